Context: an optimization exercise on an open-source flow, tuned for small area, a short achievable clock period and few clock cycles. The choices shown serve that exercise and are no tape-out recipe. Where RTL was checked, it was by simulation tests only, not by an equivalence proof against the original. Runs are listed by start time; runs that overlapped did not see each other's results, and the first one shown may already differ from the original design. Some runs may be left out. An edit can pass the tests and still lose a function that they never use. For run 3, only the layout was checked, not whether the RTL still works. No activity file was given, so power comes from the tool's default toggle rates.

### config.mk
export PLATFORM = sky130hd
export DESIGN_NAME = batCpu
export DESIGN_NICKNAME = batCpu
export VERILOG_FILES = /design/flow/design.v
export SDC_FILE = /design/flow/constraint.sdc
export NUM_CORES = 4
export LEC_CHECK = 0
export CAP_MARGIN = 20
export CORE_MARGIN = 2
export CORE_UTILIZATION = 55
export SLEW_MARGIN = 20
export SYNTH_MEMORY_MAX_BITS = 8192
### constraint.sdc
create_clock -name core_clock -period 7.5 [get_ports {CLK}]
set_input_delay 1.5000 -clock core_clock [delete_from_list [all_inputs] [get_ports {CLK}]]
set_output_delay 1.5000 -clock core_clock [all_outputs]
set_load 0.01 [all_outputs]
### design.v
package batPkg;
	localparam int DATA_W = 8;
	localparam int ADDR_W = 8;
	localparam int WORD_W = 16;
	localparam int REG_IDX_W = 3;
	localparam int ALU_OP_W = 5;
	localparam int OPCODE_W = 4;
	localparam int MEM_DEPTH = 256;
	localparam int NUM_REGS = 8;
	localparam int OUT_REG = 7;
	typedef logic [DATA_W-1:0] data_t;
	typedef logic [ADDR_W-1:0] addr_t;
	typedef logic [WORD_W-1:0] word_t;
	typedef logic [REG_IDX_W-1:0] regIdx_t;
	typedef logic [ALU_OP_W-1:0] aluOp_t;
	typedef logic [OPCODE_W-1:0] opcode_t;
	localparam opcode_t OP_LDI = 4'h1;
	localparam opcode_t OP_LD = 4'h2;
	localparam opcode_t OP_ST = 4'h3;
	localparam opcode_t OP_JMP = 4'h4;
	localparam opcode_t OP_JZ = 4'h5;
	localparam opcode_t OP_JNZ = 4'h6;
	localparam opcode_t OP_ALU = 4'h7;
	localparam opcode_t OP_HLT = 4'hF;
	localparam aluOp_t ALU_ADD = 5'd0;
	localparam aluOp_t ALU_SUB = 5'd1;
	localparam aluOp_t ALU_AND = 5'd2;
	localparam aluOp_t ALU_OR = 5'd3;
	localparam aluOp_t ALU_XOR = 5'd4;
	localparam aluOp_t ALU_INC = 5'd30;
	localparam aluOp_t ALU_MOV = 5'd31;
	typedef enum logic [2:0] {FETCH, WAITFETCH, DECODE, MEMOP, WAITMEM, HALT} uState_t;
	typedef struct packed {
		addr_t addr;
		word_t wrData;
		logic write;
	} memReq_t;
	typedef struct packed {
		word_t rdData;
	} memRsp_t;
endpackage
module aluUnit (
	input batPkg::aluOp_t aluOp,
	input batPkg::data_t a,
	input batPkg::data_t b,
	output batPkg::data_t aluResult,
	output logic aluZero
);
	always_comb
	begin
		case (aluOp)
			batPkg::ALU_ADD:
			begin
				aluResult = a + b;
			end
			batPkg::ALU_SUB:
			begin
				aluResult = a - b;
			end
			batPkg::ALU_AND:
			begin
				aluResult = a & b;
			end
			batPkg::ALU_OR:
			begin
				aluResult = a | b;
			end
			batPkg::ALU_XOR:
			begin
				aluResult = a ^ b;
			end
			batPkg::ALU_INC:
			begin
				aluResult = a + batPkg::data_t'(1);
			end
			batPkg::ALU_MOV:
			begin
				aluResult = b;
			end
			default:
			begin
				aluResult = a;
			end
		endcase
	end
	assign aluZero = (aluResult == '0);
endmodule
module registerFile (
	input logic CLK,
	input logic rstN,
	input batPkg::regIdx_t rdSel,
	input batPkg::regIdx_t rsSel,
	input logic regWrite,
	input logic regInc,
	input batPkg::data_t regWrData,
	output batPkg::data_t rdData,
	output batPkg::data_t rsData,
	output batPkg::data_t outValue
);
	batPkg::data_t regs [batPkg::NUM_REGS];
	always_ff @(posedge CLK)
	begin
		if (!rstN)
		begin
			for (int i = 0; i < batPkg::NUM_REGS; i++)
			begin
				regs[i] <= '0;
			end
		end
		else if (regWrite)
		begin
			regs[rdSel] <= regWrData;
		end
		else if (regInc)
		begin
			regs[rdSel] <= regs[rdSel] + batPkg::data_t'(1);
		end
	end
	assign rdData = regs[rdSel];
	assign rsData = regs[rsSel];
	assign outValue = regs[batPkg::OUT_REG];
endmodule
module unifiedMemory (
	input logic CLK,
	input logic memEn,
	input logic memWe,
	input batPkg::addr_t memAddr,
	input batPkg::word_t memWrData,
	output batPkg::word_t memRdData
);
	batPkg::word_t mem [batPkg::MEM_DEPTH];
	always_ff @(posedge CLK)
	begin
		if (memEn)
		begin
			if (memWe)
			begin
				mem[memAddr] <= memWrData;
			end
			memRdData <= mem[memAddr];
		end
	end
endmodule
module memArbiter (
	input logic CLK,
	input logic rstN,
	input logic cpuReq,
	input batPkg::memReq_t cpuReqData,
	input logic hostReq,
	input batPkg::memReq_t hostReqData,
	input batPkg::word_t memRdData,
	output logic cpuAck,
	output logic hostAck,
	output batPkg::memRsp_t cpuRsp,
	output batPkg::memRsp_t hostRsp,
	output logic memEn,
	output logic memWe,
	output batPkg::addr_t memAddr,
	output batPkg::word_t memWrData
);
	typedef enum logic [1:0] {ARB_IDLE, ARB_ACCESS, ARB_CAPTURE, ARB_HOLD} arbState_t;
	arbState_t state;
	logic lastHost;
	logic ackQ;
	logic ownerReq;
	batPkg::memReq_t selReq;
	batPkg::word_t rdDataQ;
	assign selReq = lastHost ? hostReqData : cpuReqData;
	assign ownerReq = lastHost ? hostReq : cpuReq;
	assign memEn = (state == ARB_ACCESS);
	assign memWe = memEn && selReq.write;
	assign memAddr = selReq.addr;
	assign memWrData = selReq.wrData;
	assign cpuAck = ackQ && !lastHost;
	assign hostAck = ackQ && lastHost;
	assign cpuRsp.rdData = rdDataQ;
	assign hostRsp.rdData = rdDataQ;
	always_ff @(posedge CLK)
	begin
		if (!rstN)
		begin
			state <= ARB_IDLE;
			lastHost <= 1'b1;
			ackQ <= 1'b0;
		end
		else
		begin
			case (state)
				ARB_IDLE:
				begin
					if (cpuReq || hostReq)
					begin
						lastHost <= hostReq && (!cpuReq || !lastHost);
						state <= ARB_ACCESS;
					end
				end
				ARB_ACCESS:
				begin
					state <= ARB_CAPTURE;
				end
				ARB_CAPTURE:
				begin
					ackQ <= 1'b1;
					state <= ARB_HOLD;
				end
				ARB_HOLD:
				begin
					if (!ownerReq)
					begin
						ackQ <= 1'b0;
						state <= ARB_IDLE;
					end
				end
				default:
				begin
					state <= ARB_IDLE;
				end
			endcase
		end
	end
	always_ff @(posedge CLK)
	begin
		if (state == ARB_CAPTURE)
		begin
			rdDataQ <= memRdData;
		end
	end
endmodule
module microController (
	input logic CLK,
	input logic rstN,
	input logic run,
	input logic cpuAck,
	input batPkg::memRsp_t cpuRsp,
	input batPkg::data_t rsData,
	input batPkg::data_t rdData,
	input batPkg::data_t aluResult,
	input logic aluZero,
	output logic cpuReq,
	output batPkg::memReq_t cpuReqData,
	output batPkg::regIdx_t rdSel,
	output batPkg::regIdx_t rsSel,
	output logic regWrite,
	output logic regInc,
	output batPkg::data_t regWrData,
	output batPkg::aluOp_t aluOp,
	output logic halted
);
	batPkg::uState_t state;
	batPkg::uState_t nextState;
	batPkg::addr_t pc;
	batPkg::addr_t mar;
	batPkg::word_t ir;
	logic zeroFlag;
	batPkg::opcode_t opcode;
	batPkg::addr_t irAddr;
	logic marFromPc;
	logic marFromIr;
	logic irLoad;
	logic pcInc;
	logic pcLoad;
	logic pcClear;
	logic flagLoad;
	assign opcode = ir[15:12];
	assign irAddr = ir[7:0];
	assign aluOp = ir[11:7];
	assign rdSel = (opcode == batPkg::OP_ALU) ? ir[5:3] : ir[10:8];
	assign rsSel = ir[2:0];
	assign cpuReq = (state == batPkg::WAITFETCH) || (state == batPkg::WAITMEM);
	assign cpuReqData.addr = mar;
	assign cpuReqData.wrData = {8'h00, rdData};
	assign cpuReqData.write = (state == batPkg::WAITMEM) && (opcode == batPkg::OP_ST);
	assign halted = (state == batPkg::HALT);
	always_comb
	begin
		nextState = state;
		marFromPc = 1'b0;
		marFromIr = 1'b0;
		irLoad = 1'b0;
		pcInc = 1'b0;
		pcLoad = 1'b0;
		pcClear = 1'b0;
		flagLoad = 1'b0;
		regWrite = 1'b0;
		regInc = 1'b0;
		regWrData = irAddr;
		case (state)
			batPkg::FETCH:
			begin
				if (run && !cpuAck)
				begin
					marFromPc = 1'b1;
					nextState = batPkg::WAITFETCH;
				end
			end
			batPkg::WAITFETCH:
			begin
				if (cpuAck)
				begin
					irLoad = 1'b1;
					pcInc = 1'b1;
					nextState = batPkg::DECODE;
				end
			end
			batPkg::DECODE:
			begin
				nextState = batPkg::FETCH;
				case (opcode)
					batPkg::OP_LDI:
					begin
						regWrite = 1'b1;
					end
					batPkg::OP_LD, batPkg::OP_ST:
					begin
						nextState = batPkg::MEMOP;
					end
					batPkg::OP_JMP:
					begin
						pcLoad = 1'b1;
					end
					batPkg::OP_JZ:
					begin
						pcLoad = zeroFlag;
					end
					batPkg::OP_JNZ:
					begin
						pcLoad = !zeroFlag;
					end
					batPkg::OP_ALU:
					begin
						if (aluOp == batPkg::ALU_MOV)
						begin
							regWrite = 1'b1;
							regWrData = rsData;
						end
						else if (aluOp == batPkg::ALU_INC)
						begin
							regInc = 1'b1;
							flagLoad = 1'b1;
						end
						else
						begin
							regWrite = 1'b1;
							regWrData = aluResult;
							flagLoad = 1'b1;
						end
					end
					batPkg::OP_HLT:
					begin
						nextState = batPkg::HALT;
					end
					default:
					begin
						nextState = batPkg::FETCH;
					end
				endcase
			end
			batPkg::MEMOP:
			begin
				if (!cpuAck)
				begin
					marFromIr = 1'b1;
					nextState = batPkg::WAITMEM;
				end
			end
			batPkg::WAITMEM:
			begin
				if (cpuAck)
				begin
					if (opcode == batPkg::OP_LD)
					begin
						regWrite = 1'b1;
						regWrData = cpuRsp.rdData[7:0];
					end
					nextState = batPkg::FETCH;
				end
			end
			batPkg::HALT:
			begin
				if (!run)
				begin
					pcClear = 1'b1;
					nextState = batPkg::FETCH;
				end
			end
			default:
			begin
				nextState = batPkg::FETCH;
			end
		endcase
	end
	always_ff @(posedge CLK)
	begin
		if (!rstN)
		begin
			state <= batPkg::FETCH;
			pc <= '0;
			zeroFlag <= 1'b0;
		end
		else
		begin
			state <= nextState;
			if (pcClear)
			begin
				pc <= '0;
			end
			else if (pcLoad)
			begin
				pc <= irAddr;
			end
			else if (pcInc)
			begin
				pc <= pc + batPkg::addr_t'(1);
			end
			if (flagLoad)
			begin
				zeroFlag <= aluZero;
			end
		end
	end
	always_ff @(posedge CLK)
	begin
		if (marFromPc)
		begin
			mar <= pc;
		end
		else if (marFromIr)
		begin
			mar <= irAddr;
		end
		if (irLoad)
		begin
			ir <= cpuRsp.rdData;
		end
	end
endmodule
module batCpu (
	input logic CLK,
	input logic rstN,
	input logic run,
	input logic hostReq,
	input logic [7:0] hostAddr,
	input logic [15:0] hostWrData,
	input logic hostWrite,
	output logic hostAck,
	output logic [15:0] hostRdData,
	output logic halted,
	output logic [7:0] outValue
);
	batPkg::memReq_t hostReqData;
	batPkg::memRsp_t hostRsp;
	assign hostReqData.addr = hostAddr;
	assign hostReqData.wrData = hostWrData;
	assign hostReqData.write = hostWrite;
	assign hostRdData = hostRsp.rdData;
	logic cpuReq;
	logic cpuAck;
	batPkg::memReq_t cpuReqData;
	batPkg::memRsp_t cpuRsp;
	batPkg::regIdx_t rdSel;
	batPkg::regIdx_t rsSel;
	logic regWrite;
	logic regInc;
	batPkg::data_t regWrData;
	batPkg::data_t rdData;
	batPkg::data_t rsData;
	batPkg::aluOp_t aluOp;
	batPkg::data_t aluResult;
	logic aluZero;
	logic memEn;
	logic memWe;
	batPkg::addr_t memAddr;
	batPkg::word_t memWrData;
	batPkg::word_t memRdData;
	microController microController_i (
		.CLK(CLK),
		.rstN(rstN),
		.run(run),
		.cpuAck(cpuAck),
		.cpuRsp(cpuRsp),
		.rsData(rsData),
		.rdData(rdData),
		.aluResult(aluResult),
		.aluZero(aluZero),
		.cpuReq(cpuReq),
		.cpuReqData(cpuReqData),
		.rdSel(rdSel),
		.rsSel(rsSel),
		.regWrite(regWrite),
		.regInc(regInc),
		.regWrData(regWrData),
		.aluOp(aluOp),
		.halted(halted)
	);
	registerFile registerFile_i (
		.CLK(CLK),
		.rstN(rstN),
		.rdSel(rdSel),
		.rsSel(rsSel),
		.regWrite(regWrite),
		.regInc(regInc),
		.regWrData(regWrData),
		.rdData(rdData),
		.rsData(rsData),
		.outValue(outValue)
	);
	aluUnit aluUnit_i (
		.aluOp(aluOp),
		.a(rdData),
		.b(rsData),
		.aluResult(aluResult),
		.aluZero(aluZero)
	);
	memArbiter memArbiter_i (
		.CLK(CLK),
		.rstN(rstN),
		.cpuReq(cpuReq),
		.cpuReqData(cpuReqData),
		.hostReq(hostReq),
		.hostReqData(hostReqData),
		.memRdData(memRdData),
		.cpuAck(cpuAck),
		.hostAck(hostAck),
		.cpuRsp(cpuRsp),
		.hostRsp(hostRsp),
		.memEn(memEn),
		.memWe(memWe),
		.memAddr(memAddr),
		.memWrData(memWrData)
	);
	unifiedMemory unifiedMemory_i (
		.CLK(CLK),
		.memEn(memEn),
		.memWe(memWe),
		.memAddr(memAddr),
		.memWrData(memWrData),
		.memRdData(memRdData)
	);
endmodule
### run.sh
#!/bin/bash
# synth_recipe.tcl (not shown) runs the flow's synth.tcl, then flattens the netlist and writes it again
# the make line also repeats each setting of config.mk as NAME=value (left out here)
make -C /OpenROAD-flow-scripts/flow DESIGN_CONFIG=/design/flow/config.mk WORK_HOME=/design/flow/orfs CLKGATE_MAP_FILE= SYNTH_SCRIPT=/design/flow/synth_recipe.tcl finish
==> insert_results.sql, run 1 <==
INSERT INTO impl_metrics (metric_group, metric, value, unit) VALUES
('detailed_routing', 'drcViolationCount', '0', ''),
('logic_synthesis', 'seq_area_frac_synth', '0.7736', ''),
('die', 'die_w', '550.3', 'microns'),
('logic_synthesis', 'count_of_flip_flops_with_a_built_in_enable_after_synthesis', '4216', ''),
('sta', 'fin_worst_skew', '0.05090', 'ns'),
('sta', 'slew-limit-headroom', '0.1857', ''),
('die', 'placementRows', '200', ''),
('setup_path', 'timing.setup.critical_path_class', 'in2reg', ''),
('clocking', 'cts_hold_buffers', '0', ''),
('placement', 'place.port_buffers', '54', ''),
('global_route', 'pin_count_of_the_biggest_net_entering_global_routing', '196', ''),
('setup_path', 'crit_path_max_fanout', '45', ''),
('detailed_routing', 'postRouteAntennaNets', '0', ''),
('clocking', 'cts.sink_count', '4235', ''),
('detailed_routing', 'routed_wirelength', '451900', 'microns'),
('run_status', 'run_status', 'complete, no violations', ''),
('final_layout', 'final-seq-area', '127000', 'sq um'),
('setup_path', 'timing.critical_path.max_delay_family', 'buffers and inverters', ''),
('logic_synthesis', 'yosys_register_bits', '4235', ''),
('setup_path', 'r2r.worst_path.cells', '12', ''),
('detailed_routing', 'drt-initial-drc-count', '12204', ''),
('clocking', 'cts.path.max_buffers', '4', ''),
('detailed_routing', 'number_of_vias_in_the_routed_layout', '84160', ''),
('logic_synthesis', 'fraction_of_synthesized_cell_area_in_xor_and_xnor_cells', '0.001174', ''),
('sta', 'timing.final.ws_setup', '1.560', 'ns'),
('global_route', 'grt_overflow', '0', ''),
('sta', 'fin_crit_sh', '0.7920', ''),
('logic_synthesis', 'synthesis.instances', '7611', ''),
('die', 'std_cell_core_area', '296800', 'sq um'),
('global_route', 'global_route_wire_length_before_repair', '637000', 'microns'),
('logic_synthesis', 'synth.yosys.warnings', '5', ''),
('setup_path', 'slowest_delay', '0.85', 'ns'),
('setup_path', 'worst_ep_arrival_time', '6.55', 'ns'),
('global_route', 'first_global_vias', '82951', ''),
('die', 'design.die.area', '302800', 'sq um'),
('setup_path', 'capture_instance_of_the_worst_register_to_register_path', 'unifiedMemory_i.memRdData[1]$_DFFE_PN_', ''),
('clocking', 'clock_root_buffer_master', 'sky130_fd_sc_hd__clkbuf_16', ''),
('die', 'floorplan.initialDensity', '0.5530', ''),
('die', 'die-height', '550.3', 'microns'),
('placement', 'detailed_place_hpwl', '265600', 'microns'),
('detailed_routing', 'highest_routed_metal_layer', 'met5', ''),
('logic_synthesis', 'synth_adder_area_share', '0.002256', ''),
('placement', 'gpl.final_weighted_congestion', '0.8688', ''),
('final_layout', 'final_cell_mix', 'sky130_fd_sc_hd__edfxtp_1 (4216), sky130_fd_sc_hd__mux4_2 (1042), sky130_fd_sc_hd__a22oi_1 (524)', ''),
('detailed_routing', 'routed-wl-met3', '41670', 'microns'),
('clocking', 'cts-buffers-inserted', '423', ''),
('clocking', 'cts.reportedPaths.clkPinSlew', '0.06', 'ns'),
('logic_synthesis', 'post-synth-top-area-fraction', '0.7713', ''),
('pwr', 'power_density', '296.2', 'nW/um^2'),
('worst_hold_path', 'holdCritStartpoint', 'memArbiter_i.rdDataQ[13]$_DFFE_PP_', ''),
('sta', 'rsz0062_at_grt', 'false', ''),
('logic_synthesis', 'synthTopCellsByArea', 'sky130_fd_sc_hd__edfxtp_1 (77%), sky130_fd_sc_hd__mux4_2 (14%), sky130_fd_sc_hd__a22oi_1 (2.4%)', ''),
('detailed_routing', 'routed_via_density', '6.748', ''),
('final_layout', 'fin_cells', '12472', ''),
('logic_synthesis', 'synth_async_sr_flop_share', '0', ''),
('final_layout', 'nNetsFinal', '8231', ''),
('logic_synthesis', 'synth-simple-area-share', '0.02022', ''),
('die', 'io_pins', '55', ''),
('sta', 'max_freq', '168.3', 'MHz'),
('logic_synthesis', 'synth-compound-area-share', '0.04182', ''),
('placement', 'pre_cts_slack', '0.6512', 'ns'),
('setup_path', 'timing.reg2reg.setup_slack', '1.60', 'ns'),
('logic_synthesis', 'mappedNetlistNets', '7669', ''),
('setup_path', 'worst_ep_required_time', '8.11', 'ns'),
('pwr', 'peakVddDrop', '205.2', 'uV'),
('final_layout', 'filler_cell_count', '20334', ''),
('detailed_routing', 'routed_length_on_met1', '182400', 'microns'),
('logic_synthesis', 'synth_comb_area_leader', 'multiplexers', ''),
('detailed_routing', 'first_pass_iters', '8', ''),
('sta', 'worst_hold_slack', '0.5052', 'ns'),
('worst_hold_path', 'hold_end', 'microController_i.ir[13]$_DFFE_PP_', '');
## registers in the layout (all words and copies together) (netlist names), named ones only
register / count
memArbiter_i.ackQ: 1
memArbiter_i.lastHost: 1
memArbiter_i.rdDataQ: 16
memArbiter_i.state: 2
microController_i.ir: 16
microController_i.mar: 8
microController_i.pc: 8
microController_i.state: 3
microController_i.zeroFlag: 1
registerFile_i.regs: 64
unifiedMemory_i.mem: 4096
unifiedMemory_i.memRdData: 16
## cell usage after synthesis (all sizes together) (5+ instances only)
cell,number
nor2,375
a221oi,8
nor3,27
inv,23
mux4,1044
o21a,6
or3,6
xnor2,15
or4,13
nor2b,18
edfxtp,4216
a31oi,5
nor3b,6
xor2,7
o2111ai,5
nand2,133
o31ai,8
o211ai,10
a32oi,5
nand2b,18
and3,8
a211oi,18
mux2,27
or2,7
clkbuf,251
dfxtp,19
o22ai,10
nand4,11
a21oi,281
ha,28
a22oi,526
a2111oi,9
mux2i,45
o21ai,55
buf,206
nand3b,9
nor4,29
nand3,36
a21o,5
and2,15
o22a,10
## metal layers
metal / GRT usage / vias to the layer above
met3: 0.05457 / 672
met1: 0.4434 / 45593
met4: 0.08340 / 14
li1: - / 33486
met5: 0 / -
met2: 0.4652 / 4395
## stage by stage
stage / area [sq um] / setup TNS [ns] / util
floorplan: 164200 / -784.07 / -
global placement: 172800 / 0 / 0.5823
detailed placement: 173000 / 0 / 0.5828
CTS: 186300 / 0 / 0.6277
global route: 186400 / 0 / 0.6280
finish: 186400 / 0 / 0.6281
## where the power goes
part | internal, W | switching (W)
Clock | 0.0117 | 0.00884
Sequential | 0.0272 | 0.000231
Combinational | 0.00251 | 0.00479
Total | 0.0413 | 0.0139
## layout make-up
cell class / count / area share
Sequential cell: 4235 / 0.6812
Inverter: 24 / 0.0004833
Multi-Input combinational cell: 2895 / 0.1910
Tap cell: 3939 / 0.02644
Clock buffer: 510 / 0.05899
Antenna cell: 12 / 0.0001611
Timing Repair Buffer: 594 / 0.02911
Clock inverter: 263 / 0.01257
## worst register-to-register path, cell delays in order, from the launching register on
cell	delay, ns
sky130_fd_sc_hd__dfxtp_4	0.93
sky130_fd_sc_hd__mux2_8	0.57
sky130_fd_sc_hd__buf_16	0.37
sky130_fd_sc_hd__buf_12	0.47
sky130_fd_sc_hd__buf_4	0.44
sky130_fd_sc_hd__mux4_2	0.56
sky130_fd_sc_hd__a22oi_1	0.19
sky130_fd_sc_hd__a21oi_1	0.21
sky130_fd_sc_hd__nor4_2	0.85
sky130_fd_sc_hd__buf_4	0.25
sky130_fd_sc_hd__nand2_1	0.05
sky130_fd_sc_hd__o211ai_1	0.44
sky130_fd_sc_hd__o21ai_0	0.26
## worst max path at each step
| stage | from | to | slack [ns] | cells after the start |
|---|---|---|---|---|
| floorplan | microController_i.ir[8]$_DFFE_PP_ | unifiedMemory_i.mem[0][0]$_DFFE_PP_ | -1.54 | 6 |
| global placement | hostAddr[0] | unifiedMemory_i.memRdData[6]$_DFFE_PN_ | 0.09 | 10 |
| detailed placement | hostAddr[0] | unifiedMemory_i.memRdData[1]$_DFFE_PN_ | 0.65 | 11 |
| CTS | memArbiter_i.lastHost$_SDFFE_PN1P_ | unifiedMemory_i.memRdData[1]$_DFFE_PN_ | 1.59 | 11 |
| global route | register | registerFile_i.regs[1][4]$_SDFFCE_PN0P_ | 1.27 | 17 |
| finish | hostAddr[0] | unifiedMemory_i.memRdData[1]$_DFFE_PN_ | 1.56 | 13 |
## cell families (layout without fill, tap and decap cells)
kind of cell,count (synthesis),count (layout)
flip-flops,4235,4235
other,0,12
adder cells (fa/ha/maj),29,29
XOR/XNOR,22,22
AND/OR/NAND/NOR,726,726
AO/OA/AOI/OAI,1002,1002
multiplexers,1116,1116
buffers and inverters,481,1391
Testbench counts, summed over its fixed seeds: cycles 143,332.
==> run 2: changes to the inputs <==
==> design.v (replaced) <==
package batPkg;
	localparam int DATA_W = 8;
	localparam int ADDR_W = 8;
	localparam int WORD_W = 16;
	localparam int MEM_DEPTH = 256;
	localparam int NUM_REGS = 8;
	localparam int OUT_REG = 7;
	typedef logic [DATA_W-1:0] data_t;
	typedef logic [ADDR_W-1:0] addr_t;
	typedef logic [WORD_W-1:0] word_t;
	typedef logic [2:0] regIdx_t;
	typedef logic [4:0] aluOp_t;
	typedef logic [3:0] opcode_t;
	localparam opcode_t OP_LDI = 4'h1;
	localparam opcode_t OP_LD = 4'h2;
	localparam opcode_t OP_ST = 4'h3;
	localparam opcode_t OP_JMP = 4'h4;
	localparam opcode_t OP_JZ = 4'h5;
	localparam opcode_t OP_JNZ = 4'h6;
	localparam opcode_t OP_ALU = 4'h7;
	localparam opcode_t OP_HLT = 4'hF;
	localparam aluOp_t ALU_ADD = 5'd0;
	localparam aluOp_t ALU_SUB = 5'd1;
	localparam aluOp_t ALU_AND = 5'd2;
	localparam aluOp_t ALU_OR = 5'd3;
	localparam aluOp_t ALU_XOR = 5'd4;
	localparam aluOp_t ALU_INC = 5'd30;
	localparam aluOp_t ALU_MOV = 5'd31;
endpackage
module aluUnit (
	input batPkg::aluOp_t aluOp,
	input batPkg::data_t a,
	input batPkg::data_t b,
	output batPkg::data_t aluResult,
	output logic aluZero
);
	always_comb
	begin
		case (aluOp)
			batPkg::ALU_ADD: aluResult = a + b;
			batPkg::ALU_SUB: aluResult = a - b;
			batPkg::ALU_AND: aluResult = a & b;
			batPkg::ALU_OR: aluResult = a | b;
			batPkg::ALU_XOR: aluResult = a ^ b;
			batPkg::ALU_INC: aluResult = a + batPkg::data_t'(1);
			batPkg::ALU_MOV: aluResult = b;
			default: aluResult = a;
		endcase
	end
	assign aluZero = (aluResult == '0);
endmodule
module registerFile (
	input logic CLK,
	input logic rstN,
	input logic regWrite,
	input batPkg::regIdx_t wrSel,
	input batPkg::data_t wrData,
	input batPkg::regIdx_t aSel,
	input batPkg::regIdx_t bSel,
	input batPkg::regIdx_t cSel,
	output batPkg::data_t aData,
	output batPkg::data_t bData,
	output batPkg::data_t cData,
	output batPkg::data_t outValue
);
	batPkg::data_t regs [batPkg::NUM_REGS];
	always_ff @(posedge CLK)
	begin
		if (!rstN)
		begin
			for (int i = 0; i < batPkg::NUM_REGS; i++)
			begin
				regs[i] <= '0;
			end
		end
		else if (regWrite)
		begin
			regs[wrSel] <= wrData;
		end
	end
	assign aData = regs[aSel];
	assign bData = regs[bSel];
	assign cData = regs[cSel];
	assign outValue = regs[batPkg::OUT_REG];
endmodule
module unifiedMemory (
	input logic CLK,
	input logic memWe,
	input batPkg::addr_t wrAddr,
	input batPkg::word_t wrData,
	input batPkg::addr_t rdAddr,
	output batPkg::word_t rdData
);
	batPkg::word_t mem [batPkg::MEM_DEPTH];
	always_ff @(posedge CLK)
	begin
		if (memWe)
		begin
			mem[wrAddr] <= wrData;
		end
	end
	assign rdData = mem[rdAddr];
endmodule
module memArbiter (
	input logic CLK,
	input logic rstN,
	input logic hostReq,
	input batPkg::addr_t hostAddr,
	input batPkg::word_t hostWrData,
	input logic hostWrite,
	input batPkg::word_t memRdData,
	input logic cpuLdNext,
	output logic hostAck,
	output batPkg::word_t hostRdData,
	output logic hostGrant,
	output logic hostRdCyc,
	output logic wbPend,
	output batPkg::addr_t wbAddr,
	output batPkg::word_t wbData
);
	typedef enum logic [1:0] {H_IDLE, H_READ, H_HOLD} hState_t;
	hState_t state;
	assign hostRdCyc = (state == H_READ);
	assign hostGrant = (state == H_IDLE) && hostReq && !hostWrite && !cpuLdNext;
	always_ff @(posedge CLK)
	begin
		if (!rstN)
		begin
			state <= H_IDLE;
			hostAck <= 1'b0;
		end
		else
		begin
			case (state)
				H_IDLE:
				begin
					if (hostReq && hostWrite)
					begin
						hostAck <= 1'b1;
						state <= H_HOLD;
					end
					else if (hostGrant)
					begin
						state <= H_READ;
					end
				end
				H_READ:
				begin
					hostAck <= 1'b1;
					state <= H_HOLD;
				end
				default:
				begin
					if (!hostReq)
					begin
						hostAck <= 1'b0;
						state <= H_IDLE;
					end
				end
			endcase
		end
	end
	always_ff @(posedge CLK)
	begin
		wbPend <= rstN && (state == H_IDLE) && hostReq && hostWrite;
		if (state == H_IDLE)
		begin
			wbAddr <= hostAddr;
			wbData <= hostWrData;
		end
		if (state == H_READ)
		begin
			hostRdData <= memRdData;
		end
	end
endmodule
module microController (
	input logic CLK,
	input logic rstN,
	input logic run,
	input batPkg::word_t memRdData,
	input logic hostGrant,
	input logic hostRdCyc,
	input batPkg::addr_t hostAddr,
	input logic wbPend,
	input batPkg::data_t rdData,
	input batPkg::data_t rsData,
	input batPkg::data_t stData,
	input batPkg::data_t aluResult,
	input logic aluZero,
	output batPkg::addr_t rdAddr,
	output logic cpuLdNext,
	output logic cpuSt,
	output batPkg::addr_t stAddr,
	output batPkg::word_t stWord,
	output batPkg::regIdx_t rdSel,
	output batPkg::regIdx_t rsSel,
	output batPkg::regIdx_t stSel,
	output logic regWrite,
	output batPkg::regIdx_t regWrSel,
	output batPkg::data_t regWrData,
	output batPkg::aluOp_t aluOp,
	output logic halted
);
	typedef enum logic [1:0] {M_IDLE, M_RUN, M_HALT} mode_t;
	mode_t mode;
	batPkg::addr_t pc;
	batPkg::addr_t fa;
	batPkg::word_t ir;
	logic irValid;
	logic ldCyc;
	batPkg::regIdx_t ldRd;
	logic zeroFlag;
	batPkg::opcode_t opcode;
	batPkg::addr_t irK;
	logic isAlu;
	assign opcode = ir[15:12];
	assign irK = ir[7:0];
	assign isAlu = (opcode == batPkg::OP_ALU);
	assign aluOp = ir[11:7];
	assign rdSel = ir[5:3];
	assign rsSel = ir[2:0];
	assign stSel = ir[10:8];
	assign rdAddr = fa;
	assign halted = (mode == M_HALT);
	logic stall;
	logic exec;
	logic fetchOk;
	logic eTaken;
	logic eLd;
	logic eHlt;
	logic eStHaz;
	logic squash;
	batPkg::addr_t pcNext;
	assign stall = hostRdCyc || (wbPend && irValid && opcode == batPkg::OP_ST);
	assign exec = (mode == M_RUN) && irValid && !stall && !ldCyc;
	assign fetchOk = !stall && !ldCyc && ((mode == M_RUN) || (mode == M_IDLE && run));
	always_comb
	begin
		eTaken = 1'b0;
		case (opcode)
			batPkg::OP_JMP: eTaken = 1'b1;
			batPkg::OP_JZ: eTaken = zeroFlag;
			batPkg::OP_JNZ: eTaken = !zeroFlag;
			default: eTaken = 1'b0;
		endcase
		eTaken = eTaken && exec;
	end
	assign eLd = exec && (opcode == batPkg::OP_LD);
	assign eHlt = exec && (opcode == batPkg::OP_HLT);
	assign eStHaz = exec && (opcode == batPkg::OP_ST) && (irK == pc);
	assign squash = eTaken || eHlt || eStHaz;
	assign cpuLdNext = eLd;
	assign cpuSt = exec && (opcode == batPkg::OP_ST);
	assign stAddr = irK;
	assign stWord = {8'h00, stData};
	always_comb
	begin
		regWrite = 1'b0;
		regWrSel = rdSel;
		regWrData = aluResult;
		if (ldCyc)
		begin
			regWrite = 1'b1;
			regWrSel = ldRd;
			regWrData = memRdData[7:0];
		end
		else if (exec && opcode == batPkg::OP_LDI)
		begin
			regWrite = 1'b1;
			regWrSel = stSel;
			regWrData = irK;
		end
		else if (exec && isAlu)
		begin
			regWrite = 1'b1;
		end
	end
	always_comb
	begin
		if (eTaken)
		begin
			pcNext = irK;
		end
		else if (fetchOk && !squash)
		begin
			pcNext = pc + batPkg::addr_t'(1);
		end
		else
		begin
			pcNext = pc;
		end
	end
	always_ff @(posedge CLK)
	begin
		if (!rstN)
		begin
			mode <= M_IDLE;
			pc <= '0;
			fa <= '0;
			irValid <= 1'b0;
			ldCyc <= 1'b0;
			zeroFlag <= 1'b0;
		end
		else
		begin
			ldCyc <= eLd;
			if (exec && isAlu && aluOp != batPkg::ALU_MOV)
			begin
				zeroFlag <= aluZero;
			end
			case (mode)
				M_IDLE:
				begin
					pc <= pcNext;
					if (fetchOk)
					begin
						mode <= M_RUN;
					end
				end
				M_RUN:
				begin
					pc <= pcNext;
					if (eHlt)
					begin
						mode <= M_HALT;
						pc <= '0;
					end
				end
				default:
				begin
					if (!run)
					begin
						mode <= M_IDLE;
					end
				end
			endcase
			if (fetchOk)
			begin
				irValid <= !squash;
			end
			else if (mode != M_RUN || eHlt)
			begin
				irValid <= 1'b0;
			end
			if (hostGrant)
			begin
				fa <= hostAddr;
			end
			else if (eLd)
			begin
				fa <= irK;
			end
			else if (eHlt)
			begin
				fa <= '0;
			end
			else
			begin
				fa <= pcNext;
			end
		end
	end
	always_ff @(posedge CLK)
	begin
		if (fetchOk && !squash)
		begin
			ir <= memRdData;
		end
		if (eLd)
		begin
			ldRd <= stSel;
		end
	end
endmodule
module batCpu (
	input logic CLK,
	input logic rstN,
	input logic run,
	input logic hostReq,
	input logic [7:0] hostAddr,
	input logic [15:0] hostWrData,
	input logic hostWrite,
	output logic hostAck,
	output logic [15:0] hostRdData,
	output logic halted,
	output logic [7:0] outValue
);
	batPkg::addr_t rdAddr;
	batPkg::word_t memRdData;
	logic memWe;
	batPkg::addr_t memWrAddr;
	batPkg::word_t memWrData;
	logic hostGrant;
	logic hostRdCyc;
	logic wbPend;
	batPkg::addr_t wbAddr;
	batPkg::word_t wbData;
	logic cpuLdNext;
	logic cpuSt;
	batPkg::addr_t stAddr;
	batPkg::word_t stWord;
	batPkg::regIdx_t rdSel;
	batPkg::regIdx_t rsSel;
	batPkg::regIdx_t stSel;
	batPkg::data_t rdData;
	batPkg::data_t rsData;
	batPkg::data_t stData;
	logic regWrite;
	batPkg::regIdx_t regWrSel;
	batPkg::data_t regWrData;
	batPkg::aluOp_t aluOp;
	batPkg::data_t aluResult;
	logic aluZero;
	microController microController_i (
		.CLK(CLK),
		.rstN(rstN),
		.run(run),
		.memRdData(memRdData),
		.hostGrant(hostGrant),
		.hostRdCyc(hostRdCyc),
		.hostAddr(hostAddr),
		.wbPend(wbPend),
		.rdData(rdData),
		.rsData(rsData),
		.stData(stData),
		.aluResult(aluResult),
		.aluZero(aluZero),
		.rdAddr(rdAddr),
		.cpuLdNext(cpuLdNext),
		.cpuSt(cpuSt),
		.stAddr(stAddr),
		.stWord(stWord),
		.rdSel(rdSel),
		.rsSel(rsSel),
		.stSel(stSel),
		.regWrite(regWrite),
		.regWrSel(regWrSel),
		.regWrData(regWrData),
		.aluOp(aluOp),
		.halted(halted)
	);
	registerFile registerFile_i (
		.CLK(CLK),
		.rstN(rstN),
		.regWrite(regWrite),
		.wrSel(regWrSel),
		.wrData(regWrData),
		.aSel(rdSel),
		.bSel(rsSel),
		.cSel(stSel),
		.aData(rdData),
		.bData(rsData),
		.cData(stData),
		.outValue(outValue)
	);
	aluUnit aluUnit_i (
		.aluOp(aluOp),
		.a(rdData),
		.b(rsData),
		.aluResult(aluResult),
		.aluZero(aluZero)
	);
	memArbiter memArbiter_i (
		.CLK(CLK),
		.rstN(rstN),
		.hostReq(hostReq),
		.hostAddr(hostAddr),
		.hostWrData(hostWrData),
		.hostWrite(hostWrite),
		.memRdData(memRdData),
		.cpuLdNext(cpuLdNext),
		.hostAck(hostAck),
		.hostRdData(hostRdData),
		.hostGrant(hostGrant),
		.hostRdCyc(hostRdCyc),
		.wbPend(wbPend),
		.wbAddr(wbAddr),
		.wbData(wbData)
	);
	assign memWe = wbPend || cpuSt;
	assign memWrAddr = wbPend ? wbAddr : stAddr;
	assign memWrData = wbPend ? wbData : stWord;
	unifiedMemory unifiedMemory_i (
		.CLK(CLK),
		.memWe(memWe),
		.wrAddr(memWrAddr),
		.wrData(memWrData),
		.rdAddr(rdAddr),
		.rdData(memRdData)
	);
endmodule
==> run 2 against run 1 <==
Die area grew 1.2%. Sequential power up 5%. Non-clock buffer count is 136 lower. Clock skew is 0.014 ns lower. Utilization shrank 0.26 points. Design area grew 0.68%. Register-to-register slack about the same. Sequential share of layout area shrank 0.24 points. Global-route usage grew 0.86 points. Critical path depth down 3. Via count is 3.0% lower. Critical endpoint is now registerFile_i.regs[0][0]$_SDFFCE_PN0P_.
==> insert_results.sql, run 2 <==
INSERT INTO impl_metrics (metric_group, metric, value, unit) VALUES
('final_layout', 'top_regs', 'unifiedMemory_i.mem x4096, registerFile_i.regs x64', ''),
('setup_path', 'cp_common_cell', 'sky130_fd_sc_hd__mux4_2', ''),
('logic_synthesis', 'synth.yosys.warnings', '5', ''),
('clocking', 'cts_hold_buffers', '0', ''),
('clocking', 'cts_tree', 'built', ''),
('setup_path', 'worst_ep_arrival_time', '6.60', 'ns'),
('pwr', 'power_frac_seq', '0.479', ''),
('setup_path', 'cp_cell_sequence', 'buf_12 > mux4_2 > mux4_2 > mux2i_1 > nor3_1 > nor4_1 > a21oi_1 > buf_4 > nand2b_1 > and3b_1', ''),
('placement', 'gpl.final_weighted_congestion', '0.9042', ''),
('die', 'placementRows', '201', ''),
('final_layout', 'final_common_cell', 'sky130_fd_sc_hd__edfxtp_1', ''),
('clocking', 'htreeDepth', '5', ''),
('logic_synthesis', 'count_of_flip_flops_with_a_built_in_enable_after_synthesis', '4219', ''),
('sta', 'fin_crit_sh', '0.7884', ''),
('sta', 'finalMaxSlewViolations', '0', ''),
('sta', 'final.min_clock_period', '5.913', 'ns'),
('final_layout', 'final_cell_mix', 'sky130_fd_sc_hd__edfxtp_1 (4219), sky130_fd_sc_hd__mux4_2 (1283), sky130_fd_sc_hd__clkbuf_16 (435)', ''),
('pwr', 'switching_share', '0.2659', ''),
('sta', 'timing_hold_violations_final', '0', ''),
('die', 'floorplan.initialDensity', '0.5535', ''),
('logic_synthesis', 'mappedNetlistNets', '7304', ''),
('logic_synthesis', 'post-synth-top-area-fraction', '0.7628', ''),
('logic_synthesis', 'ys_dominant_reg_cell', 'sky130_fd_sc_hd__edfxtp_1', ''),
('pwr', 'share_of_power_burned_in_the_clock_network', '0.353', ''),
('pwr', 'power_leakage', '59.12', 'nW'),
('detailed_routing', 'routed_wirelength', '469500', 'microns'),
('logic_synthesis', 'netlist_area', '166100', 'sq um'),
('clocking', 'insertion_delay', '0.97', 'ns'),
('global_route', 'first_global_vias', '80282', ''),
('die', 'io_pins', '55', ''),
('sta', 'timing.setup.tns', '0', 'ns'),
('detailed_routing', 'routed_via_density', '6.761', ''),
('sta', 'rsz0062_at_grt', 'false', ''),
('sta', 'finalSetupViolCount', '0', ''),
('clocking', 'cts-buffers-inserted', '430', ''),
('final_layout', 'layout_cell_share_with_drive_strength_beyond_1', '0.3119', ''),
('logic_synthesis', 'yosys.cell_types.count', '84', ''),
('pwr', 'total_switching_power', '0.01597', 'W'),
('setup_path', 'cp.buffers_inverters', '2', ''),
('setup_path', 'crit_path_max_fanout', '67', ''),
('die', 'die-height', '553.5', 'microns'),
('setup_path', 'timing.reg2reg.setup_slack', '1.59', 'ns'),
('run', 'total_of_max_cap_violations', '0', ''),
('pwr', 'combinationalPowerShare', '0.169', ''),
('sta', 'pin_slew_with_the_least_headroom_to_its_limit', '1.358', 'ns'),
('detailed_routing', 'drt-initial-drc-count', '11891', ''),
('global_route', 'grt_overflow', '0', ''),
('sta', 'max_freq', '169.1', 'MHz'),
('worst_hold_path', 'holdCritPathClass', 'reg2reg', ''),
('final_layout', 'nNetsFinal', '7795', ''),
('die', 'design.die.area', '306400', 'sq um'),
('final_layout', 'filler_cell_count', '20281', ''),
('global_route', 'initial_antenna_violation_count', '24', ''),
('global_route', 'groute.usage.overall', '0.3082', ''),
('logic_synthesis', 'seq_area_frac_synth', '0.7669', ''),
('setup_path', 'r2r.worst_path.cells', '10', ''),
('worst_hold_path', 'holdCritStartpoint', 'microController_i.mode[1]$_SDFFE_PN0P_', ''),
('setup_path', 'max_stage_delay_cell_worst_path', 'sky130_fd_sc_hd__nor4_1', ''),
('setup_path', 'crit_cells', '10', ''),
('global_route', 'pin_count_of_the_biggest_net_entering_global_routing', '241', ''),
('final_layout', 'max_flop_register', 'unifiedMemory_i.mem', ''),
('setup_path', 'worst_ep_required_time', '8.19', 'ns'),
('sta', 'fin_worst_skew', '0.03664', 'ns'),
('sta', 'slew-limit-headroom', '0.09447', ''),
('pwr', 'fin_total_pwr', '0.06005', 'W'),
('pwr', 'internal-power', '0.04408', 'W'),
('die', 'die_w', '553.5', 'microns'),
('pwr', 'power_density', '320.0', 'nW/um^2'),
('detailed_routing', 'postRouteAntennaNets', '0', ''),
('detailed_routing', 'drcViolationCount', '0', ''),
('clocking', 'cts_resized', '0', ''),
('clocking', 'cts.path.max_buffers', '4', ''),
('logic_synthesis', 'yosysMostFrequentCell', 'sky130_fd_sc_hd__edfxtp_1', ''),
('clocking', 'cts.sink_count', '4253', ''),
('detailed_routing', 'first_pass_iters', '8', ''),
('setup_path', 'end_kind', 'register', ''),
('detailed_routing', 'wl_per_cell', '38.91', 'microns'),
('setup_path', 'critical_path.startpoint_type', 'register', ''),
('logic_synthesis', 'synthTopCellsByArea', 'sky130_fd_sc_hd__edfxtp_1 (76%), sky130_fd_sc_hd__mux4_2 (17%), sky130_fd_sc_hd__nor2_1 (0.90%)', ''),
('logic_synthesis', 'synthesis.instances', '7249', ''),
('die', 'std_cell_core_area', '300000', 'sq um'),
('clocking', 'cts_post_setup_buffers_inserted', '0', ''),
('setup_path', 'timing.critical_path.max_delay_family', 'simple AND/OR/NAND/NOR gates', ''),
('setup_path', 'timing.setup.critical_path_class', 'reg2reg', ''),
('logic_synthesis', 'post_synth_top_cells', 'sky130_fd_sc_hd__edfxtp_1 (4219), sky130_fd_sc_hd__mux4_2 (1283), sky130_fd_sc_hd__nor2_1 (400), sky130_fd_sc_hd__nand2_1 (176), sky130_fd_sc_hd__clkbuf_1 (160)', ''),
('logic_synthesis', 'avgSynthCellArea', '22.91', 'sq um'),
('final_layout', 'largest_register_ffs', '4096', ''),
('logic_synthesis', 'synth_async_sr_flop_share', '0', ''),
('clocking', 'cts.reportedPaths.clkPinSlew', '0.07', 'ns'),
('logic_synthesis', 'yosys_register_bits', '4253', ''),
('worst_hold_path', 'hold_path_cell_cnt', '2', ''),
('global_route', 'global_route_wire_length_before_repair', '652200', 'microns'),
('final_layout', 'utilization', '0.6255', ''),
('detailed_routing', 'number_of_vias_in_the_routed_layout', '81597', ''),
('pwr', 'peakVddDrop', '339.9', 'uV'),
('placement', 'place.port_buffers', '54', ''),
('setup_path', 'slowest_delay', '1.02', 'ns'),
('run_status', 'run_status', 'complete, no violations', ''),
('logic_synthesis', 'post-synth-top-area-cell', 'sky130_fd_sc_hd__edfxtp_1', ''),
('placement', 'detailed_place_hpwl', '286000', 'microns'),
('clocking', 'clock_root_buffer_master', 'sky130_fd_sc_hd__clkbuf_16', ''),
('final_layout', 'synthToLayoutAreaGrowth', '13.00', '%');
==> run 2: area by class of cell <==
type	instances	area [sq um]	area share
Timing Repair Buffer	458	4049	0.02158
Multi-Input combinational cell	2562	37240	0.1984
Sequential cell	4253	127400	0.6788
Antenna cell	9	22.52	0.0001200
Inverter	35	146.4	0.0007801
Clock buffer	512	11200	0.05970
Clock inverter	281	2658	0.01416
Tap cell	3958	4952	0.02639
==> run 2: stage by stage <==
step | cell area (sq um) | hold slack (ns) | setup slack [ns] | instances
2_1_floorplan | 166100 | 0.4696 | 1.292 | 7249
3_3_place_gp | 173600 | 0.5307 | 1.541 | 11260
3_5_place_dp | 173700 | 0.5410 | 1.681 | 11262
4_1_cts | 187500 | 0.5498 | 1.668 | 12055
5_1_grt | 187600 | 0.5752 | 1.489 | 12061
6_report | 187700 | 0.5475 | 1.587 | 12068
==> run 2: cell families after synthesis <==
| group | share of synthesized area |
|---|---|
| multiplexers | 0.1819 |
| flip-flops | 0.7669 |
| adder cells (fa/ha/maj) | 0.002004 |
| AND/OR/NAND/NOR | 0.02026 |
| XOR/XNOR | 0.001371 |
| buffers and inverters | 0.01324 |
| AO/OA/AOI/OAI | 0.01424 |
==> run 2: layer usage <==
layer  up-vias  global-route usage  wire length (microns)
li1      31950                   -                      -
met4         8             0.09741                  16940
met2      4331              0.4872                 226100
met1     44659              0.4420                 183600
met3       649             0.05739                  42830
met5         -                   0                     49
==> run 2: worst paths after layout <==
check | endpoint
min reg2reg | microController_i.mode[1]$_SDFFE_PN0P_
max reg2reg | registerFile_i.regs[0][0]$_SDFFCE_PN0P_
min | microController_i.mode[1]$_SDFFE_PN0P_
max | registerFile_i.regs[0][0]$_SDFFCE_PN0P_
==> run 2: tightest hold or removal path, stage by stage (launching register included) <==
cell                       delay [ns]
sky130_fd_sc_hd__dfxtp_1         0.36
sky130_fd_sc_hd__nand2_1         0.07
sky130_fd_sc_hd__a21boi_0        0.07
==> run 2: power groups by stage <==
| stage | Sequential (W) | Clock [W] | Combinational [W] |
|---|---|---|---|
| after floorplan | 0.0294 | 0 | 0.00627 |
| after global placement | 0.0292 | 0 | 0.00985 |
| after detailed placement | 0.0292 | 0 | 0.0101 |
| after CTS | 0.0287 | 0.0214 | 0.0101 |
| after global routing | 0.0287 | 0.0224 | 0.0106 |
| final | 0.0287 | 0.0212 | 0.0101 |
Testbench counts for the RTL of run 2, summed over its fixed seeds: cycles 34,343.
==> run 3: changes to the inputs <==
--- a/design.v
+++ b/design.v
@@ -36,2 +36,45 @@
 );
+	function automatic batPkg::data_t addFast(input batPkg::data_t x, input batPkg::data_t y, input logic cin);
+		logic [7:0] g;
+		logic [7:0] p;
+		logic [7:0] gn;
+		logic [7:0] pn;
+		logic [8:0] c;
+		g = x & y;
+		p = x ^ y;
+		g[0] = g[0] | (p[0] & cin);
+		for (int d = 1; d < 8; d = d * 2)
+		begin
+			gn = g;
+			pn = p;
+			for (int i = d; i < 8; i++)
+			begin
+				gn[i] = g[i] | (p[i] & g[i - d]);
+				pn[i] = p[i] & p[i - d];
+			end
+			g = gn;
+			p = pn;
+		end
+		c[0] = cin;
+		for (int i = 0; i < 8; i++)
+		begin
+			c[i + 1] = g[i];
+		end
+		addFast = (x ^ y) ^ c[7:0];
+	endfunction
+	batPkg::data_t sumAdd;
+	batPkg::data_t sumSub;
+	batPkg::data_t sumInc;
+	logic [7:0] incCarry;
+	assign sumAdd = addFast(a, b, 1'b0);
+	assign sumSub = addFast(a, ~b, 1'b1);
+	always_comb
+	begin
+		incCarry[0] = 1'b1;
+		for (int i = 1; i < 8; i++)
+		begin
+			incCarry[i] = incCarry[i - 1] & a[i - 1];
+		end
+	end
+	assign sumInc = a ^ incCarry;
 	always_comb
@@ -39,4 +82,4 @@
 		case (aluOp)
-			batPkg::ALU_ADD: aluResult = a + b;
-			batPkg::ALU_SUB: aluResult = a - b;
+			batPkg::ALU_ADD: aluResult = sumAdd;
+			batPkg::ALU_SUB: aluResult = sumSub;
 			batPkg::ALU_AND: aluResult = a & b;
@@ -44,3 +87,3 @@
 			batPkg::ALU_XOR: aluResult = a ^ b;
-			batPkg::ALU_INC: aluResult = a + batPkg::data_t'(1);
+			batPkg::ALU_INC: aluResult = sumInc;
 			batPkg::ALU_MOV: aluResult = b;
@@ -49,3 +92,19 @@
 	end
-	assign aluZero = (aluResult == '0);
+	logic zAdd;
+	logic zEq;
+	assign zAdd = ((a ^ b) == {a[6:0] | b[6:0], 1'b0});
+	assign zEq = (a == b);
+	always_comb
+	begin
+		case (aluOp)
+			batPkg::ALU_ADD: aluZero = zAdd;
+			batPkg::ALU_SUB: aluZero = zEq;
+			batPkg::ALU_AND: aluZero = ((a & b) == '0);
+			batPkg::ALU_OR: aluZero = ((a | b) == '0);
+			batPkg::ALU_XOR: aluZero = zEq;
+			batPkg::ALU_INC: aluZero = (a == '1);
+			batPkg::ALU_MOV: aluZero = (b == '0);
+			default: aluZero = (a == '0);
+		endcase
+	end
 endmodule
@@ -54,2 +113,5 @@
 	input logic rstN,
+	input logic ldWrite,
+	input batPkg::regIdx_t ldSel,
+	input batPkg::data_t ldData,
 	input logic regWrite,
@@ -66,14 +128,28 @@
 	batPkg::data_t regs [batPkg::NUM_REGS];
-	always_ff @(posedge CLK)
+	logic [batPkg::NUM_REGS-1:0] regEn;
+	batPkg::data_t regD [batPkg::NUM_REGS];
+	always_comb
 	begin
-		if (!rstN)
+		for (int i = 0; i < batPkg::NUM_REGS; i++)
 		begin
-			for (int i = 0; i < batPkg::NUM_REGS; i++)
+			if (rstN && ldWrite && ldSel == batPkg::regIdx_t'(i))
 			begin
-				regs[i] <= '0;
+				regEn[i] = 1'b1;
+				regD[i] = ldData;
+			end
+			else
+			begin
+				regEn[i] = !rstN || (regWrite && wrSel == batPkg::regIdx_t'(i));
+				regD[i] = rstN ? wrData : '0;
 			end
 		end
-		else if (regWrite)
+	end
+	always_ff @(posedge CLK)
+	begin
+		for (int i = 0; i < batPkg::NUM_REGS; i++)
 		begin
-			regs[wrSel] <= wrData;
+			if (regEn[i])
+			begin
+				regs[i] <= regD[i];
+			end
 		end
@@ -90,14 +166,34 @@
 	input batPkg::word_t wrData,
-	input batPkg::addr_t rdAddr,
+	input logic [15:0] rdHi,
+	input logic [15:0] rdLo,
 	output batPkg::word_t rdData
 );
-	batPkg::word_t mem [batPkg::MEM_DEPTH];
+	logic [255:0][15:0] mem;
 	always_ff @(posedge CLK)
 	begin
-		if (memWe)
+		for (int i = 0; i < batPkg::MEM_DEPTH; i++)
 		begin
-			mem[wrAddr] <= wrData;
+			if (memWe && wrAddr == batPkg::addr_t'(i))
+			begin
+				mem[i] <= wrData;
+			end
+		end
+	end
+	logic [15:0][15:0] grp;
+	always_comb
+	begin
+		for (int g = 0; g < 16; g++)
+		begin
+			grp[g] = '0;
+			for (int l = 0; l < 16; l++)
+			begin
+				grp[g] = grp[g] | (mem[16 * g + l] & {16{rdLo[l]}});
+			end
+		end
+		rdData = '0;
+		for (int g = 0; g < 16; g++)
+		begin
+			rdData = rdData | (grp[g] & {16{rdHi[g]}});
 		end
 	end
-	assign rdData = mem[rdAddr];
 endmodule
@@ -176,3 +272,5 @@
 endmodule
-module microController (
+module microController #(
+	parameter int BTB_N = 4
+) (
 	input logic CLK,
@@ -190,3 +288,4 @@
 	input logic aluZero,
-	output batPkg::addr_t rdAddr,
+	output logic [15:0] rdHi,
+	output logic [15:0] rdLo,
 	output logic cpuLdNext,
@@ -198,2 +297,4 @@
 	output batPkg::regIdx_t stSel,
+	output logic ldWrite,
+	output batPkg::regIdx_t ldSel,
 	output logic regWrite,
@@ -204,8 +305,17 @@
 );
+	localparam int WAY_W = (BTB_N > 1) ? $clog2(BTB_N) : 1;
 	typedef enum logic [1:0] {M_IDLE, M_RUN, M_HALT} mode_t;
+	function automatic logic [15:0] dec4(input logic [3:0] x);
+		dec4 = 16'd1 << x;
+	endfunction
 	mode_t mode;
 	batPkg::addr_t pc;
-	batPkg::addr_t fa;
+	logic [15:0] faHi;
+	logic [15:0] faLo;
 	batPkg::word_t ir;
 	logic irValid;
+	batPkg::addr_t irPc;
+	batPkg::addr_t irSeq;
+	logic irHit;
+	logic [WAY_W-1:0] irWay;
 	logic ldCyc;
@@ -213,8 +323,11 @@
 	logic zeroFlag;
+	logic [BTB_N-1:0] btbValid;
+	batPkg::addr_t btbTag [BTB_N];
+	batPkg::addr_t btbTarget [BTB_N];
+	logic [WAY_W-1:0] btbNext;
 	batPkg::opcode_t opcode;
 	batPkg::addr_t irK;
-	logic isAlu;
+	logic running;
 	assign opcode = ir[15:12];
 	assign irK = ir[7:0];
-	assign isAlu = (opcode == batPkg::OP_ALU);
 	assign aluOp = ir[11:7];
@@ -223,4 +336,5 @@
 	assign stSel = ir[10:8];
-	assign rdAddr = fa;
-	assign halted = (mode == M_HALT);
+	assign rdHi = faHi;
+	assign rdLo = faLo;
+	assign running = (mode == M_RUN);
 	logic stall;
@@ -228,2 +342,3 @@
 	logic fetchOk;
+	logic eJump;
 	logic eTaken;
@@ -232,10 +347,14 @@
 	logic eStHaz;
+	logic eMiss;
 	logic squash;
+	logic fetchGo;
+	batPkg::addr_t pcInc;
+	batPkg::addr_t nextRight;
+	batPkg::addr_t predNext;
 	batPkg::addr_t pcNext;
 	assign stall = hostRdCyc || (wbPend && irValid && opcode == batPkg::OP_ST);
-	assign exec = (mode == M_RUN) && irValid && !stall && !ldCyc;
-	assign fetchOk = !stall && !ldCyc && ((mode == M_RUN) || (mode == M_IDLE && run));
+	assign exec = running && irValid && !stall && !ldCyc;
+	assign fetchOk = !stall && !ldCyc && (running || (mode == M_IDLE && run));
 	always_comb
 	begin
-		eTaken = 1'b0;
 		case (opcode)
@@ -246,9 +365,34 @@
 		endcase
-		eTaken = eTaken && exec;
 	end
+	assign eJump = (opcode == batPkg::OP_JMP) || (opcode == batPkg::OP_JZ) || (opcode == batPkg::OP_JNZ);
 	assign eLd = exec && (opcode == batPkg::OP_LD);
 	assign eHlt = exec && (opcode == batPkg::OP_HLT);
+	assign nextRight = eTaken ? irK : irSeq;
+	assign eMiss = exec && (eTaken ? (irK != pc) : (irSeq != pc));
 	assign eStHaz = exec && (opcode == batPkg::OP_ST) && (irK == pc);
-	assign squash = eTaken || eHlt || eStHaz;
+	assign squash = eMiss || eHlt || eStHaz;
+	assign fetchGo = fetchOk && !squash;
+	logic btbHit;
+	logic [WAY_W-1:0] btbWay;
+	batPkg::addr_t btbPred;
+	always_comb
+	begin
+		btbHit = 1'b0;
+		btbWay = '0;
+		btbPred = '0;
+		for (int i = 0; i < BTB_N; i++)
+		begin
+			if (btbValid[i] && btbTag[i] == pc)
+			begin
+				btbHit = 1'b1;
+				btbWay = WAY_W'(i);
+				btbPred = btbPred | btbTarget[i];
+			end
+		end
+	end
+	assign pcInc = pc + batPkg::addr_t'(1);
+	assign predNext = btbHit ? btbPred : pcInc;
 	assign cpuLdNext = eLd;
+	assign ldWrite = ldCyc;
+	assign ldSel = ldRd;
 	assign cpuSt = exec && (opcode == batPkg::OP_ST);
@@ -261,9 +405,3 @@
 		regWrData = aluResult;
-		if (ldCyc)
-		begin
-			regWrite = 1'b1;
-			regWrSel = ldRd;
-			regWrData = memRdData[7:0];
-		end
-		else if (exec && opcode == batPkg::OP_LDI)
+		if (exec && opcode == batPkg::OP_LDI)
 		begin
@@ -273,3 +411,3 @@
 		end
-		else if (exec && isAlu)
+		else if (exec && opcode == batPkg::OP_ALU)
 		begin
@@ -280,9 +418,9 @@
 	begin
-		if (eTaken)
+		if (squash)
 		begin
-			pcNext = irK;
+			pcNext = nextRight;
 		end
-		else if (fetchOk && !squash)
+		else if (fetchGo)
 		begin
-			pcNext = pc + batPkg::addr_t'(1);
+			pcNext = predNext;
 		end
@@ -298,4 +436,6 @@
 			mode <= M_IDLE;
+			halted <= 1'b0;
 			pc <= '0;
-			fa <= '0;
+			faHi <= 16'd1;
+			faLo <= 16'd1;
 			irValid <= 1'b0;
@@ -303,2 +443,4 @@
 			zeroFlag <= 1'b0;
+			btbValid <= '0;
+			btbNext <= '0;
 		end
@@ -307,3 +449,3 @@
 			ldCyc <= eLd;
-			if (exec && isAlu && aluOp != batPkg::ALU_MOV)
+			if (exec && opcode == batPkg::OP_ALU && aluOp != batPkg::ALU_MOV)
 			begin
@@ -311,2 +453,24 @@
 			end
+			if (mode == M_IDLE)
+			begin
+				btbValid <= '0;
+			end
+			else if (eMiss && eTaken)
+			begin
+				if (irHit)
+				begin
+					btbTarget[irWay] <= irK;
+				end
+				else
+				begin
+					btbValid[btbNext] <= 1'b1;
+					btbTag[btbNext] <= irPc;
+					btbTarget[btbNext] <= irK;
+					btbNext <= (btbNext == WAY_W'(BTB_N - 1)) ? '0 : btbNext + WAY_W'(1);
+				end
+			end
+			else if (eMiss && irHit && !eJump)
+			begin
+				btbValid[irWay] <= 1'b0;
+			end
 			case (mode)
@@ -315,3 +479,3 @@
 					pc <= pcNext;
-					if (fetchOk)
+					if (fetchGo)
 					begin
@@ -326,2 +490,3 @@
 						mode <= M_HALT;
+						halted <= 1'b1;
 						pc <= '0;
@@ -334,2 +499,3 @@
 						mode <= M_IDLE;
+						halted <= 1'b0;
 					end
@@ -341,3 +507,3 @@
 			end
-			else if (mode != M_RUN || eHlt)
+			else if (!running)
 			begin
@@ -347,3 +513,4 @@
 			begin
-				fa <= hostAddr;
+				faHi <= dec4(hostAddr[7:4]);
+				faLo <= dec4(hostAddr[3:0]);
 			end
@@ -351,3 +518,4 @@
 			begin
-				fa <= irK;
+				faHi <= dec4(irK[7:4]);
+				faLo <= dec4(irK[3:0]);
 			end
@@ -355,3 +523,4 @@
 			begin
-				fa <= '0;
+				faHi <= 16'd1;
+				faLo <= 16'd1;
 			end
@@ -359,3 +528,4 @@
 			begin
-				fa <= pcNext;
+				faHi <= dec4(pcNext[7:4]);
+				faLo <= dec4(pcNext[3:0]);
 			end
@@ -365,5 +535,9 @@
 	begin
-		if (fetchOk && !squash)
+		if (fetchGo)
 		begin
 			ir <= memRdData;
+			irPc <= pc;
+			irSeq <= pcInc;
+			irHit <= btbHit;
+			irWay <= btbWay;
 		end
@@ -388,3 +562,4 @@
 );
-	batPkg::addr_t rdAddr;
+	logic [15:0] rdHi;
+	logic [15:0] rdLo;
 	batPkg::word_t memRdData;
@@ -408,2 +583,4 @@
 	batPkg::data_t stData;
+	logic ldWrite;
+	batPkg::regIdx_t ldSel;
 	logic regWrite;
@@ -428,3 +605,4 @@
 		.aluZero(aluZero),
-		.rdAddr(rdAddr),
+		.rdHi(rdHi),
+		.rdLo(rdLo),
 		.cpuLdNext(cpuLdNext),
@@ -436,2 +614,4 @@
 		.stSel(stSel),
+		.ldWrite(ldWrite),
+		.ldSel(ldSel),
 		.regWrite(regWrite),
@@ -445,2 +625,5 @@
 		.rstN(rstN),
+		.ldWrite(ldWrite),
+		.ldSel(ldSel),
+		.ldData(memRdData[7:0]),
 		.regWrite(regWrite),
@@ -488,3 +671,4 @@
 		.wrData(memWrData),
-		.rdAddr(rdAddr),
+		.rdHi(rdHi),
+		.rdLo(rdLo),
 		.rdData(memRdData)
--- a/config.mk
+++ b/config.mk
@@ -10,3 +10,5 @@
 export CORE_UTILIZATION = 55
+export SETUP_SLACK_MARGIN = 4.5
 export SLEW_MARGIN = 20
 export SYNTH_MEMORY_MAX_BITS = 8192
+export TNS_END_PERCENT = 5
==> run 3 against run 2 <==
Still clean. Fmax up 58%. Global-route usage increased by 8.1 points. Hold slack worse by 0.058 ns. Utilization grew 3.6 points. Power increased by 6.7%. First-iteration DRC count increased by 62%. Setup slack gained 2.2 ns. Design area up 3.3%. Routed wire length rose by 27%. Sequential power increased by 4%. Highest routed layer unchanged.
==> insert_results.sql, run 3 <==
INSERT INTO impl_metrics (metric_group, metric, value, unit) VALUES
('run_status', 'run_status', 'complete, no violations', ''),
('global_route', 'globalRouteMet3Util', '0.1115', ''),
('global_route', 'grt_overflow', '0', ''),
('logic_synthesis', 'post_synth_top_cells', 'sky130_fd_sc_hd__edfxtp_1 (4302), sky130_fd_sc_hd__a221oi_1 (748), sky130_fd_sc_hd__a22o_1 (716), sky130_fd_sc_hd__a22oi_1 (688), sky130_fd_sc_hd__nor2_1 (372)', ''),
('die', 'design.die.area', '298600', 'sq um'),
('logic_synthesis', 'post-synth-top-area-cell', 'sky130_fd_sc_hd__edfxtp_1', ''),
('pwr', 'fin_total_pwr', '0.06408', 'W'),
('logic_synthesis', 'mappedNetlistNets', '9109', ''),
('worst_hold_path', 'hold_path_cell_cnt', '2', ''),
('sta', 'fin_worst_skew', '0.06266', 'ns'),
('logic_synthesis', 'yosys_register_bits', '4358', ''),
('detailed_routing', 'routed_wirelength', '596500', 'microns'),
('pwr', 'power_density', '330.5', 'nW/um^2'),
('clocking', 'cts-buffers-inserted', '431', ''),
('worst_hold_path', 'hold_end', 'microController_i.btbValid[0]$_SDFFE_PP0P_', ''),
('pwr', 'total_switching_power', '0.01887', 'W'),
('final_layout', 'multi_input_logic_area', '32970', 'sq um'),
('detailed_routing', 'wl_per_cell', '42.03', 'microns'),
('setup_path', 'end_kind', 'register', ''),
('setup_path', 'r2r.worst_path.cells', '18', ''),
('setup_path', 'worstReg2RegStart', 'microController_i.ir[1]$_DFFE_PP_', ''),
('die', 'io_pins', '55', ''),
('final_layout', 'filler_cell_count', '19808', ''),
('detailed_routing', 'first_pass_iters', '6', ''),
('die', 'die_w', '546.5', 'microns'),
('detailed_routing', 'drcViolationCount', '0', ''),
('pwr', 'power_frac_seq', '0.465', ''),
('die', 'floorplan.initialDensity', '0.5518', ''),
('detailed_routing', 'drt-initial-drc-count', '19246', ''),
('global_route', 'first_global_vias', '96251', ''),
('worst_hold_path', 'holdCritStartpoint', 'microController_i.btbValid[0]$_SDFFE_PP0P_', ''),
('placement', 'pre_cts_slack', '2.304', 'ns'),
('clocking', 'insertion_delay', '0.98', 'ns'),
('pwr', 'share_of_power_burned_in_the_clock_network', '0.330', ''),
('logic_synthesis', 'synth_async_sr_flop_share', '0', ''),
('global_route', 'global_route_wire_length_before_repair', '801600', 'microns'),
('setup_path', 'worst_ep_required_time', '8.19', 'ns'),
('logic_synthesis', 'seq_area_frac_synth', '0.8051', ''),
('clocking', 'cts.path.max_buffers', '4', ''),
('final_layout', 'synthToLayoutAreaGrowth', '19.78', '%'),
('clocking', 'cts_tree', 'built', ''),
('global_route', 'grt_busiest_layer', 'met2', ''),
('sta', 'slew-limit-headroom', '0.05943', ''),
('sta', 'max_freq', '266.7', 'MHz'),
('clocking', 'clock_root_buffer_master', 'sky130_fd_sc_hd__clkbuf_16', ''),
('pwr', 'internal-power', '0.04521', 'W'),
('global_route', 'pin_count_of_the_biggest_net_entering_global_routing', '202', ''),
('die', 'std_cell_core_area', '293300', 'sq um'),
('logic_synthesis', 'yosys.cell_types.count', '88', ''),
('final_layout', 'nNetsFinal', '9969', ''),
('setup_path', 'critical_path.startpoint_type', 'register', ''),
('clocking', 'cts.sink_count', '4358', ''),
('setup_path', 'timing.setup.critical_path_class', 'reg2reg', ''),
('clocking', 'cts_hold_buffers', '0', ''),
('pwr', 'peakVddDrop', '381.8', 'uV'),
('final_layout', 'utilization', '0.6610', ''),
('final_layout', 'final_cell_mix', 'sky130_fd_sc_hd__edfxtp_1 (4302), sky130_fd_sc_hd__a22o_1 (713), sky130_fd_sc_hd__a221oi_1 (684)', ''),
('setup_path', 'capture_instance_of_the_worst_register_to_register_path', 'registerFile_i.regs[5][2]$_DFFE_PP_', ''),
('placement', 'gpl.final_weighted_congestion', '0.9460', ''),
('worst_hold_path', 'holdCritPathClass', 'reg2reg', ''),
('global_route', 'initial_antenna_violation_count', '33', ''),
('logic_synthesis', 'ys_dominant_reg_cell', 'sky130_fd_sc_hd__edfxtp_1', ''),
('setup_path', 'worst_ep_arrival_time', '4.44', 'ns'),
('sta', 'pin_slew_with_the_least_headroom_to_its_limit', '1.411', 'ns'),
('clocking', 'htreeDepth', '5', ''),
('detailed_routing', 'number_of_vias_in_the_routed_layout', '103023', ''),
('placement', 'detailed_place_hpwl', '314500', 'microns'),
('run', 'total_of_max_cap_violations', '0', ''),
('sta', 'timing.setup.tns', '0', 'ns'),
('global_route', 'groute.layer.met2.usage', '0.5757', ''),
('logic_synthesis', 'synth.yosys.warnings', '7', ''),
('detailed_routing', 'postRouteAntennaNets', '0', ''),
('pwr', 'switching_share', '0.2945', ''),
('setup_path', 'timing.reg2reg.setup_slack', '3.75', 'ns'),
('final_layout', 'fin_cells', '14192', ''),
('detailed_routing', 'routed_via_density', '7.259', ''),
('sta', 'timing_hold_violations_final', '0', ''),
('logic_synthesis', 'synthesis.instances', '9043', ''),
('logic_synthesis', 'post-synth-top-area-fraction', '0.7981', ''),
('sta', 'finalMaxSlewViolations', '0', ''),
('logic_synthesis', 'avgSynthCellArea', '17.90', 'sq um'),
('die', 'placementRows', '199', ''),
('final_layout', 'final_common_cell', 'sky130_fd_sc_hd__edfxtp_1', ''),
('placement', 'place.detailed.instances', '12897', ''),
('final_layout', 'max_flop_register', 'unifiedMemory_i.mem', ''),
('final_layout', 'top_regs', 'unifiedMemory_i.mem x4096, registerFile_i.regs x64', ''),
('global_route', 'groute.usage.overall', '0.3891', ''),
('sta', 'fin_crit_sh', '0.4999', ''),
('global_route', 'grt_util_met1', '0.5340', ''),
('sta', 'finalSetupViolCount', '0', ''),
('sta', 'final.min_clock_period', '3.749', 'ns'),
('logic_synthesis', 'netlist_area', '161900', 'sq um'),
('logic_synthesis', 'synthTopCellsByArea', 'sky130_fd_sc_hd__edfxtp_1 (80%), sky130_fd_sc_hd__a221oi_1 (4.0%), sky130_fd_sc_hd__a22o_1 (3.9%)', ''),
('placement', 'place.port_buffers', '54', ''),
('final_layout', 'layout_cell_share_with_drive_strength_beyond_1', '0.2191', ''),
('sta', 'rsz0062_at_grt', 'true', ''),
('pwr', 'combinationalPowerShare', '0.206', ''),
('clocking', 'cts.reportedPaths.clkPinSlew', '0.06', 'ns'),
('pwr', 'power_leakage', '62.20', 'nW'),
('logic_synthesis', 'count_of_flip_flops_with_a_built_in_enable_after_synthesis', '4302', ''),
('die', 'die-height', '546.5', 'microns'),
('final_layout', 'final-seq-area', '130400', 'sq um'),
('setup_path', 'crit_path_max_fanout', '8', ''),
('final_layout', 'largest_register_ffs', '4096', ''),
('sta', 'timing.final.ws_setup', '3.751', 'ns'),
('logic_synthesis', 'yosysMostFrequentCell', 'sky130_fd_sc_hd__edfxtp_1', '');
run 3: cell families after synthesis:
group,share of synthesized area
AND/OR/NAND/NOR,0.03629
multiplexers,0.006323
flip-flops,0.8051
AO/OA/AOI/OAI,0.1307
adder cells (fa/ha/maj),0.002953
XOR/XNOR,0.003409
buffers and inverters,0.01522
run 3: worst max-delay path, stage by stage (launching register included):
cell,delay (ns)
sky130_fd_sc_hd__edfxtp_1,0.42
sky130_fd_sc_hd__buf_6,0.16
sky130_fd_sc_hd__buf_6,0.11
sky130_fd_sc_hd__nand2b_4,0.12
sky130_fd_sc_hd__a221o_1,0.32
sky130_fd_sc_hd__o221ai_2,0.08
sky130_fd_sc_hd__o21a_4,0.22
sky130_fd_sc_hd__ha_4,0.15
sky130_fd_sc_hd__inv_2,0.03
sky130_fd_sc_hd__fa_2,0.37
sky130_fd_sc_hd__nor2b_2,0.14
sky130_fd_sc_hd__a21oi_2,0.05
sky130_fd_sc_hd__a21o_1,0.20
sky130_fd_sc_hd__a21oi_1,0.11
sky130_fd_sc_hd__o221ai_1,0.14
sky130_fd_sc_hd__a21oi_1,0.16
sky130_fd_sc_hd__o211ai_1,0.16
sky130_fd_sc_hd__o211a_4,0.22
sky130_fd_sc_hd__mux2_2,0.28
run 3: layer usage:
metal	part of all wire	wire length [microns]
met3	0.14	84640
met4	0.060	35700
met5	0.00029	171
met1	0.36	213300
met2	0.44	262700
run 3: area by class of cell:
class | instances | share of cell area
antenna | 11 | 0.0001420
inverter | 55 | 0.001136
clock inverter | 248 | 0.01175
clock buffer | 544 | 0.05836
sequential | 4358 | 0.6725
timing repair buffer | 1008 | 0.06078
multi-input combinational | 4049 | 0.1700
tap | 3919 | 0.02529
run 3: what timing repair did:
| item | in CTS | in global routing |
|---|---|---|
| setup buffers | 366 | 71 |
| endpoints found under the setup margin | 7479 | 7412 |
| pin swaps | 236 | 74 |
| gates resized for setup | 784 | 179 |
| cloned | 43 | 11 |
run 3: worst max path at each step:
stage,from,end,cells past startpoint
4_1_cts,microController_i.ir[15]$_DFFE_PP_,microController_i.faHi[8]$_SDFF_PN0_,10
5_1_grt,microController_i.ir[1]$_DFFE_PP_,registerFile_i.regs[5][2]$_DFFE_PP_,18
2_1_floorplan,microController_i.ir[9]$_DFFE_PP_,unifiedMemory_i.mem[1009]$_DFFE_PP_,6
3_3_place_gp,microController_i.ir[1]$_DFFE_PP_,registerFile_i.regs[3][7]$_DFFE_PP_,13
3_5_place_dp,microController_i.ir[1]$_DFFE_PP_,registerFile_i.regs[1][7]$_DFFE_PP_,13
6_report,microController_i.ir[1]$_DFFE_PP_,registerFile_i.regs[5][2]$_DFFE_PP_,18
run 3: power groups by stage:
stage / clock network (W) / registers [W] / logic [W]
finish: 0.0211 / 0.0298 / 0.0132
global route: 0.0221 / 0.0298 / 0.0134
CTS: 0.0211 / 0.0297 / 0.0120
detailed placement: 0 / 0.0304 / 0.00997
global placement: 0 / 0.0304 / 0.00977
floorplan: 0 / 0.0303 / 0.00523
run 3: through the flow:
stage / hold slack, ns / instance area (sq um)
5_1_grt: 0.5231 / 193900
2_1_floorplan: 0.4029 / 162100
3_5_place_dp: 0.4652 / 170300
3_3_place_gp: 0.4712 / 169900
4_1_cts: 0.4851 / 192300
6_report: 0.4897 / 193900
==> run 4: changes to the inputs <==
--- a/design.v
+++ b/design.v
@@ -116,8 +116,7 @@
 	input batPkg::data_t ldData,
-	input logic regWrite,
-	input batPkg::regIdx_t wrSel,
+	input logic [7:0] wrOH,
 	input batPkg::data_t wrData,
-	input batPkg::regIdx_t aSel,
-	input batPkg::regIdx_t bSel,
-	input batPkg::regIdx_t cSel,
+	input logic [7:0] aOH,
+	input logic [7:0] bOH,
+	input logic [7:0] cOH,
 	output batPkg::data_t aData,
@@ -141,3 +140,3 @@
 			begin
-				regEn[i] = !rstN || (regWrite && wrSel == batPkg::regIdx_t'(i));
+				regEn[i] = !rstN || wrOH[i];
 				regD[i] = rstN ? wrData : '0;
@@ -156,5 +155,14 @@
 	end
-	assign aData = regs[aSel];
-	assign bData = regs[bSel];
-	assign cData = regs[cSel];
+	always_comb
+	begin
+		aData = '0;
+		bData = '0;
+		cData = '0;
+		for (int i = 0; i < batPkg::NUM_REGS; i++)
+		begin
+			aData = aData | (regs[i] & {8{aOH[i]}});
+			bData = bData | (regs[i] & {8{bOH[i]}});
+			cData = cData | (regs[i] & {8{cOH[i]}});
+		end
+	end
 	assign outValue = regs[batPkg::OUT_REG];
@@ -294,9 +302,8 @@
 	output batPkg::word_t stWord,
-	output batPkg::regIdx_t rdSel,
-	output batPkg::regIdx_t rsSel,
-	output batPkg::regIdx_t stSel,
+	output logic [7:0] rdOH,
+	output logic [7:0] rsOH,
+	output logic [7:0] stOH,
 	output logic ldWrite,
 	output batPkg::regIdx_t ldSel,
-	output logic regWrite,
-	output batPkg::regIdx_t regWrSel,
+	output logic [7:0] regWrOH,
 	output batPkg::data_t regWrData,
@@ -305,4 +312,7 @@
 );
-	localparam int WAY_W = (BTB_N > 1) ? $clog2(BTB_N) : 1;
+	localparam int WAY_W = 2;
 	typedef enum logic [1:0] {M_IDLE, M_RUN, M_HALT} mode_t;
+	function automatic logic [7:0] dec3(input logic [2:0] x);
+		dec3 = 8'd1 << x;
+	endfunction
 	function automatic logic [15:0] dec4(input logic [3:0] x);
@@ -333,5 +343,10 @@
 	assign aluOp = ir[11:7];
-	assign rdSel = ir[5:3];
-	assign rsSel = ir[2:0];
+	batPkg::regIdx_t stSel;
 	assign stSel = ir[10:8];
+	logic [7:0] irRdOH;
+	logic [7:0] irRsOH;
+	logic [7:0] irStOH;
+	assign rdOH = irRdOH;
+	assign rsOH = irRsOH;
+	assign stOH = irStOH;
 	assign rdHi = faHi;
@@ -402,4 +417,3 @@
 	begin
-		regWrite = 1'b0;
-		regWrSel = rdSel;
+		regWrOH = '0;
 		regWrData = aluResult;
@@ -407,4 +421,3 @@
 		begin
-			regWrite = 1'b1;
-			regWrSel = stSel;
+			regWrOH = irStOH;
 			regWrData = irK;
@@ -413,3 +426,3 @@
 		begin
-			regWrite = 1'b1;
+			regWrOH = irRdOH;
 		end
@@ -538,2 +551,5 @@
 			ir <= memRdData;
+			irRdOH <= dec3(memRdData[5:3]);
+			irRsOH <= dec3(memRdData[2:0]);
+			irStOH <= dec3(memRdData[10:8]);
 			irPc <= pc;
@@ -577,5 +593,5 @@
 	batPkg::word_t stWord;
-	batPkg::regIdx_t rdSel;
-	batPkg::regIdx_t rsSel;
-	batPkg::regIdx_t stSel;
+	logic [7:0] rdOH;
+	logic [7:0] rsOH;
+	logic [7:0] stOH;
 	batPkg::data_t rdData;
@@ -585,4 +601,3 @@
 	batPkg::regIdx_t ldSel;
-	logic regWrite;
-	batPkg::regIdx_t regWrSel;
+	logic [7:0] regWrOH;
 	batPkg::data_t regWrData;
@@ -611,9 +626,8 @@
 		.stWord(stWord),
-		.rdSel(rdSel),
-		.rsSel(rsSel),
-		.stSel(stSel),
+		.rdOH(rdOH),
+		.rsOH(rsOH),
+		.stOH(stOH),
 		.ldWrite(ldWrite),
 		.ldSel(ldSel),
-		.regWrite(regWrite),
-		.regWrSel(regWrSel),
+		.regWrOH(regWrOH),
 		.regWrData(regWrData),
@@ -628,8 +642,7 @@
 		.ldData(memRdData[7:0]),
-		.regWrite(regWrite),
-		.wrSel(regWrSel),
+		.wrOH(regWrOH),
 		.wrData(regWrData),
-		.aSel(rdSel),
-		.bSel(rsSel),
-		.cSel(stSel),
+		.aOH(rdOH),
+		.bOH(rsOH),
+		.cOH(stOH),
 		.aData(rdData),
--- a/config.mk
+++ b/config.mk
@@ -10,2 +10,4 @@
 export CORE_UTILIZATION = 55
+export CTS_CLUSTER_DIAMETER = 80
+export CTS_CLUSTER_SIZE = 24
 export SETUP_SLACK_MARGIN = 4.5
@@ -13,2 +15,2 @@
 export SYNTH_MEMORY_MAX_BITS = 8192
-export TNS_END_PERCENT = 5
+export TNS_END_PERCENT = 1
==> run 4 against run 3 <==
Still clean. Sequential power about the same. Clock power decreased by 38%. Register-to-register slack improved by 0.12 ns. Combinational power decreased by 4%. Critical endpoint is now registerFile_i.regs[2][6]$_DFFE_PP_. Largest cell class unchanged.
==> insert_results.sql, run 4 <==
INSERT INTO impl_metrics (metric_group, metric, value, unit) VALUES
('run', 'total_of_max_cap_violations', '0', ''),
('pwr', 'power_frac_seq', '0.535', ''),
('pwr', 'total_switching_power', '0.01678', 'W'),
('final_layout', 'filler_cell_count', '20492', ''),
('clocking', 'cts.reportedPaths.clkPinSlew', '0.10', 'ns'),
('final_layout', 'layout_cell_share_with_drive_strength_beyond_1', '0.1786', ''),
('setup_path', 'worst_ep_required_time', '8.16', 'ns'),
('pwr', 'internal-power', '0.03859', 'W'),
('global_route', 'first_global_vias', '91499', ''),
('setup_path', 'slowest_delay', '0.51', 'ns'),
('logic_synthesis', 'post-synth-top-area-fraction', '0.8011', ''),
('global_route', 'grt_overflow', '0', ''),
('placement', 'place.port_buffers', '54', ''),
('sta', 'timing.setup.tns', '0', 'ns'),
('global_route', 'initial_antenna_violation_count', '35', ''),
('logic_synthesis', 'yosys_register_bits', '4382', ''),
('detailed_routing', 'routed_via_density', '7.456', ''),
('setup_path', 'timing.setup.critical_path_class', 'reg2reg', ''),
('setup_path', 'timing.reg2reg.setup_slack', '3.87', 'ns'),
('clocking', 'htreeDepth', '4', ''),
('die', 'std_cell_core_area', '293600', 'sq um'),
('logic_synthesis', 'seq_area_frac_synth', '0.8080', ''),
('global_route', 'global_route_wire_length_before_repair', '772000', 'microns'),
('placement', 'detailed_place_hpwl', '298800', 'microns'),
('sta', 'finalSetupViolCount', '0', ''),
('clocking', 'cts.sink_count', '4382', ''),
('setup_path', 'critical_path.startpoint_type', 'register', ''),
('detailed_routing', 'first_pass_iters', '9', ''),
('logic_synthesis', 'ys_dominant_reg_cell', 'sky130_fd_sc_hd__edfxtp_1', ''),
('run_status', 'run_status', 'complete, no violations', ''),
('setup_path', 'end_kind', 'register', ''),
('pwr', 'peakVddDrop', '317.8', 'uV'),
('sta', 'fin_crit_sh', '0.4834', ''),
('sta', 'rsz0062_at_grt', 'true', ''),
('logic_synthesis', 'synth.yosys.warnings', '7', ''),
('final_layout', 'top_regs', 'unifiedMemory_i.mem x4096, registerFile_i.regs x64', ''),
('die', 'die-height', '547.0', 'microns'),
('clocking', 'cts.path.max_buffers', '4', ''),
('detailed_routing', 'number_of_vias_in_the_routed_layout', '99407', ''),
('setup_path', 'cp_cell_sequence', 'buf_8 > buf_6 > a22o_1 > a221oi_1 > nand4_1 > a22oi_2 > and4_4 > nand4_1 > buf_6 > buf_12 > nand2_1 > o21ai_2', ''),
('die', 'design.die.area', '299200', 'sq um'),
('setup_path', 'cp.buffers_inverters', '4', ''),
('detailed_routing', 'routed_wirelength', '573400', 'microns'),
('setup_path', 'timing.critical_path.max_delay_family', 'compound AO/OA/AOI/OAI gates', ''),
('logic_synthesis', 'count_of_flip_flops_with_a_built_in_enable_after_synthesis', '4326', ''),
('pwr', 'combinationalPowerShare', '0.229', ''),
('sta', 'pin_slew_with_the_least_headroom_to_its_limit', '1.253', 'ns'),
('sta', 'final.min_clock_period', '3.626', 'ns'),
('die', 'io_pins', '55', ''),
('pwr', 'fin_total_pwr', '0.05537', 'W'),
('sta', 'slew-limit-headroom', '0.1613', ''),
('logic_synthesis', 'post_synth_top_cells', 'sky130_fd_sc_hd__edfxtp_1 (4326), sky130_fd_sc_hd__a221oi_1 (897), sky130_fd_sc_hd__a22o_1 (882), sky130_fd_sc_hd__a22oi_1 (485), sky130_fd_sc_hd__clkbuf_1 (398)', ''),
('setup_path', 'crit_path_max_fanout', '25', ''),
('final_layout', 'final_cell_mix', 'sky130_fd_sc_hd__edfxtp_1 (4326), sky130_fd_sc_hd__a22o_1 (869), sky130_fd_sc_hd__a221oi_1 (777)', ''),
('logic_synthesis', 'netlist_area', '162200', 'sq um'),
('logic_synthesis', 'avgSynthCellArea', '18.25', 'sq um'),
('pwr', 'power_density', '300.7', 'nW/um^2'),
('clocking', 'insertion_delay', '0.97', 'ns'),
('worst_hold_path', 'hold_path_cell_cnt', '2', ''),
('die', 'placementRows', '199', ''),
('final_layout', 'nNetsFinal', '9386', ''),
('logic_synthesis', 'synthesis.instances', '8884', ''),
('sta', 'finalMaxSlewViolations', '0', ''),
('final_layout', 'largest_register_ffs', '4096', ''),
('logic_synthesis', 'yosysMostFrequentCell', 'sky130_fd_sc_hd__edfxtp_1', ''),
('logic_synthesis', 'synth_async_sr_flop_share', '0', ''),
('detailed_routing', 'drt-initial-drc-count', '18555', ''),
('final_layout', 'max_flop_register', 'unifiedMemory_i.mem', ''),
('setup_path', 'r2r.worst_path.cells', '12', ''),
('placement', 'gpl.final_weighted_congestion', '0.9046', ''),
('worst_hold_path', 'holdCritPathClass', 'reg2reg', ''),
('detailed_routing', 'drcViolationCount', '0', ''),
('pwr', 'share_of_power_burned_in_the_clock_network', '0.236', ''),
('setup_path', 'worst_ep_arrival_time', '4.29', 'ns'),
('die', 'floorplan.initialDensity', '0.5524', ''),
('detailed_routing', 'wl_per_cell', '43.01', 'microns'),
('final_layout', 'final_common_cell', 'sky130_fd_sc_hd__edfxtp_1', ''),
('pwr', 'switching_share', '0.3030', ''),
('logic_synthesis', 'post-synth-top-area-cell', 'sky130_fd_sc_hd__edfxtp_1', ''),
('clocking', 'clock_root_buffer_master', 'sky130_fd_sc_hd__clkbuf_16', ''),
('setup_path', 'crit_cells', '12', ''),
('sta', 'fin_worst_skew', '0.07590', 'ns'),
('clocking', 'cts_hold_buffers', '0', ''),
('clocking', 'cts-buffers-inserted', '212', ''),
('sta', 'max_freq', '275.8', 'MHz'),
('die', 'die_w', '547.0', 'microns'),
('logic_synthesis', 'mappedNetlistNets', '8953', ''),
('sta', 'timing_hold_violations_final', '0', ''),
('final_layout', 'synthToLayoutAreaGrowth', '13.56', '%'),
('global_route', 'groute.usage.overall', '0.3736', ''),
('setup_path', 'max_stage_delay_cell_worst_path', 'sky130_fd_sc_hd__dfxtp_4', ''),
('pwr', 'power_leakage', '55.31', 'nW'),
('logic_synthesis', 'synthTopCellsByArea', 'sky130_fd_sc_hd__edfxtp_1 (80%), sky130_fd_sc_hd__a221oi_1 (4.8%), sky130_fd_sc_hd__a22o_1 (4.8%)', ''),
('clocking', 'cts_tree', 'built', ''),
('logic_synthesis', 'yosys.cell_types.count', '78', ''),
('global_route', 'pin_count_of_the_biggest_net_entering_global_routing', '209', ''),
('detailed_routing', 'postRouteAntennaNets', '0', '');
-- run 4: cell types whose count changed after synthesis, sizes merged, moves of 25 or more --
| cell | change |
|---|---|
| o21ai | -133 |
| a22o | +166 |
| nand2 | -44 |
| a21oi | -36 |
| clkbuf | +38 |
| nand4 | +25 |
| nand3 | -71 |
| a221oi | +149 |
| buf | -36 |
| a22oi | -204 |
| mux2i | -27 |
-- run 4: cell families (layout without fill, tap and decap cells) --
family                     count (synthesis)  after routing  share of synthesized area
xor gates and xnor gates                  59             59                   0.003187
and+or+nand+nor                         1104           1104                    0.03441
other                                      0             21                          0
DFF                                     4382           4382                     0.8080
adders and majority gates                 40             40                   0.003179
muxes                                     57             57                   0.003881
buffers and inverters                    636           1143                    0.01485
AOI/OAI and AO/OA                       2606           2607                     0.1325
-- run 4: worst paths after layout --
check                                                   from                                         end
setup / recovery        microController_i.faLo[6]$_SDFF_PN0_         registerFile_i.regs[2][6]$_DFFE_PP_
hold / removal    microController_i.btbValid[2]$_SDFFE_PP0P_  microController_i.btbValid[2]$_SDFFE_PP0P_
setup reg to reg        microController_i.faLo[6]$_SDFF_PN0_         registerFile_i.regs[2][6]$_DFFE_PP_
hold reg to reg   microController_i.btbValid[2]$_SDFFE_PP0P_  microController_i.btbValid[2]$_SDFFE_PP0P_
-- run 4: routing by layer --
layer / share of wire / vias to the layer above / global-route usage
li1: - / 38529 / -
met2: 0.45 / 7804 / 0.5603
met4: 0.054 / 14 / 0.1689
met5: 0.00019 / - / 0
met1: 0.37 / 51839 / 0.5236
met3: 0.13 / 1221 / 0.08968
-- run 4: final cells by class --
class	count	area, sq um	area share
multi-input cells	3867	32270	0.1752
repair buffers	806	9598	0.05212
flip-flops and latches	4382	131100	0.7121
clock inverters	29	355.3	0.001930
inverters	48	191.4	0.001040
clock buffers	260	5644	0.03065
well taps	3919	4903	0.02663
diodes	21	52.55	0.0002854
-- run 4: through the flow --
stage,hold WS (ns),instance area (sq um),instances,setup WS [ns],utilization
floorplan,0.4029,162200,8884,2.287,-
global placement,0.4779,169600,12658,1.988,0.5779
detailed placement,0.4806,170000,12663,1.910,0.5792
finish,0.4976,184100,13332,3.874,0.6273
CTS,0.4957,182900,13263,4.013,0.6230
global route,0.5109,184100,13320,3.849,0.6272
-- run 4: timing repair --
item | in CTS | in global routing
setup buffers | 260 | 38
cloned | 51 | 10
pin swaps | 193 | 64
endpoints found under the setup margin | 5233 | 5238
resized for setup | 677 | 137
-- run 4: tightest hold or removal path, cell delays in order, from the launching register on --
cell,delay [ns]
sky130_fd_sc_hd__dfxtp_1,0.33
sky130_fd_sc_hd__o31ai_1,0.07
sky130_fd_sc_hd__a21oi_1,0.06
-- run 4: power by group through the flow --
stage,clock [W],combinational [W],sequential (W)
floorplan,0,0.00521,0.0300
global placement,0,0.00938,0.0303
detailed placement,0,0.00959,0.0303
CTS,0.0131,0.0118,0.0296
global route,0.0138,0.0130,0.0296
finish,0.0131,0.0127,0.0296
Testbench counts for the RTL of run 4, summed over its fixed seeds: cycles 32,592.
==> run 5: changes to the inputs <==
--- a/config.mk
+++ b/config.mk
@@ -7,3 +7,3 @@
 export LEC_CHECK = 0
-export CAP_MARGIN = 20
+export CAP_MARGIN = 30
 export CORE_MARGIN = 2
@@ -13,3 +13,3 @@
 export SETUP_SLACK_MARGIN = 4.5
-export SLEW_MARGIN = 20
+export SLEW_MARGIN = 35
 export SYNTH_MEMORY_MAX_BITS = 8192
==> run 5 against run 4 <==
Non-clock buffer count stayed put. Design area is 0.20% lower. Synthesized cell count did not move. Still clean. Register-to-register slack got worse by 0.05 ns. Largest power group unchanged. Clock power barely moved. Fmax is 1.3% lower. Final cell count is essentially flat. Utilization is 0.13 points lower. Sequential cell count is the same. Synthesized area did not move. Clock skew about the same. Via count hardly changed.
==> insert_results.sql, run 5 <==
INSERT INTO impl_metrics (metric_group, metric, value, unit) VALUES
('run_status', 'run_status', 'complete, no violations', ''),
('detailed_routing', 'routed_wirelength', '572600', 'microns'),
('die', 'design.die.area', '299200', 'sq um'),
('clocking', 'cts.reportedPaths.clkPinSlew', '0.10', 'ns'),
('logic_synthesis', 'post-synth-top-area-cell', 'sky130_fd_sc_hd__edfxtp_1', ''),
('sta', 'finalSetupViolCount', '0', ''),
('placement', 'place.port_buffers', '54', ''),
('final_layout', 'synthToLayoutAreaGrowth', '13.33', '%'),
('final_layout', 'multi_input_logic_area', '32190', 'sq um'),
('clocking', 'insertion_delay', '0.99', 'ns'),
('detailed_routing', 'drt-initial-drc-count', '18043', ''),
('die', 'die_w', '547.0', 'microns'),
('setup_path', 'cp_cell_sequence', 'buf_12 > buf_4 > clkbuf_16 > a221oi_1 > nand4_1 > a221oi_1 > nand4_1 > buf_4', ''),
('die', 'std_cell_core_area', '293600', 'sq um'),
('setup_path', 'crit_path_max_fanout', '14', ''),
('clocking', 'cts.path.max_buffers', '4', ''),
('placement', 'detailed_place_hpwl', '298900', 'microns'),
('logic_synthesis', 'yosysMostFrequentCell', 'sky130_fd_sc_hd__edfxtp_1', ''),
('detailed_routing', 'routed_via_density', '7.447', ''),
('global_route', 'global_route_wire_length_before_repair', '766900', 'microns'),
('sta', 'fin_crit_sh', '0.4899', ''),
('setup_path', 'timing.setup.critical_path_class', 'reg2reg', ''),
('logic_synthesis', 'count_of_flip_flops_with_a_built_in_enable_after_synthesis', '4326', ''),
('sta', 'timing_hold_violations_final', '0', ''),
('worst_hold_path', 'holdCritPathClass', 'reg2reg', ''),
('clocking', 'cts-buffers-inserted', '212', ''),
('sta', 'finalMaxSlewViolations', '0', ''),
('logic_synthesis', 'synthesis.instances', '8884', ''),
('logic_synthesis', 'ys_dominant_reg_cell', 'sky130_fd_sc_hd__edfxtp_1', ''),
('final_layout', 'top_regs', 'unifiedMemory_i.mem x4096, registerFile_i.regs x64', ''),
('placement', 'pre_cts_slack', '2.418', 'ns'),
('setup_path', 'max_stage_delay_cell_worst_path', 'sky130_fd_sc_hd__a221oi_1', ''),
('logic_synthesis', 'synth.yosys.warnings', '7', ''),
('sta', 'timing.final.ws_setup', '3.826', 'ns'),
('logic_synthesis', 'mappedNetlistNets', '8953', ''),
('setup_path', 'timing.critical_path.max_delay_family', 'compound AO/OA/AOI/OAI gates', ''),
('global_route', 'initial_antenna_violation_count', '37', ''),
('logic_synthesis', 'post_synth_top_cells', 'sky130_fd_sc_hd__edfxtp_1 (4326), sky130_fd_sc_hd__a221oi_1 (897), sky130_fd_sc_hd__a22o_1 (882), sky130_fd_sc_hd__a22oi_1 (485), sky130_fd_sc_hd__clkbuf_1 (398)', ''),
('final_layout', 'final_common_cell', 'sky130_fd_sc_hd__edfxtp_1', ''),
('global_route', 'grt_overflow', '0', ''),
('clocking', 'cts_tree', 'built', ''),
('placement', 'post_dp_cell_area', '170300', 'sq um'),
('final_layout', 'filler_cell_count', '20523', ''),
('setup_path', 'worst_ep_arrival_time', '4.34', 'ns'),
('final_layout', 'max_flop_register', 'unifiedMemory_i.mem', ''),
('logic_synthesis', 'seq_area_frac_synth', '0.8080', ''),
('global_route', 'pin_count_of_the_biggest_net_entering_global_routing', '209', ''),
('final_layout', 'final-seq-area', '131100', 'sq um'),
('global_route', 'first_global_vias', '91595', ''),
('sta', 'fin_worst_skew', '0.07628', 'ns'),
('run', 'total_of_max_cap_violations', '0', ''),
('logic_synthesis', 'synthTopCellsByArea', 'sky130_fd_sc_hd__edfxtp_1 (80%), sky130_fd_sc_hd__a221oi_1 (4.8%), sky130_fd_sc_hd__a22o_1 (4.8%)', ''),
('placement', 'gpl.final_weighted_congestion', '0.9046', ''),
('sta', 'worst_hold_slack', '0.5169', 'ns'),
('logic_synthesis', 'synth_async_sr_flop_share', '0', ''),
('final_layout', 'final_cell_area', '183800', 'sq um'),
('sta', 'final.min_clock_period', '3.674', 'ns'),
('detailed_routing', 'first_pass_iters', '8', ''),
('setup_path', 'cp.buffers_inverters', '4', ''),
('final_layout', 'largest_register_ffs', '4096', ''),
('clocking', 'cts_hold_buffers', '0', ''),
('pwr', 'peakVddDrop', '326.5', 'uV'),
('sta', 'pin_slew_with_the_least_headroom_to_its_limit', '1.036', 'ns'),
('clocking', 'cts.sink_count', '4382', ''),
('sta', 'slew-limit-headroom', '0.3092', ''),
('die', 'io_pins', '55', ''),
('pwr', 'power_density', '299.0', 'nW/um^2'),
('logic_synthesis', 'yosys_register_bits', '4382', ''),
('sta', 'timing.setup.tns', '0', 'ns'),
('die', 'placementRows', '199', ''),
('global_route', 'groute.usage.overall', '0.3706', ''),
('logic_synthesis', 'netlist_area', '162200', 'sq um'),
('final_layout', 'nNetsFinal', '9386', ''),
('final_layout', 'final_cell_mix', 'sky130_fd_sc_hd__edfxtp_1 (4326), sky130_fd_sc_hd__a22o_1 (871), sky130_fd_sc_hd__a221oi_1 (778)', ''),
('detailed_routing', 'number_of_vias_in_the_routed_layout', '99317', ''),
('setup_path', 'slowest_delay', '0.83', 'ns'),
('die', 'die-height', '547.0', 'microns'),
('sta', 'rsz0062_at_grt', 'true', ''),
('detailed_routing', 'drcViolationCount', '0', ''),
('logic_synthesis', 'post-synth-top-area-fraction', '0.8011', ''),
('detailed_routing', 'postRouteAntennaNets', '0', ''),
('die', 'floorplan.initialDensity', '0.5524', ''),
('logic_synthesis', 'yosys.cell_types.count', '78', ''),
('clocking', 'htreeDepth', '4', ''),
('setup_path', 'end_kind', 'register', ''),
('setup_path', 'critical_path.startpoint_type', 'register', ''),
('logic_synthesis', 'avgSynthCellArea', '18.25', 'sq um'),
('detailed_routing', 'wl_per_cell', '42.94', 'microns'),
('clocking', 'clock_root_buffer_master', 'sky130_fd_sc_hd__clkbuf_16', ''),
('setup_path', 'worst_ep_required_time', '8.16', 'ns'),
('pwr', 'power_leakage', '55.14', 'nW'),
('pwr', 'fin_total_pwr', '0.05495', 'W'),
('sta', 'max_freq', '272.2', 'MHz'),
('final_layout', 'layout_cell_share_with_drive_strength_beyond_1', '0.1778', '');
-- run 5: cell counts after synthesis --
Identical to the previous run, type by type.
-- run 5: layout make-up --
class / instances / share of cell area
Sequential cell: 4382 / 0.7135
Multi-Input combinational cell: 3867 / 0.1752
Timing Repair Buffer: 806 / 0.05114
Clock buffer: 257 / 0.03019
Tap cell: 3919 / 0.02668
Clock inverter: 36 / 0.001995
Inverter: 48 / 0.001021
Antenna cell: 22 / 0.0002996
-- run 5: what timing repair did --
item | 4_1_cts | 5_1_grt
gates cloned | 36 | 15
setup buffers | 244 | 55
gates resized for setup | 520 | 159
endpoints found under the setup margin | 4831 | 4824
pin swaps | 141 | 68
-- run 5: logic make-up after synthesis --
kind of cell	Yosys count	synth area share
AO/OA/AOI/OAI	2606	0.1325
XOR/XNOR	59	0.003187
adder cells (fa/ha/maj)	40	0.003179
buffers and inverters	636	0.01485
flip-flops	4382	0.8080
multiplexers	57	0.003881
AND/OR/NAND/NOR	1104	0.03441
-- run 5: path summary, 6_finish.rpt --
check	to	slack, ns	start	cells after the start
worst min register to register	microController_i.btbValid[2]$_SDFFE_PP0P_	0.52	microController_i.btbValid[2]$_SDFFE_PP0P_	2
worst max-delay path	memArbiter_i.hostRdData[15]$_DFFE_PP_	3.83	microController_i.faLo[15]$_SDFF_PN0_	8
worst max register to register	memArbiter_i.hostRdData[15]$_DFFE_PP_	3.83	microController_i.faLo[15]$_SDFF_PN0_	8
worst min-delay path	microController_i.btbValid[2]$_SDFFE_PP0P_	0.52	microController_i.btbValid[2]$_SDFFE_PP0P_	2
-- run 5: worst register-to-register path, cell delays in order (launching register included) --
cell and delay, ns:
sky130_fd_sc_hd__dfxtp_4 0.45, sky130_fd_sc_hd__buf_12 0.21, sky130_fd_sc_hd__buf_4 0.16, sky130_fd_sc_hd__clkbuf_16 0.22, sky130_fd_sc_hd__a221oi_1 0.41, sky130_fd_sc_hd__nand4_1 0.70
sky130_fd_sc_hd__a221oi_1 0.84, sky130_fd_sc_hd__nand4_1 0.16, sky130_fd_sc_hd__buf_4 0.22
-- run 5: per-stage QoR --
step	utilization	cells
2_1_floorplan	-	8884
3_3_place_gp	0.5779	12658
3_5_place_dp	0.5800	12664
4_1_cts	0.6196	13237
5_1_grt	0.6259	13325
6_report	0.6260	13337
-- run 5: power breakdown --
group | switching [W] | total (W) | internal [W]
clock network | 0.00765 | 0.0130 | 0.00531
registers | 0.000472 | 0.0296 | 0.0291
logic | 0.00857 | 0.0124 | 0.00385
total | 0.0167 | 0.0550 | 0.0383
-- run 5: metal layers --
layer	vias to the layer above	GRT usage	share of wire	wire length, microns
met5	-	0	0.00025	141
met4	20	0.1669	0.055	31550
met2	7883	0.5555	0.45	255100
met1	51597	0.5198	0.37	209000
li1	38523	-	-	-
met3	1294	0.08885	0.13	76810
==> run 6: changes to the inputs <==
==> config.mk (replaced) <==
export PLATFORM = sky130hd
export DESIGN_NAME = batCpu
export DESIGN_NICKNAME = batCpu
export VERILOG_FILES = /design/flow/design.v
export SDC_FILE = /design/flow/constraint.sdc
export NUM_CORES = 4
export LEC_CHECK = 0
export CAP_MARGIN = 20
export CORE_MARGIN = 2
export CORE_UTILIZATION = 55
export CTS_CLUSTER_DIAMETER = 70
export CTS_CLUSTER_SIZE = 20
export SETUP_SLACK_MARGIN = 4.5
export SLEW_MARGIN = 20
export SYNTH_MEMORY_MAX_BITS = 8192
export TNS_END_PERCENT = 3
==> run 6 against run 5 <==
Fmax shrank 0.50%. Sequential cell count unchanged. Synthesized cell count unchanged. Clock power increased by 12%. Largest cell class unchanged. Largest power group unchanged.
==> insert_results.sql, run 6 <==
INSERT INTO impl_metrics (metric_group, metric, value, unit) VALUES
('logic_synthesis', 'count_of_flip_flops_with_a_built_in_enable_after_synthesis', '4326', ''),
('global_route', 'pin_count_of_the_biggest_net_entering_global_routing', '202', ''),
('setup_path', 'end_kind', 'register', ''),
('die', 'die-height', '547.0', 'microns'),
('die', 'placementRows', '199', ''),
('pwr', 'share_of_power_burned_in_the_clock_network', '0.257', ''),
('global_route', 'groute.usage.overall', '0.3698', ''),
('sta', 'max_freq', '270.8', 'MHz'),
('placement', 'place.port_buffers', '54', ''),
('clocking', 'clock_root_buffer_master', 'sky130_fd_sc_hd__clkbuf_16', ''),
('detailed_routing', 'drt-initial-drc-count', '17916', ''),
('clocking', 'cts.sink_count', '4382', ''),
('detailed_routing', 'wl_per_cell', '42.75', 'microns'),
('clocking', 'cts_tree', 'built', ''),
('logic_synthesis', 'avgSynthCellArea', '18.25', 'sq um'),
('setup_path', 'worst_ep_required_time', '8.20', 'ns'),
('sta', 'slew-limit-headroom', '0.1579', ''),
('final_layout', 'largest_register_ffs', '4096', ''),
('clocking', 'insertion_delay', '0.96', 'ns'),
('global_route', 'global_route_wire_length_before_repair', '766500', 'microns'),
('pwr', 'power_frac_seq', '0.524', ''),
('logic_synthesis', 'seq_area_frac_synth', '0.8080', ''),
('final_layout', 'final_cell_mix', 'sky130_fd_sc_hd__edfxtp_1 (4326), sky130_fd_sc_hd__a22o_1 (876), sky130_fd_sc_hd__a221oi_1 (811)', ''),
('logic_synthesis', 'synthesis.instances', '8884', ''),
('logic_synthesis', 'post_synth_top_cells', 'sky130_fd_sc_hd__edfxtp_1 (4326), sky130_fd_sc_hd__a221oi_1 (897), sky130_fd_sc_hd__a22o_1 (882), sky130_fd_sc_hd__a22oi_1 (485), sky130_fd_sc_hd__clkbuf_1 (398)', ''),
('detailed_routing', 'number_of_vias_in_the_routed_layout', '99270', ''),
('clocking', 'cts.reportedPaths.clkPinSlew', '0.09', 'ns'),
('logic_synthesis', 'yosysMostFrequentCell', 'sky130_fd_sc_hd__edfxtp_1', ''),
('setup_path', 'timing.setup.critical_path_class', 'reg2reg', ''),
('logic_synthesis', 'yosys.cell_types.count', '78', ''),
('die', 'die_w', '547.0', 'microns'),
('detailed_routing', 'postRouteAntennaNets', '0', ''),
('final_layout', 'nNetsFinal', '9427', ''),
('global_route', 'grt_overflow', '0', ''),
('placement', 'detailed_place_hpwl', '301900', 'microns'),
('pwr', 'peakVddDrop', '425.4', 'uV'),
('sta', 'fin_worst_skew', '0.06144', 'ns'),
('sta', 'timing_hold_violations_final', '0', ''),
('final_layout', 'max_flop_register', 'unifiedMemory_i.mem', ''),
('placement', 'gpl.final_weighted_congestion', '0.9294', ''),
('setup_path', 'crit_path_max_fanout', '69', ''),
('pwr', 'internal-power', '0.03953', 'W'),
('placement', 'pre_cts_slack', '2.626', 'ns'),
('sta', 'finalSetupViolCount', '0', ''),
('global_route', 'first_global_vias', '92292', ''),
('setup_path', 'worst_ep_arrival_time', '4.39', 'ns'),
('run_status', 'run_status', 'complete, no violations', ''),
('final_layout', 'top_regs', 'unifiedMemory_i.mem x4096, registerFile_i.regs x64', ''),
('logic_synthesis', 'mappedNetlistNets', '8953', ''),
('sta', 'fin_crit_sh', '0.4923', ''),
('worst_hold_path', 'hold_path_cell_cnt', '2', ''),
('die', 'design.die.area', '299200', 'sq um'),
('global_route', 'globalRouteMet3Util', '0.1017', ''),
('detailed_routing', 'first_pass_iters', '8', ''),
('logic_synthesis', 'synthTopCellsByArea', 'sky130_fd_sc_hd__edfxtp_1 (80%), sky130_fd_sc_hd__a221oi_1 (4.8%), sky130_fd_sc_hd__a22o_1 (4.8%)', ''),
('sta', 'pin_slew_with_the_least_headroom_to_its_limit', '1.263', 'ns'),
('run', 'total_of_max_cap_violations', '0', ''),
('logic_synthesis', 'post-synth-top-area-cell', 'sky130_fd_sc_hd__edfxtp_1', ''),
('worst_hold_path', 'holdCritPathClass', 'reg2reg', ''),
('setup_path', 'r2r.worst_path.cells', '11', ''),
('logic_synthesis', 'netlist_area', '162200', 'sq um'),
('logic_synthesis', 'ys_dominant_reg_cell', 'sky130_fd_sc_hd__edfxtp_1', ''),
('detailed_routing', 'routed_wirelength', '571900', 'microns'),
('final_layout', 'synthToLayoutAreaGrowth', '13.73', '%'),
('pwr', 'power_density', '306.6', 'nW/um^2'),
('global_route', 'initial_antenna_violation_count', '27', ''),
('logic_synthesis', 'post-synth-top-area-fraction', '0.8011', ''),
('detailed_routing', 'drcViolationCount', '0', ''),
('sta', 'finalMaxSlewViolations', '0', ''),
('pwr', 'switching_share', '0.3008', ''),
('setup_path', 'critical_path.startpoint_type', 'register', ''),
('clocking', 'cts-buffers-inserted', '262', ''),
('logic_synthesis', 'synth.yosys.warnings', '7', ''),
('clocking', 'htreeDepth', '5', ''),
('detailed_routing', 'routed_via_density', '7.422', ''),
('sta', 'timing.setup.tns', '0', 'ns'),
('clocking', 'cts.path.max_buffers', '4', ''),
('die', 'io_pins', '55', ''),
('pwr', 'power_leakage', '55.59', 'nW'),
('sta', 'rsz0062_at_grt', 'true', ''),
('global_route', 'grt_util_met1', '0.5201', ''),
('global_route', 'groute.layer.met2.usage', '0.5441', ''),
('global_route', 'grt_busiest_layer', 'met2', ''),
('final_layout', 'layout_cell_share_with_drive_strength_beyond_1', '0.1758', ''),
('die', 'std_cell_core_area', '293600', 'sq um'),
('pwr', 'combinationalPowerShare', '0.218', ''),
('pwr', 'total_switching_power', '0.01701', 'W'),
('sta', 'timing.final.ws_setup', '3.808', 'ns'),
('logic_synthesis', 'synth_async_sr_flop_share', '0', ''),
('sta', 'final.min_clock_period', '3.692', 'ns'),
('final_layout', 'final_common_cell', 'sky130_fd_sc_hd__edfxtp_1', ''),
('die', 'floorplan.initialDensity', '0.5524', ''),
('sta', 'worst_hold_slack', '0.4816', 'ns'),
('logic_synthesis', 'yosys_register_bits', '4382', '');
[run 6: cell types whose count changed in the layout (fill, tap and decap cells not counted), moves of 16 or more]
cell,change
sky130_fd_sc_hd__nor2_4,+42
sky130_fd_sc_hd__clkbuf_16,+58
sky130_fd_sc_hd__a221oi_2,-23
sky130_fd_sc_hd__inv_6,+16
sky130_fd_sc_hd__mux2_2,+16
sky130_fd_sc_hd__a221oi_1,+33
sky130_fd_sc_hd__nor2_2,-45
sky130_fd_sc_hd__mux2_4,-16
[run 6: what timing repair did]
action	CTS	global route
setup buffers	237	90
hold buffers	0	0
gates resized for setup	428	195
pin swaps	130	79
gates cloned	24	20
endpoints found under the setup margin	5173	5479
[run 6: final timing paths]
| kind | endpoint | slack (ns) | startpoint |
|---|---|---|---|
| setup / recovery | registerFile_i.regs[3][7]$_DFFE_PP_ | 3.81 | microController_i.faLo[3]$_SDFF_PN0_ |
| hold / removal | microController_i.btbValid[2]$_SDFFE_PP0P_ | 0.48 | microController_i.btbValid[2]$_SDFFE_PP0P_ |
| setup reg to reg | registerFile_i.regs[3][7]$_DFFE_PP_ | 3.81 | microController_i.faLo[3]$_SDFF_PN0_ |
| hold reg to reg | microController_i.btbValid[2]$_SDFFE_PP0P_ | 0.48 | microController_i.btbValid[2]$_SDFFE_PP0P_ |
[run 6: cell type report]
type / instances / area, sq um
diodes: 18 / 45.04
fillers: 20418 / 109100
clock buffers: 307 / 6832
multi-input cells: 3867 / 31930
clock inverters: 38 / 450.4
repair buffers: 796 / 8974
repair inverters: 1 / 5.005
well taps: 3919 / 4903
flip-flops and latches: 4382 / 131100
inverters: 48 / 183.9
[run 6: power groups by stage]
stage / Sequential [W] / Clock (W) / Combinational, W
final: 0.0296 / 0.0145 / 0.0123
after global routing: 0.0296 / 0.0153 / 0.0127
after CTS: 0.0296 / 0.0146 / 0.0113
after detailed placement: 0.0303 / 0 / 0.00970
after global placement: 0.0303 / 0 / 0.00951
after floorplan: 0.0300 / 0 / 0.00521
[run 6: cell families after synthesis]
group,count (synthesis),share of synthesized area
flops,4382,0.8080
compound gates,2606,0.1325
simple gates,1104,0.03441
buf+inv,636,0.01485
xor+xnor,59,0.003187
mux,57,0.003881
fa+ha+maj,40,0.003179
[run 6: stage by stage]
| stage | power, W | cells | instance area [sq um] | utilization |
|---|---|---|---|---|
| after CTS | 0.05544 | 13246 | 182100 | 0.6204 |
| after floorplan | 0.03521 | 8884 | 162200 | - |
| after global placement | 0.03985 | 12629 | 169500 | 0.5775 |
| final | 0.05654 | 13376 | 184400 | 0.6282 |
| after detailed placement | 0.04003 | 12640 | 169900 | 0.5789 |
| after global routing | 0.05767 | 13365 | 184400 | 0.6281 |
[run 6: worst max-delay path: stages, from the launching register on]
cell,delay [ns]
sky130_fd_sc_hd__dfxtp_4,0.44
sky130_fd_sc_hd__buf_12,0.19
sky130_fd_sc_hd__buf_12,0.20
sky130_fd_sc_hd__a22o_1,0.32
sky130_fd_sc_hd__a221oi_1,0.67
sky130_fd_sc_hd__nand4_1,0.16
sky130_fd_sc_hd__a22oi_1,0.40
sky130_fd_sc_hd__and4_4,0.40
sky130_fd_sc_hd__nand4_1,0.12
sky130_fd_sc_hd__buf_4,0.26
sky130_fd_sc_hd__nand2_1,0.07
sky130_fd_sc_hd__o21ai_0,0.10
[run 6: metal layers]
layer | part of all wire | vias to the layer above
met3 | 0.14 | 1199
met4 | 0.053 | 22
met5 | 0.00027 | -
met1 | 0.37 | 51825
li1 | - | 38597
met2 | 0.44 | 7627
==> run 7: changes to the inputs <==
--- a/config.mk
+++ b/config.mk
@@ -9,5 +9,6 @@
 export CORE_MARGIN = 2
-export CORE_UTILIZATION = 55
-export CTS_CLUSTER_DIAMETER = 70
-export CTS_CLUSTER_SIZE = 20
+export CORE_UTILIZATION = 60
+export CTS_CLUSTER_DIAMETER = 80
+export CTS_CLUSTER_SIZE = 24
+export PLACE_DENSITY = 0.66
 export SETUP_SLACK_MARGIN = 4.5
@@ -15,2 +16,2 @@
 export SYNTH_MEMORY_MAX_BITS = 8192
-export TNS_END_PERCENT = 3
+export TNS_END_PERCENT = 1
==> run 7 against run 6 <==
Still clean on timing, DRC and antenna. Sequential share of layout area increased by 0.65 points. First-iteration DRC count increased by 5.5%. Utilization increased by 5.3 points. Routed wire length decreased by 1.3%. Critical endpoint is now registerFile_i.regs[5][1]$_DFFE_PP_. Largest cell class unchanged.
==> insert_results.sql, run 7 <==
INSERT INTO impl_metrics (metric_group, metric, value, unit) VALUES
('final_layout', 'final_common_cell', 'sky130_fd_sc_hd__edfxtp_1', ''),
('clocking', 'insertion_delay', '1.00', 'ns'),
('logic_synthesis', 'synthesis.instances', '8884', ''),
('clocking', 'cts_hold_buffers', '0', ''),
('run_status', 'run_status', 'complete, no violations', ''),
('logic_synthesis', 'post-synth-top-area-cell', 'sky130_fd_sc_hd__edfxtp_1', ''),
('logic_synthesis', 'count_of_flip_flops_with_a_built_in_enable_after_synthesis', '4326', ''),
('clocking', 'cts-buffers-inserted', '209', ''),
('final_layout', 'nNetsFinal', '9329', ''),
('final_layout', 'largest_register_ffs', '4096', ''),
('detailed_routing', 'first_pass_iters', '10', ''),
('clocking', 'htreeDepth', '4', ''),
('sta', 'timing.setup.tns', '0', 'ns'),
('logic_synthesis', 'synth_async_sr_flop_share', '0', ''),
('die', 'placementRows', '190', ''),
('logic_synthesis', 'mappedNetlistNets', '8953', ''),
('placement', 'gpl.final_weighted_congestion', '0.9477', ''),
('final_layout', 'final_cell_mix', 'sky130_fd_sc_hd__edfxtp_1 (4326), sky130_fd_sc_hd__a22o_1 (872), sky130_fd_sc_hd__a221oi_1 (779)', ''),
('clocking', 'clock_root_buffer_master', 'sky130_fd_sc_hd__clkbuf_16', ''),
('die', 'floorplan.initialDensity', '0.6042', ''),
('placement', 'detailed_place_hpwl', '291500', 'microns'),
('sta', 'worst_hold_slack', '0.5006', 'ns'),
('logic_synthesis', 'seq_area_frac_synth', '0.8080', ''),
('sta', 'slew-limit-headroom', '0.03745', ''),
('placement', 'place.port_buffers', '54', ''),
('setup_path', 'worst_ep_arrival_time', '4.48', 'ns'),
('sta', 'timing_hold_violations_final', '0', ''),
('pwr', 'combinationalPowerShare', '0.226', ''),
('logic_synthesis', 'ys_dominant_reg_cell', 'sky130_fd_sc_hd__edfxtp_1', ''),
('clocking', 'cts.path.max_buffers', '4', ''),
('global_route', 'pin_count_of_the_biggest_net_entering_global_routing', '209', ''),
('sta', 'finalMaxSlewViolations', '0', ''),
('setup_path', 'worst_ep_required_time', '8.22', 'ns'),
('final_layout', 'layout_cell_share_with_drive_strength_beyond_1', '0.1713', ''),
('global_route', 'groute.usage.overall', '0.4019', ''),
('pwr', 'power_leakage', '54.71', 'nW'),
('global_route', 'initial_antenna_violation_count', '40', ''),
('detailed_routing', 'drt-initial-drc-count', '18903', ''),
('worst_hold_path', 'holdCritPathClass', 'reg2reg', ''),
('die', 'io_pins', '55', ''),
('setup_path', 'timing.setup.critical_path_class', 'reg2reg', ''),
('detailed_routing', 'wl_per_cell', '43.76', 'microns'),
('pwr', 'total_switching_power', '0.01658', 'W'),
('die', 'design.die.area', '274400', 'sq um'),
('logic_synthesis', 'avgSynthCellArea', '18.25', 'sq um'),
('die', 'die-height', '523.9', 'microns'),
('final_layout', 'max_flop_register', 'unifiedMemory_i.mem', ''),
('pwr', 'power_density', '299.6', 'nW/um^2'),
('clocking', 'cts.reportedPaths.clkPinSlew', '0.10', 'ns'),
('sta', 'fin_crit_sh', '0.5020', ''),
('pwr', 'internal-power', '0.03817', 'W'),
('setup_path', 'end_kind', 'register', ''),
('logic_synthesis', 'yosys_register_bits', '4382', ''),
('logic_synthesis', 'post-synth-top-area-fraction', '0.8011', ''),
('logic_synthesis', 'post_synth_top_cells', 'sky130_fd_sc_hd__edfxtp_1 (4326), sky130_fd_sc_hd__a221oi_1 (897), sky130_fd_sc_hd__a22o_1 (882), sky130_fd_sc_hd__a22oi_1 (485), sky130_fd_sc_hd__clkbuf_1 (398)', ''),
('detailed_routing', 'routed_via_density', '7.803', ''),
('clocking', 'cts_tree', 'built', ''),
('pwr', 'peakVddDrop', '382.6', 'uV'),
('pwr', 'switching_share', '0.3029', ''),
('logic_synthesis', 'yosys.cell_types.count', '78', ''),
('logic_synthesis', 'synthTopCellsByArea', 'sky130_fd_sc_hd__edfxtp_1 (80%), sky130_fd_sc_hd__a221oi_1 (4.8%), sky130_fd_sc_hd__a22o_1 (4.8%)', ''),
('clocking', 'cts.sink_count', '4382', ''),
('pwr', 'share_of_power_burned_in_the_clock_network', '0.233', ''),
('sta', 'fin_worst_skew', '0.06932', 'ns'),
('run', 'total_of_max_cap_violations', '0', ''),
('die', 'std_cell_core_area', '268400', 'sq um'),
('global_route', 'first_global_vias', '92792', ''),
('setup_path', 'crit_path_max_fanout', '12', ''),
('die', 'die_w', '523.9', 'microns'),
('sta', 'rsz0062_at_grt', 'true', ''),
('final_layout', 'synthToLayoutAreaGrowth', '12.72', '%'),
('placement', 'place.detailed.instances', '12244', ''),
('detailed_routing', 'routed_wirelength', '564500', 'microns'),
('pwr', 'power_frac_seq', '0.541', ''),
('logic_synthesis', 'netlist_area', '162200', 'sq um'),
('global_route', 'grt_overflow', '0', ''),
('sta', 'final.min_clock_period', '3.765', 'ns'),
('detailed_routing', 'number_of_vias_in_the_routed_layout', '100659', ''),
('setup_path', 'critical_path.startpoint_type', 'register', ''),
('final_layout', 'top_regs', 'unifiedMemory_i.mem x4096, registerFile_i.regs x64', ''),
('detailed_routing', 'drcViolationCount', '0', ''),
('final_layout', 'fin_cells', '12900', ''),
('detailed_routing', 'postRouteAntennaNets', '0', ''),
('sta', 'max_freq', '265.6', 'MHz'),
('logic_synthesis', 'yosysMostFrequentCell', 'sky130_fd_sc_hd__edfxtp_1', ''),
('sta', 'finalSetupViolCount', '0', ''),
('logic_synthesis', 'synth.yosys.warnings', '7', ''),
('global_route', 'global_route_wire_length_before_repair', '757200', 'microns'),
('sta', 'pin_slew_with_the_least_headroom_to_its_limit', '1.444', 'ns');
## run 7: worst max-delay path, stage by stage, from the launching register on
cell and delay (ns):
sky130_fd_sc_hd__dfxtp_4 0.52, sky130_fd_sc_hd__buf_16 0.23, sky130_fd_sc_hd__a22o_1 0.23, sky130_fd_sc_hd__a221oi_2 0.26, sky130_fd_sc_hd__nand4_1 0.74, sky130_fd_sc_hd__a221oi_2 0.53
sky130_fd_sc_hd__nand4_1 0.29, sky130_fd_sc_hd__buf_12 0.24, sky130_fd_sc_hd__buf_6 0.15, sky130_fd_sc_hd__mux2_2 0.27
## run 7: layout make-up
class | instances | area (sq um)
Sequential cell | 4382 | 131100
Timing Repair Buffer | 751 | 8847
Clock inverter | 23 | 317.8
Multi-Input combinational cell | 3868 | 32350
Clock buffer | 254 | 5451
Tap cell | 3552 | 4444
Antenna cell | 22 | 55.05
Fill cell | 17034 | 85620
Inverter | 48 | 195.2
## run 7: routing by layer
| metal | global-route usage | wire, microns |
|---|---|---|
| met4 | 0.2160 | 36690 |
| met1 | 0.5528 | 194300 |
| met3 | 0.1229 | 87370 |
| met5 | 0 | 441 |
| met2 | 0.5810 | 245800 |
## run 7: timing repair
item / in CTS / in global routing
resized for setup: 535 / 165
gates cloned: 44 / 12
endpoints found under the setup margin: 5131 / 5328
setup buffers: 252 / 49
pin swaps: 155 / 86
## run 7: path summary, 6_finish.rpt
check | from | endpoint | slack (ns) | cells past startpoint
worst max-delay path | microController_i.faLo[0]$_SDFF_PN1_ | registerFile_i.regs[5][1]$_DFFE_PP_ | 3.73 | 9
worst max register to register | microController_i.faLo[0]$_SDFF_PN1_ | registerFile_i.regs[5][1]$_DFFE_PP_ | 3.73 | 9
worst min register to register | microController_i.btbValid[2]$_SDFFE_PP0P_ | microController_i.btbValid[2]$_SDFFE_PP0P_ | 0.50 | 2
worst min-delay path | microController_i.btbValid[2]$_SDFFE_PP0P_ | microController_i.btbValid[2]$_SDFFE_PP0P_ | 0.50 | 2
## run 7: power by group through the flow
stage,clock [W],sequential [W],combinational [W]
3_3_place_gp,0,0.0303,0.00939
5_1_grt,0.0134,0.0296,0.0126
3_5_place_dp,0,0.0303,0.00962
4_1_cts,0.0127,0.0296,0.0113
6_report,0.0127,0.0296,0.0124
2_1_floorplan,0,0.0300,0.00521
## run 7: per-stage QoR
step,worst slack [ns],util,cell area [sq um],total power [W]
2_1_floorplan,2.287,-,162200,0.03522
3_3_place_gp,2.305,0.6292,168900,0.03965
3_5_place_dp,2.252,0.6310,169400,0.03988
4_1_cts,3.969,0.6748,181100,0.05358
5_1_grt,3.803,0.6809,182700,0.05569
6_report,3.735,0.6810,182800,0.05475
## run 7: cells by family (layout without fill, tap and decap cells)
family                   after synthesis  after routing  share of synthesized area
AO/OA/AOI/OAI                       2606           2607                     0.1325
AND/OR/NAND/NOR                     1104           1105                    0.03441
flip-flops                          4382           4382                     0.8080
multiplexers                          57             57                   0.003881
buffers and inverters                636           1076                    0.01485
XOR/XNOR                              59             59                   0.003187
adder cells (fa/ha/maj)               40             40                   0.003179
other                                  0             22                          0

## what the ideal ports hide
In the flow no input, the clock included, has a driving cell. The finished layouts below were timed again as built, in two steps.
Step 1, drivers: a clkbuf_16 drives CLK and a buf_2 each remaining input, both assumed.
Step 2 moves the port delays by t, midway between the first and last clock arrival at a register: inputs arrive t later, outputs are due t later. That takes back most of the time a late clock gives input paths.
Slacks: no drivers / after step 1 / after step 2; pairs: no drivers / after step 1.
run | t (ns) | slack for setup (ns) | slew at the worst register clock pin (ns)
run 1 | 1.052 | 1.560 / 1.595 / 0.592 | 0.07 / 0.07
run 2 | 1.053 | 1.587 / 1.587 / 1.587 | 0.07 / 0.07
run 3 | 1.054 | 3.751 / 3.731 / 2.933 | 0.07 / 0.07
run 4 | 1.031 | 3.874 / 3.874 / 3.032 | 0.11 / 0.11
run 5 | 1.046 | 3.826 / 3.826 / 2.957 | 0.10 / 0.10
run 6 | 1.026 | 3.808 / 3.808 / 3.242 | 0.09 / 0.09
run 7 | 1.062 | 3.735 / 3.735 / 3.325 | 0.10 / 0.10
After both steps setup and hold are still met in every run listed. For run 1, which loses most, drivers alone change the setup slack by +0.035 ns; drivers and shift together by -0.968 ns.
